Context: an optimization exercise on an open-source flow, tuned for small area, a short achievable clock period and few clock cycles per item. The choices shown serve that exercise and are no tape-out recipe.
The RTL was checked by simulation tests, not by an equivalence proof against the original design.
The runs stand in the order in which they began. Some may have run side by side, so a run need not build on the results above it, and the first need not be the original design.
Not every run is shown, and edits may drop behaviour that the tests do not exercise.
No activity file was given, so power comes from the tool's default toggle rates.

<file path="flow/config.mk">
export PLATFORM = sky130hd
export DESIGN_NAME = lfu_fully_associative_cache
export DESIGN_NICKNAME = lfu_fully_associative_cache
export VERILOG_FILES = /design/flow/design.v
export SDC_FILE = /design/flow/constraint.sdc
export NUM_CORES = 4
export LEC_CHECK = 0
export CAP_MARGIN = 20
export CORE_MARGIN = 2
export CORE_UTILIZATION = 40
export SLEW_MARGIN = 20
</file>
<file path="flow/constraint.sdc">
create_clock -name core_clock -period 10.0 [get_ports {clk_i}]
set_input_delay 2.0000 -clock core_clock [delete_from_list [all_inputs] [get_ports {clk_i}]]
set_output_delay 2.0000 -clock core_clock [all_outputs]
set_load 0.01 [all_outputs]
</file>
<file path="flow/design.v">
`timescale 1ns / 1ps
package lfuc_pkg;
  localparam int unsigned KEY_W      = 32;
  localparam int unsigned LIMIT_W    = 5;
  localparam int unsigned OUT_FREQ_W = 16;
  localparam int unsigned TOTAL_W    = 32;
  localparam logic [LIMIT_W-1:0]    LIMIT_RESET  = 5'd16;
  localparam logic [OUT_FREQ_W-1:0] OUT_FREQ_MAX = 16'hFFFF;
  typedef struct packed {
    logic load;        
    logic commit;      
    logic scan_init;   
    logic scan_step;   
    logic evict;       
  } lfuc_cmd_t;
  typedef struct packed {
    logic need_evict;
    logic scan_last;
  } lfuc_status_t;
endpackage
`timescale 1ns / 1ps
module lfuc_ctrl
(
  input  logic         clk_i,
  input  logic         rst_ni,
  input  logic         start,
  input  lfuc_pkg::lfuc_status_t status_i,
  output lfuc_pkg::lfuc_cmd_t    cmd_o,
  output logic         busy,
  output logic         done_o
);
  typedef enum logic [1:0] {
    ST_IDLE,
    ST_MATCH,
    ST_SCAN,
    ST_EVICT
  } state_e;
  state_e state_q;
  logic   busy_q;
  logic   done_q;
  always_comb begin
    cmd_o = '0;
    case (state_q)
      ST_IDLE: begin
        cmd_o.load = start;
      end
      ST_MATCH: begin
        cmd_o.commit    = !status_i.need_evict;
        cmd_o.scan_init = status_i.need_evict;
      end
      ST_SCAN: begin
        cmd_o.scan_step = 1'b1;
      end
      ST_EVICT: begin
        cmd_o.evict = 1'b1;
      end
      default: begin
        cmd_o = '0;
      end
    endcase
  end
  always_ff @(posedge clk_i or negedge rst_ni) begin
    if (!rst_ni) begin
      state_q <= ST_IDLE;
      busy_q  <= 1'b0;
      done_q  <= 1'b0;
    end else begin
      case (state_q)
        ST_IDLE: begin
          done_q <= 1'b0;
          if (start) begin
            state_q <= ST_MATCH;
            busy_q  <= 1'b1;
          end
        end
        ST_MATCH: begin
          if (status_i.need_evict) begin
            state_q <= ST_SCAN;
            done_q  <= 1'b0;
          end else begin
            state_q <= ST_IDLE;
            busy_q  <= 1'b0;
            done_q  <= 1'b1;
          end
        end
        ST_SCAN: begin
          done_q <= 1'b0;
          if (status_i.scan_last) begin
            state_q <= ST_EVICT;
          end
        end
        ST_EVICT: begin
          state_q <= ST_IDLE;
          busy_q  <= 1'b0;
          done_q  <= 1'b1;
        end
        default: begin
          state_q <= ST_IDLE;
          busy_q  <= 1'b0;
          done_q  <= 1'b0;
        end
      endcase
    end
  end
  assign busy   = busy_q;
  assign done_o = done_q;
endmodule
`timescale 1ns / 1ps
module lfuc_dpath
#(
  parameter int unsigned CACHE_ENTRIES = 16,
  parameter int unsigned FREQ_BITS     = 16
) (
  input  logic                  clk_i,
  input  logic                  rst_ni,
  input  lfuc_pkg::lfuc_cmd_t             cmd_i,
  output lfuc_pkg::lfuc_status_t          status_o,
  input  logic                  cfg_we_i,
  input  logic [lfuc_pkg::LIMIT_W-1:0]    cfg_wdata_i,
  input  logic [lfuc_pkg::KEY_W-1:0]      lookup_key_i,
  output logic                  was_hit_o,
  output logic                  did_evict_o,
  output logic [lfuc_pkg::KEY_W-1:0]      evicted_key_o,
  output logic [lfuc_pkg::OUT_FREQ_W-1:0] new_frequency_o,
  output logic [lfuc_pkg::TOTAL_W-1:0]    total_hits_o,
  output logic [lfuc_pkg::TOTAL_W-1:0]    total_misses_o
);
  localparam int unsigned IDX_W = (CACHE_ENTRIES > 1) ? $clog2(CACHE_ENTRIES) : 1;
  localparam int unsigned OCC_W = $clog2(CACHE_ENTRIES + 1);
  localparam int unsigned CMP_W = (OCC_W > lfuc_pkg::LIMIT_W) ? OCC_W : lfuc_pkg::LIMIT_W;
  localparam logic [FREQ_BITS-1:0] FREQ_MAX = {FREQ_BITS{1'b1}};
  localparam logic [FREQ_BITS-1:0] FREQ_ONE = FREQ_BITS'(1);
  logic [CACHE_ENTRIES-1:0] valid_q;
  logic [lfuc_pkg::KEY_W-1:0]         key_q  [CACHE_ENTRIES];
  logic [FREQ_BITS-1:0]     freq_q [CACHE_ENTRIES];
  logic [OCC_W-1:0]         occ_q;
  logic [lfuc_pkg::LIMIT_W-1:0]       limit_q;
  logic [lfuc_pkg::KEY_W-1:0]         lookup_q;
  logic [lfuc_pkg::TOTAL_W-1:0]       hits_q;
  logic [lfuc_pkg::TOTAL_W-1:0]       misses_q;
  logic [IDX_W-1:0]         scan_idx_q;
  logic                     best_v_q;
  logic [IDX_W-1:0]         best_idx_q;
  logic [lfuc_pkg::KEY_W-1:0]         best_key_q;
  logic [FREQ_BITS-1:0]     best_freq_q;
  logic [CACHE_ENTRIES-1:0] match;
  logic [FREQ_BITS-1:0]     freq_inc [CACHE_ENTRIES];
  logic [FREQ_BITS-1:0]     hit_freq;
  logic                     hit;
  always_comb begin
    hit_freq = '0;
    for (int i = 0; i < CACHE_ENTRIES; i++) begin
      match[i]    = valid_q[i] && (key_q[i] == lookup_q);
      freq_inc[i] = (freq_q[i] == FREQ_MAX) ? freq_q[i] : freq_q[i] + FREQ_ONE;
      hit_freq    = hit_freq | (match[i] ? freq_inc[i] : '0);
    end
  end
  assign hit = |match;
  logic [CMP_W-1:0] limit_ext;
  logic [CMP_W-1:0] limit_eff;
  always_comb begin
    limit_ext = CMP_W'(limit_q);
    if (limit_ext == '0) begin
      limit_eff = CMP_W'(1);
    end else if (limit_ext > CMP_W'(CACHE_ENTRIES)) begin
      limit_eff = CMP_W'(CACHE_ENTRIES);
    end else begin
      limit_eff = limit_ext;
    end
  end
  assign status_o.need_evict = !hit && (CMP_W'(occ_q) >= limit_eff);
  assign status_o.scan_last  = (scan_idx_q == IDX_W'(CACHE_ENTRIES - 1));
  logic [lfuc_pkg::KEY_W-1:0]     scan_key;
  logic [FREQ_BITS-1:0] scan_freq;
  logic                 scan_take;
  assign scan_key  = key_q[scan_idx_q];
  assign scan_freq = freq_q[scan_idx_q];
  assign scan_take = valid_q[scan_idx_q] &&
                     (!best_v_q || (scan_freq < best_freq_q) ||
                      ((scan_freq == best_freq_q) && (scan_key < best_key_q)));
  logic                     victim_en;
  logic                     insert_en;
  logic                     hit_en;
  logic [CACHE_ENTRIES-1:0] valid_eff;
  logic [CACHE_ENTRIES-1:0] valid_d;
  logic                     free_found;
  logic [IDX_W-1:0]         free_idx;
  assign victim_en = cmd_i.evict && best_v_q;
  assign hit_en    = cmd_i.commit && hit;
  assign insert_en = (cmd_i.commit && !hit) || cmd_i.evict;
  always_comb begin
    valid_eff = valid_q;
    if (victim_en) begin
      valid_eff[best_idx_q] = 1'b0;
    end
    free_found = 1'b0;
    free_idx   = '0;
    for (int i = CACHE_ENTRIES - 1; i >= 0; i--) begin
      if (!valid_eff[i]) begin
        free_found = 1'b1;
        free_idx   = IDX_W'(i);
      end
    end
    valid_d = valid_eff;
    if (free_found) begin
      valid_d[free_idx] = 1'b1;
    end
  end
  logic [31:0]           hit_freq_ext;
  logic [lfuc_pkg::OUT_FREQ_W-1:0] hit_freq_out;
  assign hit_freq_ext = 32'(hit_freq);
  assign hit_freq_out = (hit_freq_ext > 32'(lfuc_pkg::OUT_FREQ_MAX)) ? lfuc_pkg::OUT_FREQ_MAX
                                                           : hit_freq_ext[lfuc_pkg::OUT_FREQ_W-1:0];
  always_ff @(posedge clk_i or negedge rst_ni) begin
    if (!rst_ni) begin
      valid_q  <= '0;
      occ_q    <= '0;
      limit_q  <= lfuc_pkg::LIMIT_RESET;
      hits_q   <= '0;
      misses_q <= '0;
      best_v_q <= 1'b0;
    end else begin
      if (cfg_we_i) begin
        limit_q <= cfg_wdata_i;
      end
      if (cmd_i.scan_init) begin
        best_v_q <= 1'b0;
      end else if (cmd_i.scan_step && scan_take) begin
        best_v_q <= 1'b1;
      end
      if (hit_en) begin
        hits_q <= hits_q + lfuc_pkg::TOTAL_W'(1);
      end
      if (insert_en) begin
        misses_q <= misses_q + lfuc_pkg::TOTAL_W'(1);
        valid_q  <= valid_d;
        if (victim_en && !free_found) begin
          occ_q <= occ_q - OCC_W'(1);
        end else if (!victim_en && free_found) begin
          occ_q <= occ_q + OCC_W'(1);
        end
      end
    end
  end
  always_ff @(posedge clk_i) begin
    if (cmd_i.load) begin
      lookup_q <= lookup_key_i;
    end
    if (cmd_i.scan_init) begin
      scan_idx_q <= '0;
    end else if (cmd_i.scan_step) begin
      scan_idx_q <= scan_idx_q + IDX_W'(1);
      if (scan_take) begin
        best_idx_q  <= scan_idx_q;
        best_key_q  <= scan_key;
        best_freq_q <= scan_freq;
      end
    end
    for (int i = 0; i < CACHE_ENTRIES; i++) begin
      if (hit_en && match[i]) begin
        freq_q[i] <= freq_inc[i];
      end else if (insert_en && free_found && (free_idx == IDX_W'(i))) begin
        key_q[i]  <= lookup_q;
        freq_q[i] <= FREQ_ONE;
      end
    end
    if (hit_en) begin
      was_hit_o       <= 1'b1;
      did_evict_o     <= 1'b0;
      evicted_key_o   <= '0;
      new_frequency_o <= hit_freq_out;
      total_hits_o    <= hits_q + lfuc_pkg::TOTAL_W'(1);
      total_misses_o  <= misses_q;
    end else if (insert_en) begin
      was_hit_o       <= 1'b0;
      did_evict_o     <= victim_en;
      evicted_key_o   <= victim_en ? best_key_q : '0;
      new_frequency_o <= lfuc_pkg::OUT_FREQ_W'(1);
      total_hits_o    <= hits_q;
      total_misses_o  <= misses_q + lfuc_pkg::TOTAL_W'(1);
    end
  end
endmodule
`timescale 1ns / 1ps
module lfu_fully_associative_cache
#(
  parameter int unsigned CACHE_ENTRIES = 16,
  parameter int unsigned FREQ_BITS     = 16
) (
  input  logic                  clk_i,
  input  logic                  rst_ni,
  input  logic                  start,
  output logic                  busy,
  input  logic [lfuc_pkg::KEY_W-1:0]      lookup_key_i,
  input  logic                  cfg_we_i,
  input  logic [lfuc_pkg::LIMIT_W-1:0]    cfg_wdata_i,
  output logic                  done_o,
  output logic                  was_hit_o,
  output logic                  did_evict_o,
  output logic [lfuc_pkg::KEY_W-1:0]      evicted_key_o,
  output logic [lfuc_pkg::OUT_FREQ_W-1:0] new_frequency_o,
  output logic [lfuc_pkg::TOTAL_W-1:0]    total_hits_o,
  output logic [lfuc_pkg::TOTAL_W-1:0]    total_misses_o
);
  lfuc_pkg::lfuc_cmd_t    cmd;
  lfuc_pkg::lfuc_status_t status;
  lfuc_ctrl u_ctrl (
    .clk_i    (clk_i),
    .rst_ni   (rst_ni),
    .start    (start),
    .status_i (status),
    .cmd_o    (cmd),
    .busy     (busy),
    .done_o   (done_o)
  );
  lfuc_dpath #(
    .CACHE_ENTRIES (CACHE_ENTRIES),
    .FREQ_BITS     (FREQ_BITS)
  ) u_dpath (
    .clk_i           (clk_i),
    .rst_ni          (rst_ni),
    .cmd_i           (cmd),
    .status_o        (status),
    .cfg_we_i        (cfg_we_i),
    .cfg_wdata_i     (cfg_wdata_i),
    .lookup_key_i    (lookup_key_i),
    .was_hit_o       (was_hit_o),
    .did_evict_o     (did_evict_o),
    .evicted_key_o   (evicted_key_o),
    .new_frequency_o (new_frequency_o),
    .total_hits_o    (total_hits_o),
    .total_misses_o  (total_misses_o)
  );
endmodule
</file>
<file path="flow/run.sh">
#!/bin/bash
# synth_recipe.tcl (not shown) runs the flow's synth.tcl, then flattens the netlist and writes it again
# the make line also repeats each setting of config.mk as NAME=value (left out here)
make -C /OpenROAD-flow-scripts/flow DESIGN_CONFIG=/design/flow/config.mk WORK_HOME=/design/flow/orfs CLKGATE_MAP_FILE= SYNTH_SCRIPT=/design/flow/synth_recipe.tcl finish
</file>
==> results by group, run 1 <==
Logic synthesis
  • Syn avg cell area: between 10 and 15 um2
  • Post-synth top flop: edfxtp_1
  • Cell area after synthesis: between 0.05 and 0.06 mm2
  • Post-Synthesis Cells: about 4700
  • Syn Nets: a little under 5000
  • Synth top area cells: edfxtp_1 (51%), xnor2_1 (6.4%), xor2_1 (5.7%)
  • Biggest area consumer among synthesized cells: edfxtp_1
  • Synth warn: 5
  • Post-synth EDFFs: about 930
  • Sequential area share after synthesis: a little under three fifths
  • Distinct cells, synth: 90
  • Synthesis-stage register bit count: about 1100
  • FFs w/ async S/R, synth: 8.92%
  • Top cell type's share of synthesized area: slightly above 50%

Clocking
  • Clk latency of the worst-skew pair: 780 ps
  • CTS Buf Count: 120
  • Clock buffer depth: 3
  • Hold_buf cts: 0
  • Clk root buf: clkbuf_16
  • Clock slew at reported path FFs: around 60 ps
  • CTS resizes: 0
  • Total clock sinks: 1065
  • CTS tree: done
  • # Post-CTS Setup Buffers: 0
  • H-tree levels: 3

Cells and area
  • Reg area: just over 0.03 mm2
  • Non-filler instance count after layout: 6703
  • Layout cell share with drive strength beyond 1: under 10%
  • Commonest non-fill, non-tap cell in the layout: edfxtp_1
  • Fillers: 12454
  • Util after Layout: between 40% and 50%
  • Commonest non-fill, non-tap cells in the layout: edfxtp_1 (932), xnor2_1 (401), xor2_1 (362)
  • Final nets: approximately 5000
  • Area of the multi-input gates: approximately 0.023 mm2
  • Area grow syn2layout: 14.4%

STA
  • Max_slew headroom: roughly an eighth
  • Final hold vios: 0
  • Final Max Slew Viols: 0
  • Final worst-path cycle share: between 60% and 70%
  • Setup-failing EPs final: 0
  • RSZ-0062 raised after global routing: false
  • Setup TNS: 0 ps
  • Worst Tran Pin Value: roughly 1300 ps
  • F_max: approximately 0.15 GHz
  • Hold WS: about 460 ps
  • Clock skew: roughly 46 ps
  • Min cycle time layout: about 6700 ps

Die
  • Area of the core: approximately 0.14 mm2
  • Row count: roughly 140
  • # IOs: roughly 160
  • Initial core utilization: between 40 and 50%
  • Horiz. Die Dim: between 300 and 400 um
  • Die height: around 380 um
  • Die area: around 0.14 mm2

Pwr
  • Cell Pwr Density: 262 mW/mm2
  • Worst vdd ir: around 0.00023 V
  • Leak Pwr: roughly 21 nW
  • Design Power: ~0.017 W

Setup path
  • Critical path class: flop to flop
  • Critical path's most frequent cell: a21oi_1
  • Crit start category: flop
  • Slowest stage cell, crit path: and2_2
  • CP Buf/Inv Count: 3
  • Required @ worst endpoint: just over 10000 ps
  • Crit Path Max Fanout: between 40 and 50
  • Top delay family on crit path: simple AND/OR/NAND/NOR gates
  • Crit path DAT: 7100 ps
  • Max incr delay on CP: just over 800 ps
  • Cell chain of the critical path: clkinv_1 -> nor2_1 -> and2_2 -> buf_4 -> a22oi_1 -> nand4_1 -> nor2_1 -> a21oi_1 -> ha_1 -> a21o_1 -> a21o_1 -> a21oi_1 -> nor2b_1 -> o211ai_1 -> a21oi_1 -> or4_1 -> o22ai_4 -> buf_4
  • Critical Path Sink Type: flop

GRT
  • Largest net degree at the start of global routing: ~130
  • Vias in the first global route: between 40000 and 50000
  • Initial antenna violation count: 18
  • GRT Total Usage: 33.8%
  • First-pass GRT wire length: 333 mm
  • Gr ovfl total: 0

Routing
  • Vias: around 44000
  • Drt first pass iters: 9
  • DRC viols: 0
  • Vias per inst: approximately 6.6
  • Post-DR wirelength/cell: between 30 and 40 um
  • DRT iter0 DRCs: just under 8000
  • Detailed Route WL: 244 mm
  • Final ANT Viol Nets: 0

Outcome
  • Status: no timing/DRC/antenna violations

Place
  • HPWL after detailed placement: between 150 and 200 mm
  • Placed insts: about 6500
  • Final Wtd Congestion: approximately 1.1
  • Port Buf Inserts: about 160

Run
  • Max-cap violations: 0

Worst hold path
  • Hold Path Class: flop to flop
-- Yosys cell counts, types with 103 or more instances --
cell,number
clkbuf_1,149
inv_1,113
nor3_1,198
a22oi_1,145
nand2_1,207
xnor2_1,401
nor2_1,321
nand4_1,156
nand3_1,173
xor2_1,362
edfxtp_1,932
and3_1,109
a22o_1,103
nor4_1,103
-- where the power goes --
group | internal [W] | total (W) | switching, W
Combinational | 0.00165 | 0.00528 | 0.00363
Sequential | 0.00571 | 0.00634 | 0.000628
Clock | 0.00291 | 0.00491 | 0.00200
-- cells by family (layout without fill, tap and decap cells) --
logic type | Yosys count | in the layout | share of synthesized area, %
AOI/OAI and AO/OA | 763 | 763 | 10.6
xor gates and xnor gates | 764 | 764 | 12.1
adders and majority gates | 87 | 87 | 1.99
buffers and inverters | 384 | 609 | 2.96
DFF | 1065 | 1065 | 56.4
muxes | 55 | 55 | 1.13
other | 0 | 10 | 0
and+or+nand+nor | 1556 | 1556 | 14.8
-- state kept, by name, summed over array words and instances (netlist names), 16 cells and up, named ones only --
register                 count
u_dpath.total_misses_o      32
u_dpath.evicted_key_o       32
u_dpath.hits_q              32
u_dpath.key_q              512
u_dpath.total_hits_o        32
u_dpath.best_freq_q         16
u_dpath.freq_q             256
u_dpath.new_frequency_o     16
u_dpath.misses_q            32
u_dpath.valid_q             16
u_dpath.best_key_q          32
u_dpath.lookup_q            32
-- per-layer routing --
layer	GRT usage (%)	up-vias	routed length, um
li1	-	18016	-
met1	46.3	21990	95000
met2	48.9	3462	102000
met3	8.89	704	30800
met4	18.3	18	16300
met5	0	-	110
-- path summary, 6_finish.rpt --
check / start / end / slack (ps) / depth (start not counted)
hold reg to reg: u_dpath.did_evict_o$_SDFFE_PP0P_ / u_dpath.did_evict_o$_SDFFE_PP0P_ / 460 / 1
setup reg to reg: u_dpath.scan_idx_q[2]$_SDFFE_PP0P_ / u_dpath.best_freq_q[9]$_DFFE_PP_ / 3280 / 18
max in group asynchronous: rst_ni / u_dpath.hits_q[15]$_DFFE_PN0P_ / 7570 / 2
min in group asynchronous: rst_ni / u_dpath.occ_q[0]$_DFFE_PN0P_ / 1160 / 1
hold / removal: u_dpath.did_evict_o$_SDFFE_PP0P_ / u_dpath.did_evict_o$_SDFFE_PP0P_ / 460 / 1
setup / recovery: u_dpath.scan_idx_q[2]$_SDFFE_PP0P_ / u_dpath.best_freq_q[9]$_DFFE_PP_ / 3280 / 18
-- cell type report --
| type | count | share of cell area, % |
|---|---|---|
| diodes | 10 | 0.0396 |
| clock buffers | 147 | 4.96 |
| clock inverters | 83 | 1.93 |
| inverters | 115 | 0.685 |
| multi-input cells | 3225 | 35.8 |
| flip-flops and latches | 1065 | 49.3 |
| well taps | 1794 | 3.55 |
| repair buffers | 264 | 3.77 |
-- per-stage QoR --
step,setup WS [ps],cell area [um2]
6_report,3280,63200
4_1_cts,3400,63100
5_1_grt,3060,63100
3_3_place_gp,3570,58800
2_1_floorplan,3030,55200
3_5_place_dp,3450,58800
Testbench counts, summed over its fixed seeds: cycles 217,651, lookups 24,000.
==> run 2: changes to the inputs <==
==> flow/design.v (replaced) <==
`timescale 1ns / 1ps
package lfuc_pkg;
  localparam int unsigned KEY_W      = 32;
  localparam int unsigned LIMIT_W    = 5;
  localparam int unsigned OUT_FREQ_W = 16;
  localparam int unsigned TOTAL_W    = 32;
  localparam logic [LIMIT_W-1:0]    LIMIT_RESET  = 5'd16;
  localparam logic [OUT_FREQ_W-1:0] OUT_FREQ_MAX = 16'hFFFF;
endpackage
`timescale 1ns / 1ps
module lfuc_ctrl
(
  input  logic clk_i,
  input  logic rst_ni,
  input  logic start,
  output logic req_o,
  output logic busy,
  output logic done_o
);
  logic req_q;
  logic done_q;
  always_ff @(posedge clk_i or negedge rst_ni) begin
    if (!rst_ni) begin
      req_q  <= 1'b0;
      done_q <= 1'b0;
    end else begin
      req_q  <= start;
      done_q <= req_q;
    end
  end
  assign req_o  = req_q;
  assign busy   = 1'b0;
  assign done_o = done_q;
endmodule
`timescale 1ns / 1ps
module lfuc_dpath
#(
  parameter int unsigned CACHE_ENTRIES = 16,
  parameter int unsigned FREQ_BITS     = 16
) (
  input  logic                            clk_i,
  input  logic                            rst_ni,
  input  logic                            req_i,
  input  logic                            cfg_we_i,
  input  logic [lfuc_pkg::LIMIT_W-1:0]    cfg_wdata_i,
  input  logic [lfuc_pkg::KEY_W-1:0]      lookup_key_i,
  output logic                            was_hit_o,
  output logic                            did_evict_o,
  output logic [lfuc_pkg::KEY_W-1:0]      evicted_key_o,
  output logic [lfuc_pkg::OUT_FREQ_W-1:0] new_frequency_o,
  output logic [lfuc_pkg::TOTAL_W-1:0]    total_hits_o,
  output logic [lfuc_pkg::TOTAL_W-1:0]    total_misses_o
);
  localparam int unsigned N     = CACHE_ENTRIES;
  localparam int unsigned KW    = lfuc_pkg::KEY_W;
  localparam int unsigned OCC_W = $clog2(CACHE_ENTRIES + 1);
  localparam int unsigned CMP_W = (OCC_W > lfuc_pkg::LIMIT_W) ? OCC_W : lfuc_pkg::LIMIT_W;
  localparam logic [FREQ_BITS-1:0] FREQ_MAX = {FREQ_BITS{1'b1}};
  localparam logic [FREQ_BITS-1:0] FREQ_ONE = FREQ_BITS'(1);
  logic [N-1:0]                 valid_q;
  logic [KW-1:0]                key_q  [N];
  logic [FREQ_BITS-1:0]         freq_q [N];
  logic [N-1:0]                 lt_q   [N];    
  logic [OCC_W-1:0]             occ_q;
  logic [lfuc_pkg::LIMIT_W-1:0] limit_q;
  logic [KW-1:0]                lookup_q;
  logic [lfuc_pkg::TOTAL_W-1:0] hits_q;
  logic [lfuc_pkg::TOTAL_W-1:0] misses_q;
  logic [N-1:0]         match;
  logic [N-1:0]         key_lt;    
  logic                 hit;
  logic [FREQ_BITS-1:0] hit_freq;
  logic [FREQ_BITS-1:0] new_freq;
  always_comb begin
    hit_freq = '0;
    for (int i = 0; i < N; i++) begin
      match[i]  = valid_q[i] && (key_q[i] == lookup_q);
      key_lt[i] = lookup_q < key_q[i];
      hit_freq  = hit_freq | (match[i] ? freq_q[i] : '0);
    end
  end
  assign hit      = |match;
  assign new_freq = !hit ? FREQ_ONE :
                    (hit_freq == FREQ_MAX) ? hit_freq : hit_freq + FREQ_ONE;
  logic [N-1:0] new_lt;
  always_comb begin
    for (int j = 0; j < N; j++) begin
      new_lt[j] = (new_freq < freq_q[j]) || ((new_freq == freq_q[j]) && key_lt[j]);
    end
  end
  logic [N-1:0] victim;
  always_comb begin
    for (int i = 0; i < N; i++) begin
      victim[i] = valid_q[i];
      for (int j = 0; j < N; j++) begin
        if (j < i) begin
          victim[i] = victim[i] && (!valid_q[j] || !lt_q[j][i]);
        end else if (j > i) begin
          victim[i] = victim[i] && (!valid_q[j] || lt_q[i][j]);
        end
      end
    end
  end
  logic [CMP_W-1:0] limit_ext;
  logic [CMP_W-1:0] limit_eff;
  always_comb begin
    limit_ext = CMP_W'(limit_q);
    if (limit_ext == '0) begin
      limit_eff = CMP_W'(1);
    end else if (limit_ext > CMP_W'(N)) begin
      limit_eff = CMP_W'(N);
    end else begin
      limit_eff = limit_ext;
    end
  end
  logic full;
  logic evict;
  assign full  = CMP_W'(occ_q) >= limit_eff;
  assign evict = !hit && full;
  logic [N-1:0] free_oh;
  always_comb begin
    logic below;
    below = 1'b1;
    for (int i = 0; i < N; i++) begin
      free_oh[i] = below && !valid_q[i];
      below      = below && valid_q[i];
    end
  end
  logic [N-1:0] sel;
  assign sel = !req_i ? '0 : hit ? match : evict ? victim : free_oh;
  logic [KW-1:0] victim_key;
  always_comb begin
    victim_key = '0;
    for (int i = 0; i < N; i++) begin
      victim_key = victim_key | (victim[i] ? key_q[i] : '0);
    end
  end
  always_ff @(posedge clk_i or negedge rst_ni) begin
    if (!rst_ni) begin
      valid_q  <= '0;
      occ_q    <= '0;
      limit_q  <= lfuc_pkg::LIMIT_RESET;
      hits_q   <= '0;
      misses_q <= '0;
    end else begin
      if (cfg_we_i) begin
        limit_q <= cfg_wdata_i;
      end
      if (req_i) begin
        if (hit) begin
          hits_q <= hits_q + lfuc_pkg::TOTAL_W'(1);
        end else begin
          misses_q <= misses_q + lfuc_pkg::TOTAL_W'(1);
          valid_q  <= valid_q | sel;
          if (!evict) begin
            occ_q <= occ_q + OCC_W'(1);
          end
        end
      end
    end
  end
  always_ff @(posedge clk_i) begin
    lookup_q <= lookup_key_i;
    for (int i = 0; i < N; i++) begin
      if (sel[i]) begin
        freq_q[i] <= new_freq;
        if (!hit) begin
          key_q[i] <= lookup_q;
        end
      end
      for (int j = i + 1; j < N; j++) begin
        if (sel[i]) begin
          lt_q[i][j] <= new_lt[j];
        end else if (sel[j]) begin
          lt_q[i][j] <= !new_lt[i];
        end
      end
    end
  end
  always_ff @(posedge clk_i) begin
    was_hit_o       <= hit;
    did_evict_o     <= evict;
    evicted_key_o   <= evict ? victim_key : '0;
    new_frequency_o <= new_freq;
  end
  assign total_hits_o   = hits_q;
  assign total_misses_o = misses_q;
endmodule
`timescale 1ns / 1ps
module lfu_fully_associative_cache
#(
  parameter int unsigned CACHE_ENTRIES = 16,
  parameter int unsigned FREQ_BITS     = 16
) (
  input  logic                  clk_i,
  input  logic                  rst_ni,
  input  logic                  start,
  output logic                  busy,
  input  logic [lfuc_pkg::KEY_W-1:0]      lookup_key_i,
  input  logic                  cfg_we_i,
  input  logic [lfuc_pkg::LIMIT_W-1:0]    cfg_wdata_i,
  output logic                  done_o,
  output logic                  was_hit_o,
  output logic                  did_evict_o,
  output logic [lfuc_pkg::KEY_W-1:0]      evicted_key_o,
  output logic [lfuc_pkg::OUT_FREQ_W-1:0] new_frequency_o,
  output logic [lfuc_pkg::TOTAL_W-1:0]    total_hits_o,
  output logic [lfuc_pkg::TOTAL_W-1:0]    total_misses_o
);
  logic req;
  lfuc_ctrl u_ctrl (
    .clk_i  (clk_i),
    .rst_ni (rst_ni),
    .start  (start),
    .req_o  (req),
    .busy   (busy),
    .done_o (done_o)
  );
  lfuc_dpath #(
    .CACHE_ENTRIES (CACHE_ENTRIES),
    .FREQ_BITS     (FREQ_BITS)
  ) u_dpath (
    .clk_i           (clk_i),
    .rst_ni          (rst_ni),
    .req_i           (req),
    .cfg_we_i        (cfg_we_i),
    .cfg_wdata_i     (cfg_wdata_i),
    .lookup_key_i    (lookup_key_i),
    .was_hit_o       (was_hit_o),
    .did_evict_o     (did_evict_o),
    .evicted_key_o   (evicted_key_o),
    .new_frequency_o (new_frequency_o),
    .total_hits_o    (total_hits_o),
    .total_misses_o  (total_misses_o)
  );
endmodule
==> run 2 against run 1 <==
Against the previous run: sequential share of layout area decreased by 4.7 points; clock skew decreased by 5.4 ps; hold slack got worse by 51 ps; count of clock-buffer cells in the layout increased by 18; sequential power decreased by 12%; clock power decreased by 8.4%; die area increased by 8.3%; cell area increased by 8.8%; fmax decreased by 27%.
==> results by group, run 2 <==
Logic synthesis
  • Sequential area share after synthesis: 51.2%
  • FFs w/ async S/R, synth: ~8.7%
  • Syn Nets: 6173
  • Syn avg cell area: ~11 um2
  • Distinct cells, synth: between 80 and 90
  • Cell area after synthesis: ~0.06 mm2
  • Top cell type's share of synthesized area: between 40% and 50%
  • Synth top area cells: edfxtp_1 (45%), ha_1 (16%), inv_1 (5.0%)
  • Post-synth EDFFs: just under 900
  • Biggest area consumer among synthesized cells: edfxtp_1
  • Post-Synthesis Cells: approximately 5400
  • Post-synth top flop: edfxtp_1
  • Synthesis-stage register bit count: between 1000 and 1500
  • Top cells by count, synth: edfxtp_1 (888), inv_1 (791), ha_1 (777)
  • Synth warn: 5
  • Cell with the most instances after synthesis: edfxtp_1

Cells and area
  • Util after Layout: between 40% and 50%
  • Area grow syn2layout: 14.8%
  • Max reg flops: 512
  • Commonest non-fill, non-tap cell in the layout: edfxtp_1
  • Area of the multi-input gates: between 0.02 and 0.03 mm2
  • Final nets: 6454
  • Top Registers: u_dpath.key_q: 512 flops, u_dpath.freq_q: 256 flops, u_dpath.lt_q: 120 flops
  • Final cell area excluding filler cells: 0.0687 mm2
  • Layout cell share with drive strength beyond 1: 7.81%
  • Commonest non-fill, non-tap cells in the layout: edfxtp_1 (888), inv_1 (791), ha_1 (777)
  • Inserted Diodes: 0
  • Non-filler instance count after layout: about 7700
  • Biggest register: u_dpath.key_q
  • Reg area: approximately 0.031 mm2
  • Fillers: 13540

Die
  • Die height: around 400 um
  • Die area: 0.153 mm2
  • Horiz. Die Dim: around 400 um
  • Initial core utilization: between 40% and 50%
  • Area of the core: 0.148 mm2
  • # IOs: ~160
  • Row count: 141

Clocking
  • CTS tree: done
  • # Post-CTS Setup Buffers: 0
  • Hold_buf cts: 0
  • CTS resizes: 0
  • Clk root buf: clkbuf_16
  • Clk latency of the worst-skew pair: ~780 ps
  • Clock buffer depth: 3
  • H-tree levels: 3
  • Total clock sinks: between 1000 and 1500
  • CTS Buf Count: 120
  • Clock slew at reported path FFs: about 60 ps

Routing
  • Post-DR wirelength/cell: slightly below 30 um
  • WL met2: roughly 96 mm
  • Highest routed layer: met5
  • DRT iter0 DRCs: 6652
  • Metal3 WL: 26.3 mm
  • Drt first pass iters: 6
  • Detailed Route WL: 227 mm
  • Final ANT Viol Nets: 0
  • Wire length on met1: between 90 and 100 mm
  • Vias per inst: roughly 6
  • Vias: around 47000
  • DRC viols: 0

Place
  • DP Area: about 0.065 mm2
  • Placed insts: roughly 7400
  • Port Buf Inserts: roughly 160
  • Final Wtd Congestion: between 0.9 and 1
  • HPWL after detailed placement: 161 mm
  • Pre-CTS setup slack: around 950 ps

Setup path
  • R2R Path Start: u_dpath.lookup_q[26]$_DFF_P_
  • Critical path class: flop to flop
  • Required @ worst endpoint: between 10000 and 15000 ps
  • Critical Path Sink Type: flop
  • Crit Path Max Fanout: 21
  • Crit path DAT: approximately 9700 ps
  • Crit start category: flop
  • Worst setup startpoint: u_dpath.lookup_q[26]$_DFF_P_

Worst hold path
  • Hold Path Class: flop to flop
  • Hold path startpoint: u_ctrl.req_q$_DFF_PN0_

STA
  • Final Max Slew Viols: 0
  • RSZ-0062 raised after global routing: false
  • F_max: between 0.1 and 0.15 GHz
  • Worst Tran Pin Value: 1150 ps
  • Clock skew: a little over 40 ps
  • Max_slew headroom: between 20% and 30%
  • Min cycle time layout: approximately 9200 ps
  • Setup TNS: 0 ps
  • Setup-failing EPs final: 0
  • Final worst-path cycle share: around 92%
  • Setup slack after layout: ~830 ps
  • Final hold vios: 0

Pwr
  • Cell Pwr Density: roughly 180 mW/mm2
  • Sw frac: just over 30%
  • Clk pwr share: 36.6%
  • Internal power: approximately 0.0085 W
  • Logic pwr share: between 10% and 20%
  • Register share of total power: a little under half
  • Leak Pwr: 31.5 nW
  • P_sw: between 0.003 and 0.004 W
  • Worst vdd ir: between 0.00015 and 0.0002 V

Run
  • Max-cap violations: 0

GRT
  • Vias in the first global route: about 45000
  • Initial antenna violation count: 9
  • Gr ovfl total: 0
  • Largest net degree at the start of global routing: slightly above 50
  • First-pass GRT wire length: 323 mm
  • GRT Total Usage: slightly below 30%

Outcome
  • Status: no timing/DRC/antenna violations
[run 2: cell types whose count changed after synthesis, sizes merged, moves of 117 or more]
cell and delta:
o21ai +214, nor3 -179, inv +683, a21oi +125, ha +691, a22oi +117, xnor2 -343, nand4 +153
nand2 +127, xor2 -345, a21o +200, nor2 -130
[run 2: cell type report]
class	instances	share of cell area, %
Clock buffer	165	4.90
Clock inverter	58	0.807
Inverter	798	4.36
Multi-Input combinational cell	3330	37.7
Sequential cell	1062	44.6
Tap cell	1930	3.51
Timing Repair Buffer	324	4.12
[run 2: path summary, 6_finish.rpt]
kind	slack [ps]	endpoint	cells after the start
max in group asynchronous	7590	u_dpath.valid_q[6]$_DFFE_PN0P_	2
setup / recovery	830	u_dpath.lt_q[6][8]$_DFFE_PP_	24
hold reg to reg	410	u_ctrl.done_q$_DFF_PN0_	0
setup reg to reg	830	u_dpath.lt_q[6][8]$_DFFE_PP_	24
hold / removal	410	u_ctrl.done_q$_DFF_PN0_	0
min in group asynchronous	1270	u_dpath.misses_q[27]$_DFFE_PN0P_	1
[run 2: cell families (layout without fill, tap and decap cells)]
| family | after synthesis | count (layout) | share of synthesized area, % |
|---|---|---|---|
| xor+xnor | 76 | 76 | 1.11 |
| other cells | 1 | 1 | 0.00627 |
| fa+ha+maj | 777 | 777 | 16.2 |
| mux | 28 | 28 | 0.489 |
| compound gates | 1286 | 1286 | 14.7 |
| simple gates | 1162 | 1162 | 10.0 |
| flops | 1062 | 1062 | 51.2 |
| buf+inv | 963 | 1345 | 6.29 |
[run 2: through the flow]
stage	total power, W	hold slack [ps]
6_report	0.0123	407
4_1_cts	0.0123	421
2_1_floorplan	0.00676	378
5_1_grt	0.0127	420
3_5_place_dp	0.00779	407
3_3_place_gp	0.00775	406
[run 2: per-layer routing]
metal | vias up | GRT usage [%]
li1 | 20504 | -
met4 | 8 | 13.3
met5 | - | 0
met2 | 2893 | 43.3
met1 | 23065 | 40.6
met3 | 525 | 6.54
[run 2: worst max-delay path, stage by stage, from the launching register on]
cell,delay [ps]
dfxtp_1,810
buf_4,400
ha_1,190
nand4_1,380
nor4_2,880
and4_1,730
buf_4,400
a22o_1,210
a221oi_1,60
nand4_1,300
nand4_2,260
nor3b_2,420
a21oi_1,140
o21ai_2,700
buf_4,330
ha_1,170
nand4_1,100
nor3_1,360
nand3_1,260
a2111oi_0,570
o21ai_0,160
a211oi_1,250
a21oi_1,320
nand2_2,320
o21ai_0,120
[run 2: power by group through the flow]
stage                     registers, W  logic (W)  clock network (W)
after floorplan                0.00556    0.00120                  0
after global placement         0.00567    0.00208                  0
after detailed placement       0.00567    0.00211                  0
after CTS                      0.00559    0.00212            0.00454
after global routing           0.00563    0.00233            0.00470
final                          0.00561    0.00218            0.00450
Testbench counts for the RTL of run 2, summed over its fixed seeds: cycles 24,016, lookups 24,000.
==> run 3: changes to the inputs <==
--- a/flow/design.v
+++ b/flow/design.v
@@ -14,22 +14,27 @@
   input  logic rst_ni,
   input  logic start,
-  output logic req_o,
+  output logic req_b_o,
+  output logic req_c_o,
   output logic busy,
   output logic done_o
 );
-  logic req_q;
+  logic req_b_q;
+  logic req_c_q;
   logic done_q;
   always_ff @(posedge clk_i or negedge rst_ni) begin
     if (!rst_ni) begin
-      req_q  <= 1'b0;
-      done_q <= 1'b0;
+      req_b_q <= 1'b0;
+      req_c_q <= 1'b0;
+      done_q  <= 1'b0;
     end else begin
-      req_q  <= start;
-      done_q <= req_q;
+      req_b_q <= start;
+      req_c_q <= req_b_q;
+      done_q  <= req_c_q;
     end
   end
-  assign req_o  = req_q;
-  assign busy   = 1'b0;
-  assign done_o = done_q;
+  assign req_b_o = req_b_q;
+  assign req_c_o = req_c_q;
+  assign busy    = 1'b0;
+  assign done_o  = done_q;
 endmodule
 `timescale 1ns / 1ps
@@ -41,5 +46,6 @@
   input  logic                            clk_i,
   input  logic                            rst_ni,
-  input  logic                            req_i,
+  input  logic                            req_b_i,
+  input  logic                            req_c_i,
   input  logic                            cfg_we_i,
   input  logic [lfuc_pkg::LIMIT_W-1:0]    cfg_wdata_i,
@@ -54,37 +60,96 @@
   localparam int unsigned N     = CACHE_ENTRIES;
   localparam int unsigned KW    = lfuc_pkg::KEY_W;
+  localparam int unsigned FW    = FREQ_BITS;
   localparam int unsigned OCC_W = $clog2(CACHE_ENTRIES + 1);
   localparam int unsigned CMP_W = (OCC_W > lfuc_pkg::LIMIT_W) ? OCC_W : lfuc_pkg::LIMIT_W;
-  localparam logic [FREQ_BITS-1:0] FREQ_MAX = {FREQ_BITS{1'b1}};
-  localparam logic [FREQ_BITS-1:0] FREQ_ONE = FREQ_BITS'(1);
+  localparam logic [FW-1:0] FREQ_ONE = FW'(1);
   logic [N-1:0]                 valid_q;
   logic [KW-1:0]                key_q  [N];
-  logic [FREQ_BITS-1:0]         freq_q [N];
+  logic [FW-1:0]                freq_q [N];
   logic [N-1:0]                 lt_q   [N];    
   logic [OCC_W-1:0]             occ_q;
   logic [lfuc_pkg::LIMIT_W-1:0] limit_q;
-  logic [KW-1:0]                lookup_q;
   logic [lfuc_pkg::TOTAL_W-1:0] hits_q;
   logic [lfuc_pkg::TOTAL_W-1:0] misses_q;
-  logic [N-1:0]         match;
-  logic [N-1:0]         key_lt;    
-  logic                 hit;
-  logic [FREQ_BITS-1:0] hit_freq;
-  logic [FREQ_BITS-1:0] new_freq;
+  logic [KW-1:0] key_b_q;
+  logic [KW-1:0] key_c_q;
+  logic [N-1:0]  eq_b;
+  logic [N-1:0]  lt_b;
+  logic          eq_bc;
+  logic          lt_bc;
+  for (genvar i = 0; i < N; i++) begin : g_key_cmp
+    lfuc_cmp #(.W(KW)) u_cmp (
+      .a  (key_b_q),
+      .b  (key_q[i]),
+      .lt (lt_b[i]),
+      .eq (eq_b[i])
+    );
+  end
+  lfuc_cmp #(.W(KW)) u_cmp_bc (
+    .a  (key_b_q),
+    .b  (key_c_q),
+    .lt (lt_bc),
+    .eq (eq_bc)
+  );
+  logic [N-1:0] eq_c_q;      
+  logic [N-1:0] klt_c_q;     
+  logic         eq_cc_q;     
+  logic         lt_cc_q;     
+  logic [N-1:0] wr_q;        
+  always_ff @(posedge clk_i) begin
+    key_b_q <= lookup_key_i;
+    key_c_q <= key_b_q;
+    eq_c_q  <= eq_b;
+    klt_c_q <= lt_b;
+    eq_cc_q <= eq_bc;
+    lt_cc_q <= lt_bc;
+  end
+  logic [N-1:0] match;
+  logic [N-1:0] key_lt;    
+  logic         hit;
+  always_comb begin
+    for (int i = 0; i < N; i++) begin
+      match[i]  = valid_q[i] && (wr_q[i] ? eq_cc_q : eq_c_q[i]);
+      key_lt[i] = wr_q[i] ? lt_cc_q : klt_c_q[i];
+    end
+  end
+  assign hit = |match;
+  logic [FW-1:0] hit_freq;
+  logic [FW-1:0] hit_carry;    
+  logic          hit_sat;
+  logic [FW-1:0] hit_inc;
+  logic [FW-1:0] new_freq;
   always_comb begin
     hit_freq = '0;
     for (int i = 0; i < N; i++) begin
-      match[i]  = valid_q[i] && (key_q[i] == lookup_q);
-      key_lt[i] = lookup_q < key_q[i];
-      hit_freq  = hit_freq | (match[i] ? freq_q[i] : '0);
+      hit_freq = hit_freq | (match[i] ? freq_q[i] : '0);
     end
   end
-  assign hit      = |match;
-  assign new_freq = !hit ? FREQ_ONE :
-                    (hit_freq == FREQ_MAX) ? hit_freq : hit_freq + FREQ_ONE;
-  logic [N-1:0] new_lt;
+  lfuc_prefix_and #(.W(FW)) u_carry (
+    .x (hit_freq),
+    .y (hit_carry)
+  );
+  assign hit_sat  = hit_carry[FW-1] && hit_freq[FW-1];
+  assign hit_inc  = hit_sat ? hit_freq : (hit_freq ^ hit_carry);
+  assign new_freq = hit ? hit_inc : FREQ_ONE;
+  logic [N-1:0] pass;       
+  logic [N-1:0] is_one;
+  logic [N-1:0] ins_lt;     
   always_comb begin
     for (int j = 0; j < N; j++) begin
-      new_lt[j] = (new_freq < freq_q[j]) || ((new_freq == freq_q[j]) && key_lt[j]);
+      logic [FW-1:0] d;
+      logic [FW-1:0] k;
+      logic          eq0;
+      logic          eq1;
+      d = freq_q[j] ^ hit_freq;
+      k[0] = 1'b1;
+      for (int b = 1; b < FW; b++) begin
+        k[b] = hit_freq[b-1] && !freq_q[j][b-1];
+      end
+      eq0 = ~|d;
+      eq1 = ~|(d ^ k);
+      pass[j]   = !hit_sat && (eq0 || (eq1 && !key_lt[j]));
+      is_one[j] = (freq_q[j] == FREQ_ONE);
+      ins_lt[j] = !is_one[j] || key_lt[j];
     end
   end
@@ -128,5 +193,7 @@
   end
   logic [N-1:0] sel;
-  assign sel = !req_i ? '0 : hit ? match : evict ? victim : free_oh;
+  logic [N-1:0] ins;
+  assign sel = !req_c_i ? '0 : hit ? match : evict ? victim : free_oh;
+  assign ins = (req_c_i && !hit) ? (evict ? victim : free_oh) : '0;
   logic [KW-1:0] victim_key;
   always_comb begin
@@ -136,4 +203,18 @@
     end
   end
+  logic [lfuc_pkg::TOTAL_W-1:0] hits_inc;
+  logic [lfuc_pkg::TOTAL_W-1:0] misses_inc;
+  logic [lfuc_pkg::TOTAL_W-1:0] hits_carry;
+  logic [lfuc_pkg::TOTAL_W-1:0] misses_carry;
+  lfuc_prefix_and #(.W(lfuc_pkg::TOTAL_W)) u_hits_carry (
+    .x (hits_q),
+    .y (hits_carry)
+  );
+  lfuc_prefix_and #(.W(lfuc_pkg::TOTAL_W)) u_misses_carry (
+    .x (misses_q),
+    .y (misses_carry)
+  );
+  assign hits_inc   = hits_q ^ hits_carry;
+  assign misses_inc = misses_q ^ misses_carry;
   always_ff @(posedge clk_i or negedge rst_ni) begin
     if (!rst_ni) begin
@@ -143,14 +224,16 @@
       hits_q   <= '0;
       misses_q <= '0;
+      wr_q     <= '0;
     end else begin
+      wr_q <= ins;
       if (cfg_we_i) begin
         limit_q <= cfg_wdata_i;
       end
-      if (req_i) begin
+      if (req_c_i) begin
         if (hit) begin
-          hits_q <= hits_q + lfuc_pkg::TOTAL_W'(1);
+          hits_q <= hits_inc;
         end else begin
-          misses_q <= misses_q + lfuc_pkg::TOTAL_W'(1);
-          valid_q  <= valid_q | sel;
+          misses_q <= misses_inc;
+          valid_q  <= valid_q | ins;
           if (!evict) begin
             occ_q <= occ_q + OCC_W'(1);
@@ -161,17 +244,16 @@
   end
   always_ff @(posedge clk_i) begin
-    lookup_q <= lookup_key_i;
     for (int i = 0; i < N; i++) begin
       if (sel[i]) begin
         freq_q[i] <= new_freq;
-        if (!hit) begin
-          key_q[i] <= lookup_q;
-        end
+      end
+      if (ins[i]) begin
+        key_q[i] <= key_c_q;
       end
       for (int j = i + 1; j < N; j++) begin
         if (sel[i]) begin
-          lt_q[i][j] <= new_lt[j];
+          lt_q[i][j] <= hit ? (lt_q[i][j] && !pass[j]) : ins_lt[j];
         end else if (sel[j]) begin
-          lt_q[i][j] <= !new_lt[i];
+          lt_q[i][j] <= hit ? (lt_q[i][j] || pass[i]) : !ins_lt[i];
         end
       end
@@ -188,4 +270,58 @@
 endmodule
 `timescale 1ns / 1ps
+module lfuc_cmp
+#(
+  parameter int unsigned W = 32    
+) (
+  input  logic [W-1:0] a,
+  input  logic [W-1:0] b,
+  output logic         lt,
+  output logic         eq
+);
+  localparam int unsigned LVL = $clog2(W);
+  logic [W-1:0] e [LVL+1];
+  logic [W-1:0] l [LVL+1];
+  always_comb begin
+    for (int k = 0; k <= LVL; k++) begin
+      e[k] = '0;
+      l[k] = '0;
+    end
+    e[0] = ~(a ^ b);
+    l[0] = ~a & b;
+    for (int k = 1; k <= LVL; k++) begin
+      for (int i = 0; i < (W >> k); i++) begin
+        e[k][i] = e[k-1][2*i+1] & e[k-1][2*i];
+        l[k][i] = l[k-1][2*i+1] | (e[k-1][2*i+1] & l[k-1][2*i]);
+      end
+    end
+  end
+  assign lt = l[LVL][0];
+  assign eq = e[LVL][0];
+endmodule
+`timescale 1ns / 1ps
+module lfuc_prefix_and
+#(
+  parameter int unsigned W = 16    
+) (
+  input  logic [W-1:0] x,
+  output logic [W-1:0] y
+);
+  localparam int unsigned LVL = $clog2(W);
+  logic [W-1:0] p [LVL+1];
+  always_comb begin
+    p[0] = x;
+    for (int k = 1; k <= LVL; k++) begin
+      for (int i = 0; i < W; i++) begin
+        if (i >= (1 << (k-1))) begin
+          p[k][i] = p[k-1][i] & p[k-1][i - (1 << (k-1))];
+        end else begin
+          p[k][i] = p[k-1][i];
+        end
+      end
+    end
+  end
+  assign y = {p[LVL][W-2:0], 1'b1};
+endmodule
+`timescale 1ns / 1ps
 module lfu_fully_associative_cache
 #(
@@ -208,10 +344,12 @@
   output logic [lfuc_pkg::TOTAL_W-1:0]    total_misses_o
 );
-  logic req;
+  logic req_b;
+  logic req_c;
   lfuc_ctrl u_ctrl (
-    .clk_i  (clk_i),
-    .rst_ni (rst_ni),
-    .start  (start),
-    .req_o  (req),
+    .clk_i   (clk_i),
+    .rst_ni  (rst_ni),
+    .start   (start),
+    .req_b_o (req_b),
+    .req_c_o (req_c),
     .busy   (busy),
     .done_o (done_o)
@@ -223,5 +361,6 @@
     .clk_i           (clk_i),
     .rst_ni          (rst_ni),
-    .req_i           (req),
+    .req_b_i         (req_b),
+    .req_c_i         (req_c),
     .cfg_we_i        (cfg_we_i),
     .cfg_wdata_i     (cfg_wdata_i),
==> run 3 against run 2 <==
Against the previous run: synthesized cell count is 4.5% higher; core utilization up 0.073 points; largest power group unchanged; final cell count grew 6.1%; critical path type unchanged; critical endpoint is now u_dpath.lt_q[0][14]$_DFFE_PP_.
==> results by group, run 3 <==
Die
  • Initial core utilization: between 40 and 50%
  • Die height: just over 400 um
  • Row count: 147
  • # IOs: ~160
  • Die area: ~0.17 mm2
  • Horiz. Die Dim: between 400 and 500 um
  • Area of the core: roughly 0.16 mm2

GRT
  • GRT Total Usage: between 30% and 40%
  • Initial antenna violation count: 10
  • Vias in the first global route: 51442
  • Largest net degree at the start of global routing: 69
  • First-pass GRT wire length: 404 mm
  • Gr ovfl total: 0

Routing
  • Detailed Route WL: ~290 mm
  • Vias per inst: ~6.5
  • DRC viols: 0
  • Post-DR wirelength/cell: approximately 36 um
  • Vias: roughly 53000
  • DRT iter0 DRCs: 6763
  • Drt first pass iters: 6
  • Final ANT Viol Nets: 0

Clocking
  • CTS tree: done
  • CTS resizes: 0
  • Clk root buf: clkbuf_16
  • Clock slew at reported path FFs: around 60 ps
  • H-tree levels: 4
  • CTS Buf Count: roughly 140
  • # Post-CTS Setup Buffers: 0
  • Hold_buf cts: 0
  • Clock buffer depth: 3
  • Clk latency of the worst-skew pair: around 830 ps
  • Total clock sinks: about 1100

Pwr
  • Sw frac: about a third
  • Logic pwr share: between 10% and 20%
  • P_sw: about 0.0046 W
  • Clk pwr share: a little over a third
  • Leak Pwr: just over 30 nW
  • Internal power: 0.00952 W
  • Cell Pwr Density: 189 mW/mm2
  • Design Power: 0.0141 W
  • Worst vdd ir: ~0.00018 V
  • Register share of total power: a little over two fifths

Logic synthesis
  • Sequential area share after synthesis: between 40 and 50%
  • Biggest area consumer among synthesized cells: edfxtp_1
  • Synth top area cells: edfxtp_1 (41%), ha_1 (15%), dfxtp_1 (4.6%)
  • Top cells by count, synth: edfxtp_1 (888), ha_1 (793), nand2_1 (453)
  • FFs w/ async S/R, synth: a little under a tenth
  • Syn avg cell area: around 12 um2
  • Cell with the most instances after synthesis: edfxtp_1
  • Post-synth EDFFs: around 890
  • Distinct cells, synth: between 80 and 90
  • Synth warn: 15
  • Cell area after synthesis: ~0.065 mm2
  • Syn Nets: 6430
  • Post-synth top flop: edfxtp_1
  • Post-Synthesis Cells: around 5600
  • Top cell type's share of synthesized area: 41.0%
  • Synthesis-stage register bit count: between 1000 and 1500

Worst hold path
  • Hold Path Class: flop to flop

Cells and area
  • Max reg flops: between 500 and 600
  • Commonest non-fill, non-tap cells in the layout: edfxtp_1 (888), ha_1 (793), nand2_1 (452)
  • Top Registers: u_dpath.key_q: 512 flops, u_dpath.freq_q: 256 flops, u_dpath.lt_q: 120 flops
  • Util after Layout: a little under half
  • Layout cell share with drive strength beyond 1: under 10%
  • Area grow syn2layout: 15.0%
  • Biggest register: u_dpath.key_q
  • Final nets: between 6000 and 7000
  • Commonest non-fill, non-tap cell in the layout: edfxtp_1

Setup path
  • R2R Path End: u_dpath.lt_q[0][14]$_DFFE_PP_
  • R2r setup slk: between 2000 and 3000 ps
  • R2R depth: 17
  • Critical Path Sink Type: flop
  • R2R Path Start: u_dpath.eq_cc_q$_DFF_P_
  • Crit path DAT: about 7700 ps
  • Crit Path Max Fanout: 17
  • Critical path class: flop to flop
  • Required @ worst endpoint: approximately 11000 ps
  • Crit start category: flop
  • Worst setup startpoint: u_dpath.eq_cc_q$_DFF_P_
  • Crit path capture: u_dpath.lt_q[0][14]$_DFFE_PP_

STA
  • RSZ-0062 raised after global routing: false
  • Hold WS: 333 ps
  • Final hold vios: 0
  • Setup TNS: 0 ps
  • F_max: roughly 0.14 GHz
  • Min cycle time layout: about 7000 ps
  • Worst Tran Pin Value: 1270 ps
  • Final worst-path cycle share: 70.5%
  • Max_slew headroom: approximately 15%
  • Clock skew: 42.5 ps
  • Final Max Slew Viols: 0
  • Setup-failing EPs final: 0

Place
  • Final Wtd Congestion: slightly above 1
  • HPWL after detailed placement: 209 mm
  • Port Buf Inserts: 155

Run
  • Max-cap violations: 0

Outcome
  • Status: no timing/DRC/antenna violations
-- run 3: cell types whose count changed after synthesis, sizes merged, moves of 73 or more --
cell    before  now
a221oi      49  160
a22oi      262  124
inv        796  350
nand2      335  455
nand2b      33  130
nand4      309  236
nor4        37  151
o21ai      277  164
xnor2       59  219
xor2        17   99
-- run 3: worst min path at each step --
stage	startpoint	endpoint	slack (ps)	cells past startpoint
3_3_place_gp	u_dpath.key_b_q[9]$_DFF_P_	u_dpath.key_c_q[9]$_DFF_P_	330	0
4_1_cts	u_dpath.key_b_q[13]$_DFF_P_	u_dpath.key_c_q[13]$_DFF_P_	340	0
6_report	u_dpath.key_b_q[13]$_DFF_P_	u_dpath.key_c_q[13]$_DFF_P_	330	0
3_5_place_dp	u_dpath.key_b_q[30]$_DFF_P_	u_dpath.key_c_q[30]$_DFF_P_	340	0
2_1_floorplan	u_dpath.key_b_q[0]$_DFF_P_	u_dpath.key_c_q[0]$_DFF_P_	330	0
5_1_grt	u_dpath.key_b_q[21]$_DFF_P_	u_dpath.key_c_q[21]$_DFF_P_	360	0
-- run 3: power groups by stage --
stage	registers (W)	logic (W)	clock network [W]
2_1_floorplan	0.00598	0.00156	0
3_3_place_gp	0.00621	0.00267	0
6_report	0.00614	0.00279	0.00516
4_1_cts	0.00611	0.00271	0.00521
3_5_place_dp	0.00621	0.00269	0
5_1_grt	0.00615	0.00294	0.00538
-- run 3: cell type report --
type | count | area [um2]
antenna | 3 | 7.51
clock buffer | 172 | 3750
clock inverter | 79 | 837
fill | 14760 | 86200
inverter | 353 | 1340
multi-input combinational | 3902 | 30900
sequential | 1145 | 32400
tap | 2160 | 2700
timing repair buffer | 322 | 2880
-- run 3: per-layer routing --
metal  wire, um  vias to the layer above  GRT usage (%)
li1           -                    22187              -
met1     113000                    26313           44.5
met2     131000                     3382           54.5
met3      28600                      830           7.18
met4      21700                        6           22.3
met5         29                        -              0
-- run 3: stage by stage --
step                area, um2  worst slack [ps]  std cells
CTS                     74700              3340       8130
floorplan               65000              5030       5596
global route            74700              3000       8133
finish                  74700              2950       8136
global placement        70000              3080       7876
detailed placement      70100              3350       7879
-- run 3: critical path: stages (launching register included) --
cell and delay [ps]:
dfxtp_1 360, buf_4 270, mux2i_2 660, nor2b_1 140
buf_4 270, a221oi_1 790, nand4_1 910, buf_4 600
ha_1 390, xor2_1 180, nand4_1 130, nor3_1 170
nand3_1 110, o21ai_0 170, mux2i_1 90, nor3_1 640
o21a_1 770, o21bai_1 220
-- run 3: cell families (layout without fill, tap and decap cells) --
family	after synthesis	after routing	share of synthesized area (%)
AND/OR/NAND/NOR	1422	1422	11.5
AO/OA/AOI/OAI	1289	1289	14.4
multiplexers	79	79	1.37
XOR/XNOR	318	318	4.29
other	1	4	0.00577
adder cells (fa/ha/maj)	793	793	15.3
buffers and inverters	549	926	3.40
flip-flops	1145	1145	49.8
Testbench counts for the RTL of run 3, summed over its fixed seeds: cycles 24,024, lookups 24,000.
==> run 4: changes to the inputs <==
--- a/flow/config.mk
+++ b/flow/config.mk
@@ -9,3 +9,4 @@
 export CORE_MARGIN = 2
 export CORE_UTILIZATION = 40
+export SETUP_SLACK_MARGIN = 5
 export SLEW_MARGIN = 20
==> run 4 against run 3 <==
Against the previous run: die area stayed put; non-clock buffer count up 41; hold slack better by 3.3 ps; still clean; synthesized cell count did not move; clock power about the same; global-route usage up 0.12 points; clock skew hardly changed; critical endpoint is now u_dpath.lt_q[3][12]$_DFFE_PP_; cell area increased by 1.4%; final cell count is 0.50% higher.
==> results by group, run 4 <==
Clocking
  • Total clock sinks: around 1100
  • Clock slew at reported path FFs: approximately 60 ps
  • Clk latency of the worst-skew pair: just over 800 ps
  • Clk root buf: clkbuf_16
  • H-tree levels: 4
  • Clock buffer depth: 3
  • CTS tree: done
  • CTS Buf Count: 136

Routing
  • Vias per inst: around 6.5
  • Detailed Route WL: 296 mm
  • DRC viols: 0
  • Wire length on met1: roughly 110 mm
  • Metal3 WL: around 29 mm
  • Post-DR wirelength/cell: 36.1 um
  • WL met2: 130 mm
  • Highest routed layer: met5
  • Final ANT Viol Nets: 0
  • Drt first pass iters: 8
  • Vias: about 53000
  • DRT iter0 DRCs: 6672

Setup path
  • Critical Path Sink Type: flop
  • Critical path's most frequent cell: buf_4
  • Cell chain of the critical path: buf_8 -> mux2_2 -> and2_1 -> buf_4 -> a221oi_4 -> nand4_1 -> buf_4 -> buf_4 -> ha_1 -> xnor2_1 -> nor4_1 -> nand4_1 -> o21bai_1 -> mux2i_1 -> or2_2 -> o211ai_1 -> o211ai_1
  • Worst setup startpoint: u_dpath.eq_cc_q$_DFF_P_
  • R2R Path End: u_dpath.lt_q[3][12]$_DFFE_PP_
  • R2R Path Start: u_dpath.eq_cc_q$_DFF_P_
  • Crit Path Max Fanout: 18
  • R2r setup slk: around 5000 ps
  • Crit start category: flop
  • Cell depth of the worst setup path: 17
  • Required @ worst endpoint: between 10000 and 15000 ps
  • Max incr delay on CP: 530 ps
  • Crit path capture: u_dpath.lt_q[3][12]$_DFFE_PP_
  • Top delay family on crit path: simple AND/OR/NAND/NOR gates
  • CP Buf/Inv Count: 4
  • Crit path DAT: roughly 5600 ps
  • Slowest stage cell, crit path: or2_2
  • Critical path class: flop to flop
  • R2R depth: 17

Worst hold path
  • Hold Path Class: flop to flop
  • Worst hold path depth: 0

STA
  • Clock skew: 42.5 ps
  • Setup slack after layout: 4880 ps
  • Max_slew headroom: 11.1%
  • Final worst-path cycle share: roughly half
  • Setup-failing EPs final: 0
  • Worst Tran Pin Value: ~1300 ps
  • F_max: a little under 0.2 GHz
  • Final hold vios: 0
  • Setup TNS: 0 ps
  • RSZ-0062 raised after global routing: true
  • Min cycle time layout: between 5000 and 6000 ps
  • Final Max Slew Viols: 0

Logic synthesis
  • Post-synth EDFFs: between 800 and 900
  • Cell area after synthesis: approximately 0.065 mm2
  • Syn avg cell area: approximately 12 um2
  • FFs w/ async S/R, synth: 9.52%
  • Post-synth top flop: edfxtp_1
  • Distinct cells, synth: 87
  • Post-Synthesis Cells: approximately 5600
  • Synthesis-stage register bit count: 1145
  • Cell with the most instances after synthesis: edfxtp_1
  • Sequential area share after synthesis: around 50%
  • Top cell type's share of synthesized area: between 40% and 50%
  • Biggest area consumer among synthesized cells: edfxtp_1
  • Top cells by count, synth: edfxtp_1 (888), ha_1 (793), nand2_1 (453)
  • Syn Nets: roughly 6400
  • Synth warn: 15
  • Synth top area cells: edfxtp_1 (41%), ha_1 (15%), dfxtp_1 (4.6%)

Cells and area
  • Layout cell share with drive strength beyond 1: 11.1%
  • Area grow syn2layout: 16.7%
  • Top Registers: u_dpath.key_q: 512 flops, u_dpath.freq_q: 256 flops, u_dpath.lt_q: 120 flops
  • Biggest register: u_dpath.key_q
  • Fillers: 14682
  • Max reg flops: about 510
  • Final cell area excluding filler cells: about 0.076 mm2
  • Commonest non-fill, non-tap cells in the layout: edfxtp_1 (888), ha_1 (793), nand2_1 (448)
  • Final nets: ~6700
  • Commonest non-fill, non-tap cell in the layout: edfxtp_1

Place
  • HPWL after detailed placement: roughly 210 mm
  • Port Buf Inserts: 155
  • Final Wtd Congestion: roughly 1
  • DP Area: between 0.07 and 0.08 mm2
  • Pre-CTS setup slack: 3350 ps

Outcome
  • Status: no timing/DRC/antenna violations

Pwr
  • Worst vdd ir: around 0.00019 V
  • Cell Pwr Density: approximately 190 mW/mm2
  • Leak Pwr: 31.4 nW

Die
  • Die area: about 0.17 mm2
  • # IOs: 157
  • Horiz. Die Dim: 407 um
  • Die height: 407 um
  • Area of the core: 0.161 mm2
  • Initial core utilization: about two fifths
  • Row count: 147

GRT
  • First-pass GRT wire length: between 400 and 500 mm
  • Vias in the first global route: 51550
  • GRT Total Usage: a little over a third
  • Initial antenna violation count: 13
  • Largest net degree at the start of global routing: slightly below 70
  • Gr ovfl total: 0

Run
  • Max-cap violations: 0
-- run 4: cell types whose count changed in the layout (fill, tap and decap cells not counted), sizes merged --
cell,change
buf,+40
inv,-4
clkinvlp,+4
clkbuf,+1
diode,-1
a21boi,+1
-- run 4: worst min path at each step --
stage,startpoint,end,slack [ps]
global placement,u_dpath.key_b_q[9]$_DFF_P_,u_dpath.key_c_q[9]$_DFF_P_,330
finish,u_dpath.key_b_q[13]$_DFF_P_,u_dpath.key_c_q[13]$_DFF_P_,340
global route,u_dpath.key_b_q[21]$_DFF_P_,u_dpath.key_c_q[21]$_DFF_P_,360
detailed placement,u_dpath.key_b_q[30]$_DFF_P_,u_dpath.key_c_q[30]$_DFF_P_,340
CTS,u_dpath.key_b_q[13]$_DFF_P_,u_dpath.key_c_q[13]$_DFF_P_,340
floorplan,u_dpath.key_b_q[0]$_DFF_P_,u_dpath.key_c_q[0]$_DFF_P_,330
-- run 4: metal layers --
metal  vias to the layer above  global-route usage, %
met3                       853                   7.50
met5                         -                      0
met1                     26350                   44.6
li1                      22280                      -
met2                      3458                   54.6
met4                        12                   22.4
-- run 4: area by class of cell --
class	instances	area [um2]	share of cell area (%)
inverter	353	1350	1.78
tap	2160	2700	3.57
clock inverter	79	837	1.10
sequential	1145	32400	42.7
timing repair buffer	363	3350	4.42
clock buffer	172	3750	4.95
antenna	2	5.00	0.00660
multi-input combinational	3903	31400	41.5
-- run 4: repair_timing --
action,in CTS,in global routing
pin swaps,10,11
endpoints found under the setup margin,805,239
gates resized for setup,70,61
hold buffers,0,0
gates cloned,1,0
setup buffers,27,17
-- run 4: through the flow --
step | cells | hold WS (ps) | total power (W) | utilization, %
3_3_place_gp | 7876 | 333 | 0.00888 | 43.5
3_5_place_dp | 7879 | 336 | 0.00890 | 43.5
4_1_cts | 8158 | 338 | 0.0140 | 46.7
5_1_grt | 8175 | 356 | 0.0145 | 47.1
6_report | 8177 | 337 | 0.0141 | 47.1
2_1_floorplan | 5596 | 331 | 0.00754 | -
-- run 4: worst reg2reg max path, stage by stage (launching register included) --
cell and delay, ps:
dfxtp_1 380, buf_8 210, mux2_2 330, and2_1 150
buf_4 230, a221oi_4 470, nand4_1 330, buf_4 290
buf_4 200, ha_1 340, xnor2_1 170, nor4_1 240
nand4_1 180, o21bai_1 180, mux2i_1 260, or2_2 530
o211ai_1 220, o211ai_1 120
-- run 4: cells by family (layout without fill, tap and decap cells) --
kind of cell,Yosys count,count (layout),share of synthesized area [%]
compound gates,1289,1290,14.4
fa+ha+maj,793,793,15.3
other cells,1,3,0.00577
mux,79,79,1.37
flops,1145,1145,49.8
buf+inv,549,967,3.40
simple gates,1422,1422,11.5
xor+xnor,318,318,4.29
-- run 4: report_power, final --
part	switching (W)	leakage [nW]	internal, W
Sequential	0.000472	10.5	0.00567
Clock	0.00221	2.23	0.00296
Combinational	0.00192	18.7	0.000891
Total	0.00460	31.4	0.00952
==> run 5: changes to the inputs <==
--- a/flow/design.v
+++ b/flow/design.v
@@ -61,12 +61,10 @@
   localparam int unsigned KW    = lfuc_pkg::KEY_W;
   localparam int unsigned FW    = FREQ_BITS;
-  localparam int unsigned OCC_W = $clog2(CACHE_ENTRIES + 1);
-  localparam int unsigned CMP_W = (OCC_W > lfuc_pkg::LIMIT_W) ? OCC_W : lfuc_pkg::LIMIT_W;
+  localparam int unsigned CMP_W = lfuc_pkg::LIMIT_W;
   localparam logic [FW-1:0] FREQ_ONE = FW'(1);
-  logic [N-1:0]                 valid_q;
+  logic [N-1:0]                 valid_q;     
   logic [KW-1:0]                key_q  [N];
   logic [FW-1:0]                freq_q [N];
   logic [N-1:0]                 lt_q   [N];    
-  logic [OCC_W-1:0]             occ_q;
   logic [lfuc_pkg::LIMIT_W-1:0] limit_q;
   logic [lfuc_pkg::TOTAL_W-1:0] hits_q;
@@ -92,38 +90,50 @@
     .eq (eq_bc)
   );
-  logic [N-1:0] eq_c_q;      
-  logic [N-1:0] klt_c_q;     
-  logic         eq_cc_q;     
-  logic         lt_cc_q;     
-  logic [N-1:0] wr_q;        
+  logic          hit_q;       
+  logic [N-1:0]  match_q;     
+  logic [N-1:0]  klt_q;       
+  logic [FW-1:0] hf_q;        
+  logic [N-1:0]  ins;         
+  logic [N-1:0]  slot;        
+  logic          hit;         
+  logic [FW-1:0] new_freq;    
+  logic [N-1:0]  veq_b;
+  logic          any_b;
+  logic          hit_b;
+  logic [N-1:0]  match_b;
+  logic [N-1:0]  klt_b;
+  logic [FW-1:0] hf_b;
+  assign veq_b = valid_q & eq_b;
+  assign any_b = |veq_b;
+  assign hit_b = (req_c_i && !hit) ? (eq_bc || (any_b && !(|(slot & veq_b)))) : any_b;
+  always_comb begin
+    hf_b = '0;
+    for (int i = 0; i < N; i++) begin
+      match_b[i] = ins[i] ? eq_bc : veq_b[i];
+      klt_b[i]   = ins[i] ? lt_bc : lt_b[i];
+      hf_b       = hf_b | (veq_b[i] ? freq_q[i] : '0);
+    end
+    if (req_c_i && eq_bc) begin
+      hf_b = new_freq;
+    end
+  end
   always_ff @(posedge clk_i) begin
     key_b_q <= lookup_key_i;
     key_c_q <= key_b_q;
-    eq_c_q  <= eq_b;
-    klt_c_q <= lt_b;
-    eq_cc_q <= eq_bc;
-    lt_cc_q <= lt_bc;
+    hit_q   <= hit_b;
+    match_q <= match_b;
+    klt_q   <= klt_b;
+    hf_q    <= hf_b;
   end
   logic [N-1:0] match;
   logic [N-1:0] key_lt;    
-  logic         hit;
-  always_comb begin
-    for (int i = 0; i < N; i++) begin
-      match[i]  = valid_q[i] && (wr_q[i] ? eq_cc_q : eq_c_q[i]);
-      key_lt[i] = wr_q[i] ? lt_cc_q : klt_c_q[i];
-    end
-  end
-  assign hit = |match;
+  assign match  = match_q;
+  assign key_lt = klt_q;
+  assign hit    = hit_q;
   logic [FW-1:0] hit_freq;
   logic [FW-1:0] hit_carry;    
   logic          hit_sat;
   logic [FW-1:0] hit_inc;
-  logic [FW-1:0] new_freq;
-  always_comb begin
-    hit_freq = '0;
-    for (int i = 0; i < N; i++) begin
-      hit_freq = hit_freq | (match[i] ? freq_q[i] : '0);
-    end
-  end
+  assign hit_freq = hf_q;
   lfuc_prefix_and #(.W(FW)) u_carry (
     .x (hit_freq),
@@ -181,19 +191,21 @@
   logic full;
   logic evict;
-  assign full  = CMP_W'(occ_q) >= limit_eff;
+  always_comb begin
+    full = 1'b0;
+    for (int i = 0; i < N; i++) begin
+      full = full | (valid_q[i] && (limit_eff == CMP_W'(i + 1)));
+    end
+  end
   assign evict = !hit && full;
   logic [N-1:0] free_oh;
   always_comb begin
-    logic below;
-    below = 1'b1;
     for (int i = 0; i < N; i++) begin
-      free_oh[i] = below && !valid_q[i];
-      below      = below && valid_q[i];
+      free_oh[i] = !valid_q[i] && ((i == 0) || valid_q[(i == 0) ? 0 : i - 1]);
     end
   end
   logic [N-1:0] sel;
-  logic [N-1:0] ins;
-  assign sel = !req_c_i ? '0 : hit ? match : evict ? victim : free_oh;
-  assign ins = (req_c_i && !hit) ? (evict ? victim : free_oh) : '0;
+  assign slot = full ? victim : free_oh;
+  assign sel  = req_c_i ? (match | (hit ? '0 : slot)) : '0;
+  assign ins  = (req_c_i && !hit) ? slot : '0;
   logic [KW-1:0] victim_key;
   always_comb begin
@@ -220,11 +232,8 @@
     if (!rst_ni) begin
       valid_q  <= '0;
-      occ_q    <= '0;
       limit_q  <= lfuc_pkg::LIMIT_RESET;
       hits_q   <= '0;
       misses_q <= '0;
-      wr_q     <= '0;
     end else begin
-      wr_q <= ins;
       if (cfg_we_i) begin
         limit_q <= cfg_wdata_i;
@@ -236,7 +245,4 @@
           misses_q <= misses_inc;
           valid_q  <= valid_q | ins;
-          if (!evict) begin
-            occ_q <= occ_q + OCC_W'(1);
-          end
         end
       end
==> flow/flow/run.sh (new file) <==
#!/bin/bash
# Own layout flow: the standard ORFS flow (standard.sh, with its
# synthesis unchanged), with
#  * plain buf_4 cells as the port buffers instead of the delay buffers that
#    buffer_ports picks by default,
#  * repair_timing aiming at a larger setup margin, free to resize across
#    cell footprints.
# The clock period and constraints are the standard flow's (constraint.sdc, untouched).
# make's full output goes to flow_make.log in this folder; ORFS's per-step
# logs are under orfs/logs.
set -euo pipefail
bash standard.sh \
  SETUP_SLACK_MARGIN=6.5 \
  "BUFFER_PORTS_ARGS=-buffer_cell sky130_fd_sc_hd__buf_4" \
  MATCH_CELL_FOOTPRINT=0  \
  finish > flow_make.log 2>&1
test -s out/final.def
==> flow/standard.sh (new file) <==
#!/bin/bash
# synth_recipe.tcl (not shown) runs the flow's synth.tcl, then flattens the netlist and writes it again
# the make line also repeats each setting of config.mk as NAME=value (left out here)
make -C /OpenROAD-flow-scripts/flow DESIGN_CONFIG=/design/flow/config.mk WORK_HOME=/design/flow/orfs CLKGATE_MAP_FILE= SYNTH_SCRIPT=/design/flow/synth_recipe.tcl "${@:-finish}"
--- a/flow/config.mk
+++ b/flow/config.mk
@@ -8,5 +8,4 @@
 export CAP_MARGIN = 20
 export CORE_MARGIN = 2
-export CORE_UTILIZATION = 40
-export SETUP_SLACK_MARGIN = 5
+export CORE_UTILIZATION = 60
 export SLEW_MARGIN = 20
removed: flow/run.sh
==> run 5 against run 4 <==
Against the previous run: largest power group unchanged; cell area is 1.7% lower; via count grew 4.2%; still clean; critical path depth down 4; non-clock buffer count up 99; total power is 7.6% lower; clock skew decreased by 9.0 ps; final cell count fell by 8.2%.
==> results by group, run 5 <==
STA
  • Worst Tran Pin Value: roughly 1200 ps
  • Setup-failing EPs final: 0
  • Final hold vios: 0
  • Final worst-path cycle share: a little over a third
  • Clock skew: around 34 ps
  • Min cycle time layout: around 3500 ps
  • Hold WS: between 300 and 400 ps
  • RSZ-0062 raised after global routing: true
  • F_max: between 0.2 and 0.3 GHz
  • Final Max Slew Viols: 0
  • Max_slew headroom: just over 20%
  • Setup TNS: 0 ps

Logic synthesis
  • Synth warn: 15
  • FFs w/ async S/R, synth: between 7 and 8%
  • Post-synth EDFFs: just under 900
  • Adder-cell area share of the yosys netlist: ~15%
  • Distinct cells, synth: 93
  • Synthesized-area fraction occupied by and/or/nand/nor cells: between 10% and 20%
  • Post-Synthesis Cells: 5603
  • Biggest area consumer among synthesized cells: edfxtp_1
  • Top cells by count, synth: edfxtp_1 (888), ha_1 (787), nand2_1 (395)
  • Cell with the most instances after synthesis: edfxtp_1
  • Xor-xnor portion of the synthesized cell area: under 10%
  • Dominant combinational cell family by area after synthesis: adder cells
  • Post-synth top flop: edfxtp_1
  • Post-synthesis compound-gate area fraction: 14.6%
  • Top cell type's share of synthesized area: roughly 41%
  • Mux cell area share after synthesis: less than 1%
  • Cell area after synthesis: around 0.064 mm2
  • Sequential area share after synthesis: approximately half
  • Syn avg cell area: about 11 um2
  • Syn Nets: roughly 6400
  • Synth top area cells: edfxtp_1 (41%), ha_1 (15%), dfxtp_1 (5.1%)
  • Synthesis-stage register bit count: 1139

Outcome
  • Status: no timing/DRC/antenna violations

Place
  • Placed insts: between 7000 and 8000
  • HPWL after detailed placement: 183 mm
  • DP Area: just under 0.07 mm2
  • Final Wtd Congestion: ~1.1
  • Port Buf Inserts: between 150 and 200

Die
  • # IOs: ~160
  • Area of the core: around 0.11 mm2
  • Die area: 0.110 mm2
  • Horiz. Die Dim: 331 um
  • Row count: 120
  • Initial core utilization: between 60% and 70%
  • Die height: 331 um

GRT
  • Largest net degree at the start of global routing: between 60 and 70
  • First-pass GRT wire length: around 370 mm
  • Vias in the first global route: between 50000 and 60000
  • Initial antenna violation count: 13
  • GRT Total Usage: 47.0%
  • Gr ovfl total: 0

Routing
  • Vias per inst: 7.35
  • Detailed Route WL: roughly 270 mm
  • DRT iter0 DRCs: between 9000 and 10000
  • Final ANT Viol Nets: 0
  • Vias: approximately 55000
  • DRC viols: 0
  • Post-DR wirelength/cell: roughly 36 um
  • Drt first pass iters: 7

Clocking
  • Clock slew at reported path FFs: approximately 60 ps
  • Clock buffer depth: 3
  • Clk root buf: clkbuf_16
  • CTS tree: done
  • Clk latency of the worst-skew pair: slightly below 800 ps
  • CTS Buf Count: 119
  • H-tree levels: 3
  • Total clock sinks: 1139

Pwr
  • Cell Pwr Density: between 150 and 200 mW/mm2
  • Leak Pwr: 31.0 nW
  • Design Power: ~0.013 W
  • Worst vdd ir: between 0.00015 and 0.0002 V

Cells and area
  • Final nets: a little under 7000
  • Commonest non-fill, non-tap cells in the layout: edfxtp_1 (888), ha_1 (787), nand2_1 (388)
  • Area grow syn2layout: 16.0%
  • Biggest register: u_dpath.key_q
  • Commonest non-fill, non-tap cell in the layout: edfxtp_1
  • Layout cell share with drive strength beyond 1: between 10 and 15%
  • Max reg flops: between 500 and 600
  • Final cell area excluding filler cells: between 0.07 and 0.08 mm2
  • Top Registers: u_dpath.key_q: 512 flops, u_dpath.freq_q: 256 flops, u_dpath.lt_q: 120 flops
  • Non-filler instance count after layout: 7507

Setup path
  • Crit path DAT: ~4200 ps
  • Critical Path Sink Type: flop
  • R2R depth: 13
  • Crit start category: flop
  • Critical path class: flop to flop
  • Crit Path Max Fanout: 14
  • Required @ worst endpoint: ~11000 ps

Worst hold path
  • Hold Path Class: flop to flop
  • Worst hold path depth: 0

Run
  • Max-cap violations: 0
==> run 5: metal layers <==
layer  vias to the layer above  global-route usage [%]  routed length, um  part of all wire (%)
met2                      5026                    67.9             109000                    41
met1                     26338                    60.2              91700                    34
met5                         -                       0                 77                 0.029
met3                      1336                    13.8              39800                    15
li1                      22479                       -                  -                     -
met4                        12                    34.2              26000                   9.8
==> run 5: where the power goes <==
| part | internal, W | leakage [nW] | switching (W) |
|---|---|---|---|
| registers | 0.00559 | 10.5 | 0.000561 |
| clock network | 0.00256 | 1.98 | 0.00202 |
| logic | 0.000817 | 18.5 | 0.00151 |
| total | 0.00897 | 31.0 | 0.00408 |
==> run 5: cells by family after synthesis <==
family,Yosys count
other,1
buffers and inverters,546
flip-flops,1139
adder cells (fa/ha/maj),787
multiplexers,36
AO/OA/AOI/OAI,1302
XOR/XNOR,328
AND/OR/NAND/NOR,1464
==> run 5: metrics by stage <==
| stage | setup slack (ps) | utilization, % |
|---|---|---|
| after floorplan | 6500 | - |
| after global placement | 4800 | 63.5 |
| after detailed placement | 4730 | 63.5 |
| after CTS | 6350 | 69.0 |
| after global routing | 6380 | 69.9 |
| final | 6460 | 69.9 |
==> run 5: final timing paths <==
| check | startpoint | to | slack (ps) |
|---|---|---|---|
| worst min-delay path | u_dpath.key_b_q[13]$_DFF_P_ | u_dpath.key_c_q[13]$_DFF_P_ | 350 |
| max in group asynchronous | rst_ni | u_dpath.valid_q[10]$_DFFE_PN0P_ | 7650 |
| worst min register to register | u_dpath.key_b_q[13]$_DFF_P_ | u_dpath.key_c_q[13]$_DFF_P_ | 350 |
| worst max-delay path | u_dpath.key_b_q[29]$_DFF_P_ | u_dpath.hf_q[6]$_DFF_P_ | 6460 |
| min in group asynchronous | rst_ni | u_dpath.misses_q[9]$_DFFE_PN0P_ | 1120 |
| worst max register to register | u_dpath.key_b_q[29]$_DFF_P_ | u_dpath.hf_q[6]$_DFF_P_ | 6460 |
==> run 5: final cells by class <==
cell class	count	area, um2
well taps	1403	1760
inverters	343	1510
diodes	7	17.5
repair buffers	462	4180
clock inverters	55	520
multi-input cells	3923	30800
clock buffers	171	3500
flip-flops and latches	1139	32200
fillers	7796	32100
repair inverters	4	28.8
==> run 5: critical path, stage by stage (launching register included) <==
cell	delay (ps)
dfxtp_1	380
clkinvlp_4	100
buf_4	160
buf_4	150
ha_1	360
nand4_1	280
or3_4	230
nor4_4	60
buf_6	170
a22o_1	230
a221oi_1	580
nand3_1	250
a221oi_1	310
a31oi_1	120
==> run 5: timing repair <==
action                      CTS  global route
pin swaps                     8            19
cloned                        5             7
setup endpoints to repair  1096           430
setup buffers               108            50
hold buffers                  0             0
gates resized for setup     217           111
Testbench counts for the RTL of run 5, summed over its fixed seeds: cycles 24,024, lookups 24,000.
==> run 6: changes to the inputs <==
--- a/flow/design.v
+++ b/flow/design.v
@@ -61,5 +61,4 @@
   localparam int unsigned KW    = lfuc_pkg::KEY_W;
   localparam int unsigned FW    = FREQ_BITS;
-  localparam int unsigned CMP_W = lfuc_pkg::LIMIT_W;
   localparam logic [FW-1:0] FREQ_ONE = FW'(1);
   logic [N-1:0]                 valid_q;     
@@ -177,24 +176,20 @@
     end
   end
-  logic [CMP_W-1:0] limit_ext;
-  logic [CMP_W-1:0] limit_eff;
-  always_comb begin
-    limit_ext = CMP_W'(limit_q);
-    if (limit_ext == '0) begin
-      limit_eff = CMP_W'(1);
-    end else if (limit_ext > CMP_W'(N)) begin
-      limit_eff = CMP_W'(N);
-    end else begin
-      limit_eff = limit_ext;
+  function automatic logic [N-1:0] limit_slot(input logic [lfuc_pkg::LIMIT_W-1:0] lim);
+    limit_slot = '0;
+    for (int i = 0; i < N; i++) begin
+      if (lim == '0) begin
+        limit_slot[i] = (i == 0);
+      end else if (lim > 5'(N)) begin
+        limit_slot[i] = (i == N - 1);
+      end else begin
+        limit_slot[i] = (lim == 5'(i + 1));
+      end
     end
-  end
+  endfunction
   logic full;
   logic evict;
-  always_comb begin
-    full = 1'b0;
-    for (int i = 0; i < N; i++) begin
-      full = full | (valid_q[i] && (limit_eff == CMP_W'(i + 1)));
-    end
-  end
+  logic full_q;    
+  assign full  = full_q;
   assign evict = !hit && full;
   logic [N-1:0] free_oh;
@@ -232,4 +227,5 @@
     if (!rst_ni) begin
       valid_q  <= '0;
+      full_q   <= 1'b0;
       limit_q  <= lfuc_pkg::LIMIT_RESET;
       hits_q   <= '0;
@@ -238,4 +234,7 @@
       if (cfg_we_i) begin
         limit_q <= cfg_wdata_i;
+        full_q  <= |(valid_q & limit_slot(cfg_wdata_i));
+      end else if (req_c_i && !hit && !full_q && |(free_oh & limit_slot(limit_q))) begin
+        full_q  <= 1'b1;
       end
       if (req_c_i) begin
==> flow/flow/run.sh (replaced) <==
#!/bin/bash
# Own layout flow: the standard ORFS flow (standard.sh, with its
# synthesis unchanged), with
#  * plain buffers as the port buffers instead of the delay buffers that
#    buffer_ports picks by default,
#  * repair_timing aiming at a larger setup margin, free to resize across
#    cell footprints,
#  * larger clock-tree sink clusters (fewer clock buffers).
# The clock period and constraints are the standard flow's (constraint.sdc, untouched).
# make's full output goes to flow_make.log in this folder; ORFS's per-step
# logs are under orfs/logs.
set -euo pipefail
bash standard.sh \
  SETUP_SLACK_MARGIN=6.6 \
  MATCH_CELL_FOOTPRINT=0 \
  "BUFFER_PORTS_ARGS=-buffer_cell sky130_fd_sc_hd__buf_4" CTS_CLUSTER_SIZE=30 CTS_CLUSTER_DIAMETER=60 \
  finish > flow_make.log 2>&1
test -s out/final.def
==> run 6 against run 5 <==
Against the previous run: die area up 0.41%; clock skew up 15 ps; via count down 2.2%; worst setup slack better by 53 ps; fmax up 1.5%; count of clock-buffer cells in the layout down 65; sequential share of layout area up 0.39 points; hold slack worse by 4.3 ps; wire length up 1.3%; cell area down 0.85%.
==> results by group, run 6 <==
Setup path
  • Crit path capture: u_dpath.hf_q[13]$_DFF_P_
  • Worst setup startpoint: u_dpath.key_b_q[20]$_DFF_P_
  • R2R Path Start: u_dpath.key_b_q[20]$_DFF_P_
  • Critical Path Sink Type: flop
  • Crit path DAT: around 4200 ps
  • R2R Path End: u_dpath.hf_q[13]$_DFF_P_
  • Critical path class: flop to flop
  • Crit Path Max Fanout: 14
  • Required @ worst endpoint: 10690 ps
  • R2R depth: 12
  • Crit start category: flop
  • R2r setup slk: 6510 ps

Logic synthesis
  • Synthesis-stage register bit count: around 1100
  • Top cells by count, synth: edfxtp_1 (888), ha_1 (787), nand2_1 (359)
  • Distinct cells, synth: between 80 and 90
  • Biggest area consumer among synthesized cells: edfxtp_1
  • Post-Synthesis Cells: roughly 5500
  • Top cell type's share of synthesized area: around two fifths
  • Syn Nets: ~6300
  • Cell area after synthesis: between 0.06 and 0.07 mm2
  • Post-synth EDFFs: roughly 890
  • Synth top area cells: edfxtp_1 (41%), ha_1 (15%), dfxtp_1 (5.1%)
  • Sequential area share after synthesis: 49.8%
  • Synth warn: 15
  • FFs w/ async S/R, synth: a little under 8%
  • Post-synth top flop: edfxtp_1
  • Syn avg cell area: about 12 um2
  • Cell with the most instances after synthesis: edfxtp_1

Place
  • Port Buf Inserts: 155
  • Final Wtd Congestion: between 1 and 1.5
  • HPWL after detailed placement: about 180 mm

Clocking
  • Clock buffer depth: 3
  • CTS Buf Count: 105
  • Clock slew at reported path FFs: ~100 ps
  • Clk latency of the worst-skew pair: between 700 and 800 ps
  • Total clock sinks: ~1100
  • CTS tree: done
  • Clk root buf: clkbuf_16
  • H-tree levels: 3

Pwr
  • Design Power: approximately 0.013 W
  • Leak Pwr: between 30 and 40 nW
  • Worst vdd ir: between 0.00015 and 0.0002 V
  • Cell Pwr Density: about 170 mW/mm2

Routing
  • Post-DR wirelength/cell: roughly 37 um
  • DRT iter0 DRCs: 9778
  • Vias: approximately 54000
  • Vias per inst: 7.38
  • Final ANT Viol Nets: 0
  • DRC viols: 0
  • Drt first pass iters: 9
  • Detailed Route WL: ~270 mm

GRT
  • Largest net degree at the start of global routing: between 70 and 80
  • Initial antenna violation count: 17
  • Vias in the first global route: 50656
  • GRT Total Usage: a little under half
  • First-pass GRT wire length: 374 mm
  • Gr ovfl total: 0

STA
  • Clock skew: approximately 48 ps
  • Final worst-path cycle share: between 30% and 40%
  • Final hold vios: 0
  • RSZ-0062 raised after global routing: true
  • Setup-failing EPs final: 0
  • F_max: between 0.2 and 0.3 GHz
  • Min cycle time layout: 3490 ps
  • Max_slew headroom: between 10% and 20%
  • Setup TNS: 0 ps
  • Worst Tran Pin Value: roughly 1200 ps
  • Final Max Slew Viols: 0

Cells and area
  • Fillers: slightly below 8000
  • Commonest non-fill, non-tap cells in the layout: edfxtp_1 (888), ha_1 (787), buf_4 (370)
  • Max reg flops: approximately 510
  • Top Registers: u_dpath.key_q: 512 flops, u_dpath.freq_q: 256 flops, u_dpath.lt_q: 120 flops
  • Util after Layout: between 60% and 70%
  • Area grow syn2layout: 14.5%
  • Final nets: approximately 6600
  • Layout cell share with drive strength beyond 1: 15.4%
  • Commonest non-fill, non-tap cell in the layout: edfxtp_1
  • Biggest register: u_dpath.key_q

Die
  • Area of the core: between 0.1 and 0.15 mm2
  • # IOs: roughly 160
  • Die height: roughly 330 um
  • Horiz. Die Dim: around 330 um
  • Die area: approximately 0.11 mm2
  • Row count: 120
  • Initial core utilization: between 60% and 70%

Outcome
  • Status: no timing/DRC/antenna violations

Worst hold path
  • Worst hold path depth: 0
  • Hold Path Class: flop to flop

Run
  • Max-cap violations: 0
==> run 6: cell count changes in the layout (fill, tap and decap cells not counted), moves of 25 or more <==
cell	before	now
a21o_1	141	167
a22o_1	123	152
a22oi_1	170	113
clkbuf_1	28	1
nand2_1	388	352
nor2_1	232	159
nor3_1	59	84
o211ai_1	91	165
o21ai_0	178	125
==> run 6: cell type report <==
type                            instances  area (um2)  share of cell area, %
Clock inverter                         93        1320                   1.79
Timing Repair Buffer                  436        3950                   5.34
Multi-Input combinational cell       3813       30600                   41.4
Antenna cell                            2        5.00                0.00677
Tap cell                             1403        1760                   2.38
Timing Repair inverter                  3        23.8                 0.0322
Sequential cell                      1140       32200                   43.6
Inverter                              320        1420                   1.91
Clock buffer                          106        2630                   3.56
==> run 6: critical path: stages (launching register included) <==
cell,delay [ps]
dfxtp_1,390
clkinvlp_4,240
buf_4,250
ha_1,290
nand4_1,430
nor2_1,310
nand4_1,290
nor3_2,210
buf_4,300
a22o_1,330
a221oi_1,110
nand4_1,120
mux2_2,150
==> run 6: cells by family after synthesis <==
group           count (synthesis)  share of synthesized area [%]
compound gates               1263                           14.6
xor+xnor                      329                           4.46
fa+ha+maj                     787                           15.3
buf+inv                       525                           3.57
flops                        1140                           49.8
mux                            32                          0.568
other cells                     1                        0.00581
simple gates                 1396                           11.7
==> run 6: repair_timing <==
item / CTS / global route
setup buffers: 94 / 35
gates cloned: 15 / 2
pin swaps: 17 / 11
hold buffers: 0 / 0
setup endpoints to repair: 1095 / 285
gates resized for setup: 229 / 77
==> run 6: stage by stage <==
stage,std cells,hold slack [ps],area [um2],setup slack (ps)
after global routing,7314,356,73900,6470
after detailed placement,6969,335,67600,5170
final,7316,344,73900,6510
after global placement,6969,332,67600,5320
after floorplan,5473,331,64500,6520
after CTS,7277,353,73300,6600
==> run 6: worst min path at each step <==
stage	from	end	slack, ps
6_report	u_dpath.key_b_q[19]$_DFF_P_	u_dpath.key_c_q[19]$_DFF_P_	340
5_1_grt	u_dpath.key_b_q[19]$_DFF_P_	u_dpath.key_c_q[19]$_DFF_P_	360
4_1_cts	u_dpath.key_b_q[16]$_DFF_P_	u_dpath.key_c_q[16]$_DFF_P_	350
3_5_place_dp	u_dpath.key_b_q[16]$_DFF_P_	u_dpath.key_c_q[16]$_DFF_P_	340
3_3_place_gp	u_dpath.key_b_q[16]$_DFF_P_	u_dpath.key_c_q[16]$_DFF_P_	330
2_1_floorplan	u_dpath.key_b_q[0]$_DFF_P_	u_dpath.key_c_q[0]$_DFF_P_	330
==> run 6: metal layers <==
metal | wire length (um) | global-route usage, % | part of all wire, % | vias up
met5 | 417 | 0.782 | 0.15 | -
met4 | 19400 | 26.7 | 7.2 | 36
met3 | 47200 | 21.0 | 17 | 1039
met2 | 106000 | 64.6 | 39 | 4880
met1 | 96700 | 63.1 | 36 | 25942
li1 | - | - | - | 22076
==> run 6: power breakdown <==
group | switching, W | leakage, nW | total (W) | internal (W)
clock | 0.00234 | 1.90 | 0.00459 | 0.00225
combinational | 0.00142 | 18.0 | 0.00212 | 0.000698
sequential | 0.000446 | 10.6 | 0.00594 | 0.00550
Testbench counts for the RTL of run 6, summed over its fixed seeds: cycles 24,024, lookups 24,000.
==> run 7: changes to the inputs <==
--- a/flow/design.v
+++ b/flow/design.v
@@ -83,10 +83,16 @@
     );
   end
-  lfuc_cmp #(.W(KW)) u_cmp_bc (
-    .a  (key_b_q),
-    .b  (key_c_q),
-    .lt (lt_bc),
-    .eq (eq_bc)
+  logic eq_a;
+  logic lt_a;
+  lfuc_cmp #(.W(KW)) u_cmp_ab (
+    .a  (lookup_key_i),
+    .b  (key_b_q),
+    .lt (lt_a),
+    .eq (eq_a)
   );
+  always_ff @(posedge clk_i) begin
+    eq_bc <= eq_a;
+    lt_bc <= lt_a;
+  end
   logic          hit_q;       
   logic [N-1:0]  match_q;     
--- a/flow/flow/run.sh
+++ b/flow/flow/run.sh
@@ -12,7 +12,7 @@
 set -euo pipefail
 bash standard.sh \
-  SETUP_SLACK_MARGIN=6.6 \
+  SETUP_SLACK_MARGIN=6.7 \
   MATCH_CELL_FOOTPRINT=0 \
-  "BUFFER_PORTS_ARGS=-buffer_cell sky130_fd_sc_hd__buf_4" CTS_CLUSTER_SIZE=30 CTS_CLUSTER_DIAMETER=60 \
+  "BUFFER_PORTS_ARGS=-buffer_cell sky130_fd_sc_hd__buf_2" CTS_CLUSTER_SIZE=30 CTS_CLUSTER_DIAMETER=60 \
   finish > flow_make.log 2>&1
 test -s out/final.def
==> run 7 against run 6 <==
Against the previous run: still clean; core utilization rose by 1.3 points; sequential cell count rose by 2; global-route usage fell by 2.2 points; fmax rose by 1.6%; final cell count rose by 2.2%; largest cell class unchanged.
==> results by group, run 7 <==
Outcome
  • Status: no timing/DRC/antenna violations

Setup path
  • R2R Path Start: u_dpath.valid_q[2]$_DFFE_PN0P_
  • Cell depth of the worst setup path: 9
  • Cell chain of the critical path: a22oi_1 -> nand2_1 -> nor4_4 -> clkbuf_8 -> a21oi_2 -> nor2_4 -> clkbuf_8 -> nor4_2 -> a21oi_1
  • Worst setup startpoint: u_dpath.valid_q[2]$_DFFE_PN0P_
  • Crit Path Max Fanout: 35
  • CP Buf/Inv Count: 2
  • Top delay family on crit path: buffers and inverters
  • Critical Path Sink Type: flop
  • R2r setup slk: ~6600 ps
  • Critical path's most frequent cell: clkbuf_8
  • R2R depth: 9
  • Crit path DAT: roughly 4100 ps
  • Max incr delay on CP: ~620 ps
  • Required @ worst endpoint: 10630 ps
  • Slowest stage cell, crit path: dfrtp_4
  • Critical path class: flop to flop
  • R2R Path End: u_dpath.klt_q[13]$_DFF_P_
  • Crit start category: flop
  • Crit path capture: u_dpath.klt_q[13]$_DFF_P_

GRT
  • GRT Total Usage: between 40% and 50%
  • Vias in the first global route: around 51000
  • Largest net degree at the start of global routing: 85
  • Gr ovfl total: 0
  • First-pass GRT wire length: 361 mm
  • Initial antenna violation count: 9

Routing
  • Final ANT Viol Nets: 0
  • Vias: ~54000
  • Vias per inst: slightly above 7
  • Drt first pass iters: 9
  • DRT iter0 DRCs: 9160
  • DRC viols: 0
  • Detailed Route WL: 259 mm
  • Post-DR wirelength/cell: about 35 um

STA
  • RSZ-0062 raised after global routing: true
  • Setup TNS: 0 ps
  • Final worst-path cycle share: 34.3%
  • Setup-failing EPs final: 0
  • Final Max Slew Viols: 0
  • Max_slew headroom: 23.9%
  • Min cycle time layout: 3430 ps
  • Clock skew: approximately 54 ps
  • Setup slack after layout: ~6600 ps
  • Worst Tran Pin Value: 1130 ps
  • F_max: ~0.29 GHz
  • Final hold vios: 0

Logic synthesis
  • Distinct cells, synth: just under 90
  • Synthesis-stage register bit count: between 1000 and 1500
  • Cell with the most instances after synthesis: edfxtp_1
  • Post-synth EDFFs: ~900
  • Biggest area consumer among synthesized cells: edfxtp_1
  • Sequential area share after synthesis: roughly 50%
  • Synth top area cells: edfxtp_1 (41%), ha_1 (15%), dfxtp_1 (5.1%)
  • FFs w/ async S/R, synth: slightly below 8%
  • Syn avg cell area: about 12 um2
  • Synth warn: 15
  • Post-synth top flop: edfxtp_1
  • Syn Nets: between 6000 and 7000
  • Post-Synthesis Cells: around 5500
  • Cell area after synthesis: around 0.064 mm2
  • Top cell type's share of synthesized area: 41.5%
  • Top cells by count, synth: edfxtp_1 (888), ha_1 (787), nand2_1 (368)

Clocking
  • CTS Buf Count: around 100
  • Hold_buf cts: 0
  • Clk latency of the worst-skew pair: ~770 ps
  • H-tree levels: 3
  • Clock buffer depth: 3
  • Clock slew at reported path FFs: 90 ps
  • Total clock sinks: between 1000 and 1500
  • Clk root buf: clkbuf_16
  • CTS tree: done

Die
  • Initial core utilization: between 60 and 70%
  • Die area: about 0.11 mm2
  • # IOs: 157
  • Die height: ~330 um
  • Horiz. Die Dim: roughly 330 um
  • Row count: 120
  • Area of the core: 0.107 mm2

Cells and area
  • Layout cell share with drive strength beyond 1: ~17%
  • Commonest non-fill, non-tap cell in the layout: edfxtp_1
  • Commonest non-fill, non-tap cells in the layout: edfxtp_1 (888), ha_1 (783), nand2_1 (363)
  • Max reg flops: 512
  • Biggest register: u_dpath.key_q
  • Final nets: 6797
  • Util after Layout: a little over two thirds
  • Top Registers: u_dpath.key_q: 512 flops, u_dpath.freq_q: 256 flops, u_dpath.lt_q: 120 flops
  • Area grow syn2layout: 16.9%
  • Non-filler instance count after layout: roughly 7500

Place
  • Placed insts: around 7000
  • Port Buf Inserts: 155
  • Final Wtd Congestion: roughly 1.0
  • Pre-CTS setup slack: roughly 5400 ps
  • HPWL after detailed placement: around 170 mm

Pwr
  • Design Power: about 0.013 W
  • Worst vdd ir: about 0.00019 V
  • Leak Pwr: around 32 nW
  • Cell Pwr Density: roughly 170 mW/mm2

Run
  • Max-cap violations: 0

Worst hold path
  • Hold Path Class: flop to flop
run 7: cell types whose count changed in the layout (fill, tap and decap cells not counted), moves of 32 or more:
cell,before,now
buf_2,0,146
a22o_1,152,113
nand4_1,260,209
a21o_1,167,201
buf_4,370,312
o21ai_0,125,91
a221oi_1,149,117
a22oi_1,113,170
run 7: final cells by class:
cell class | instances | area, um2
repair buffers | 570 | 4980
fillers | 7655 | 31500
flip-flops and latches | 1142 | 32200
clock buffers | 110 | 2690
clock inverters | 88 | 1280
diodes | 10 | 25.0
multi-input cells | 3805 | 30700
repair inverters | 2 | 12.5
inverters | 344 | 1540
well taps | 1403 | 1760
run 7: worst min-delay path by stage:
stage	cells after the start	slack, ps	start	to
floorplan	0	330	u_ctrl.req_b_q$_DFF_PN0_	u_ctrl.req_c_q$_DFF_PN0_
global placement	0	330	u_ctrl.req_b_q$_DFF_PN0_	u_ctrl.req_c_q$_DFF_PN0_
detailed placement	0	340	u_ctrl.req_b_q$_DFF_PN0_	u_ctrl.req_c_q$_DFF_PN0_
CTS	0	360	u_ctrl.req_b_q$_DFF_PN0_	u_ctrl.req_c_q$_DFF_PN0_
global route	0	360	u_ctrl.req_b_q$_DFF_PN0_	u_ctrl.req_c_q$_DFF_PN0_
finish	0	360	u_ctrl.req_b_q$_DFF_PN0_	u_ctrl.req_c_q$_DFF_PN0_
run 7: timing repair:
item                                     CTS  global route
setup buffers                            207            56
gates resized for setup                  278           113
endpoints found under the setup margin  1177           304
cloned                                    15             9
pin swaps                                 16            40
run 7: stage by stage:
step / cell area, um2 / hold WS [ps]
global placement: 67100 / 332
global route: 75200 / 362
detailed placement: 67200 / 338
floorplan: 64400 / 331
CTS: 74100 / 359
finish: 75200 / 356
run 7: worst reg2reg max path, delay by kind of cell, from the launching register on:
family	cells	cell delay, ps
compound gates	3	930
buf+inv	2	920
simple gates	4	850
flops	1	620
run 7: routing by layer:
metal / vias up / GRT usage, % / share of wire [%]
li1: 22285 / - / -
met4: 8 / 24.5 / 6.8
met2: 4651 / 63.2 / 40
met1: 26142 / 61.4 / 37
met3: 1019 / 16.7 / 16
met5: - / 0 / 0.022
run 7: logic make-up (layout without fill, tap and decap cells):
| kind of cell | count (synthesis) | count (layout) | synth area share, % |
|---|---|---|---|
| other | 1 | 11 | 0.00583 |
| flip-flops | 1142 | 1142 | 50.1 |
| AND/OR/NAND/NOR | 1380 | 1380 | 11.6 |
| multiplexers | 27 | 27 | 0.484 |
| buffers and inverters | 551 | 1114 | 3.52 |
| XOR/XNOR | 327 | 327 | 4.45 |
| adder cells (fa/ha/maj) | 787 | 787 | 15.3 |
| AO/OA/AOI/OAI | 1281 | 1283 | 14.6 |
run 7: power breakdown:
group / internal (W) / switching, W
logic: 0.000746 / 0.00139
registers: 0.00553 / 0.000473
clock network: 0.00224 / 0.00233
Testbench counts for the RTL of run 7, summed over its fixed seeds: cycles 24,024, lookups 24,000.
==> run 8: changes to the inputs <==
--- a/flow/design.v
+++ b/flow/design.v
@@ -155,16 +155,14 @@
       logic [FW-1:0] d;
       logic [FW-1:0] k;
-      logic          eq0;
-      logic          eq1;
+      logic          near;
       d = freq_q[j] ^ hit_freq;
-      k[0] = 1'b1;
+      k[0] = d[0];
       for (int b = 1; b < FW; b++) begin
         k[b] = hit_freq[b-1] && !freq_q[j][b-1];
       end
-      eq0 = ~|d;
-      eq1 = ~|(d ^ k);
-      pass[j]   = !hit_sat && (eq0 || (eq1 && !key_lt[j]));
+      near = ~|(d ^ k);
+      pass[j]   = valid_q[j] && !hit_sat && near && (!d[0] || !key_lt[j]);
       is_one[j] = (freq_q[j] == FREQ_ONE);
-      ins_lt[j] = !is_one[j] || key_lt[j];
+      ins_lt[j] = !valid_q[j] || !is_one[j] || key_lt[j];
     end
   end
@@ -172,10 +170,10 @@
   always_comb begin
     for (int i = 0; i < N; i++) begin
-      victim[i] = valid_q[i];
+      victim[i] = 1'b1;
       for (int j = 0; j < N; j++) begin
         if (j < i) begin
-          victim[i] = victim[i] && (!valid_q[j] || !lt_q[j][i]);
+          victim[i] = victim[i] && !lt_q[j][i];
         end else if (j > i) begin
-          victim[i] = victim[i] && (!valid_q[j] || lt_q[i][j]);
+          victim[i] = victim[i] && lt_q[i][j];
         end
       end
==> run 8 against run 7 <==
Against the previous run: final cell count decreased by 5.8%; wire length decreased by 7.2%; sequential share of layout area increased by 2.2 points; hold slack improved by 5.9 ps; register-to-register slack improved by 80 ps; clock power decreased by 5.3%; clock skew decreased by 14 ps; largest power group unchanged.
==> results by group, run 8 <==
Outcome
  • Status: no timing/DRC/antenna violations

Clocking
  • Clock buffer depth: 3
  • Clk latency of the worst-skew pair: ~730 ps
  • Hold_buf cts: 0
  • H-tree levels: 3
  • CTS Buf Count: 100
  • Total clock sinks: 1142
  • Clock slew at reported path FFs: approximately 80 ps
  • CTS tree: done
  • Clk root buf: clkbuf_16

Routing
  • Vias per inst: just over 7
  • DRT iter0 DRCs: approximately 8100
  • Final ANT Viol Nets: 0
  • Drt first pass iters: 8
  • Vias: 50489
  • Post-DR wirelength/cell: about 34 um
  • Detailed Route WL: approximately 240 mm
  • DRC viols: 0

Cells and area
  • Area grow syn2layout: 14.0%
  • Fillers: between 7000 and 8000
  • Commonest non-fill, non-tap cells in the layout: edfxtp_1 (888), ha_1 (785), inv_1 (301)
  • Util after Layout: around 69%
  • Final nets: between 6000 and 7000
  • Max reg flops: roughly 500
  • Commonest non-fill, non-tap cell in the layout: edfxtp_1
  • Biggest register: u_dpath.key_q
  • Top Registers: u_dpath.key_q: 512 flops, u_dpath.freq_q: 256 flops, u_dpath.lt_q: 120 flops
  • Layout cell share with drive strength beyond 1: approximately 15%

Setup path
  • Required @ worst endpoint: around 11000 ps
  • R2R Path Start: u_dpath.key_b_q[2]$_DFF_P_
  • R2R Path End: u_dpath.hf_q[10]$_DFF_P_
  • Critical Path Sink Type: flop
  • Critical path class: flop to flop
  • Crit path DAT: 3930 ps
  • Crit start category: flop
  • R2r setup slk: 6650 ps
  • Crit Path Max Fanout: 19
  • R2R depth: 10
  • Crit path capture: u_dpath.hf_q[10]$_DFF_P_
  • Worst setup startpoint: u_dpath.key_b_q[2]$_DFF_P_

STA
  • Final worst-path cycle share: 33.5%
  • Setup slack after layout: approximately 6600 ps
  • Final Max Slew Viols: 0
  • Setup TNS: 0 ps
  • Final hold vios: 0
  • Clock skew: 39.5 ps
  • Setup-failing EPs final: 0
  • Min cycle time layout: ~3400 ps
  • F_max: between 0.2 and 0.3 GHz
  • Hold WS: between 300 and 400 ps
  • RSZ-0062 raised after global routing: true
  • Worst Tran Pin Value: around 1200 ps
  • Max_slew headroom: 17.7%

Logic synthesis
  • Synthesis-stage register bit count: roughly 1100
  • Distinct cells, synth: 85
  • Synth top area cells: edfxtp_1 (43%), ha_1 (16%), dfxtp_1 (5.3%)
  • Cell with the most instances after synthesis: edfxtp_1
  • Biggest area consumer among synthesized cells: edfxtp_1
  • Syn Nets: 6065
  • Post-Synthesis Cells: ~5200
  • Top cell type's share of synthesized area: around 43%
  • Sequential area share after synthesis: between 50% and 60%
  • Post-synth EDFFs: 888
  • Top cells by count, synth: edfxtp_1 (888), ha_1 (787), inv_1 (333)
  • Post-synth top flop: edfxtp_1
  • Syn avg cell area: 12.0 um2
  • FFs w/ async S/R, synth: between 7 and 8%
  • Synth warn: 15
  • Cell area after synthesis: 0.0627 mm2

Pwr
  • Leak Pwr: between 30 and 40 nW
  • Worst vdd ir: between 0.00015 and 0.0002 V
  • Cell Pwr Density: roughly 170 mW/mm2

Worst hold path
  • Hold path startpoint: u_ctrl.req_b_q$_DFF_PN0_
  • Hold Path Class: flop to flop

Place
  • Pre-CTS setup slack: 5800 ps
  • Final Wtd Congestion: 1.03
  • HPWL after detailed placement: between 150 and 200 mm
  • Port Buf Inserts: approximately 160

GRT
  • GRT Total Usage: between 40 and 50%
  • Vias in the first global route: 47597
  • Largest net degree at the start of global routing: 73
  • First-pass GRT wire length: ~340 mm
  • Initial antenna violation count: 18
  • Gr ovfl total: 0

Die
  • Row count: between 100 and 150
  • Area of the core: approximately 0.10 mm2
  • Horiz. Die Dim: about 330 um
  • Die area: about 0.11 mm2
  • Die height: 327 um
  • # IOs: approximately 160
  • Initial core utilization: between 60% and 70%

Run
  • Max-cap violations: 0
[run 8: cell count changes after synthesis, sizes merged, moves of 47 or more]
cell,previous run,this run
a22o,113,166
nand2b,87,35
o21ai,116,163
o211ai,160,111
a22oi,175,50
xor2,128,180
xnor2,199,150
nand3,146,80
nand2,368,285
buf,123,74
[run 8: layer usage]
layer | share of wire [%] | wire (um) | GRT usage (%) | vias to the layer above
met3 | 16 | 37300 | 14.3 | 778
li1 | - | - | - | 20983
met2 | 41 | 97500 | 61.8 | 4184
met4 | 6.2 | 14800 | 23.1 | 10
met1 | 38 | 90700 | 61.1 | 24534
met5 | 0.10 | 244 | 0 | -
[run 8: logic make-up (layout without fill, tap and decap cells)]
family	after synthesis	count (layout)	synth area share, %
other cells	1	5	0.00598
xor+xnor	330	330	4.61
compound gates	1213	1213	14.0
mux	38	38	0.674
buf+inv	536	955	3.36
flops	1142	1142	51.3
simple gates	1190	1190	10.3
fa+ha+maj	787	787	15.7
[run 8: worst max-delay path: stages, from the launching register on]
cell and delay [ps]:
dfxtp_1 340, inv_1 580, ha_1 380, nand3_1 140, nor3_2 100, and4_1 220, buf_4 230, nand2_1 120
o21ai_0 260, a211oi_1 660, a31oi_1 160
[run 8: where the power goes]
group	leakage [nW]	internal, W	switching, W	total, W
clock	1.78	0.00213	0.00220	0.00433
combinational	17.8	0.000558	0.00100	0.00156
sequential	10.7	0.00552	0.000493	0.00601
total	30.3	0.00820	0.00370	0.0119
[run 8: cell type report]
cell class	count	area (um2)	area share, %
sequential	1142	32200	45.1
antenna	4	10.0	0.0140
inverter	343	1470	2.06
timing repair buffer	420	3330	4.66
clock buffer	109	2640	3.69
tap	1380	1730	2.41
multi-input combinational	3559	29100	40.6
clock inverter	81	1030	1.45
timing repair inverter	2	12.5	0.0175
[run 8: how the worst min path moves through the flow]
| stage | endpoint | slack, ps | depth (start not counted) |
|---|---|---|---|
| CTS | u_ctrl.req_c_q$_DFF_PN0_ | 370 | 0 |
| finish | u_ctrl.req_c_q$_DFF_PN0_ | 360 | 0 |
| floorplan | u_ctrl.req_c_q$_DFF_PN0_ | 330 | 0 |
| detailed placement | u_ctrl.req_c_q$_DFF_PN0_ | 340 | 0 |
| global placement | u_ctrl.req_c_q$_DFF_PN0_ | 350 | 0 |
| global route | u_dpath.key_c_q[14]$_DFF_P_ | 370 | 0 |
[run 8: through the flow]
| stage | area [um2] | instances | power [W] |
|---|---|---|---|
| 2_1_floorplan | 62800 | 5237 | 0.00672 |
| 4_1_cts | 70800 | 6996 | 0.0118 |
| 6_report | 71500 | 7040 | 0.0119 |
| 3_3_place_gp | 65400 | 6681 | 0.00744 |
| 3_5_place_dp | 65500 | 6682 | 0.00748 |
| 5_1_grt | 71500 | 7037 | 0.0122 |
[run 8: repair_timing]
action	CTS	global route
endpoints found under the setup margin	737	235
resized for setup	165	65
pin swaps	4	16
hold endpoints to repair	0	0
setup buffers	121	39
gates cloned	3	1
Testbench counts for the RTL of run 8, summed over its fixed seeds: cycles 24,024, lookups 24,000.

==> afterwards: timing with drivers on the ports <==
The results above use ideal ports. As a check the final layouts listed here were re-extracted and re-timed, cells and wires unchanged.
Step 1: set_driving_cell puts a clkbuf_16 on clk_i and a buf_2 on each other input, an assumption about the parent block.
Step 2, shift: input delay + t, output delay - t, t = (earliest + latest rising clock arrival at the registers) / 2. This alone moves slack from input paths to output paths.
a / b / c = ideal ports / drivers / drivers and shift; a / b = the first two.
| run | shift t [ns] | setup slack, ns | worst setup path at the end | clock arrival spread, ns |
|---|---|---|---|---|
| run 1 | 0.837 | 3.279 / 3.279 / 3.279 | register to register | 0.047 / 0.046 |
| run 2 | 0.837 | 0.825 / 0.825 / 0.825 | register to register | 0.041 / 0.041 |
| run 3 | 0.892 | 2.955 / 2.955 / 2.955 | register to register | 0.042 / 0.042 |
| run 4 | 0.897 | 4.882 / 4.882 / 4.882 | register to register | 0.042 / 0.043 |
| run 5 | 0.841 | 6.459 / 6.459 / 6.459 | register to register | 0.033 / 0.033 |
| run 6 | 0.804 | 6.512 / 6.512 / 6.396 | input to register | 0.049 / 0.049 |
| run 7 | 0.818 | 6.565 / 6.565 / 5.922 | input to register | 0.056 / 0.057 |
| run 8 | 0.790 | 6.648 / 6.644 / 6.005 | input to register | 0.041 / 0.041 |
After both steps setup and hold are still met in every run listed.
